What follows belongs to an exercise in optimizing a design on an open flow for small area and a short achievable clock period; a production flow would make more cautious choices.
The RTL was checked by simulation tests, not by an equivalence proof against the original design.
Runs are listed by start time; runs that overlapped did not see each other's results, and the first one shown may already differ from the original design.
The series may have gaps, and a smaller design here may also do less where the tests do not look.

**design.v**
```verilog
module md_unit (
  input  logic        clk,
  input  logic        reset,
  input  logic        start,
  input  logic [2:0]  op,
  input  logic [31:0] a,
  input  logic [31:0] b,
  input  logic        mthi,
  input  logic        mtlo,
  output logic        busy,
  output logic        done,
  output logic [31:0] hi,
  output logic [31:0] lo
);
  logic        busy_q, done_q;
  logic [3:0]  cnt_q;
  logic [2:0]  op_q;
  logic        a31_q;
  logic        bprev_q;
  logic [31:0] b_q;      
  logic [32:0] ph_q;     
  logic [31:0] pl_q;     
  logic [31:0] hi_q, lo_q;
  wire is_div  = (op_q[2:1] == 2'b01);
  wire sgn     = ~op_q[0];
  wire is_acc  = op_q[2];
  wire is_sub  = op_q[2] & op_q[1];
  wire last    = (cnt_q == 4'd1);
  wire first_m = (cnt_q == 4'd5);
  wire first_d = (cnt_q == 4'd10);
  wire a_neg   = sgn & a31_q;
  wire b_neg   = sgn & b_q[31];
  wire b_zero  = (b_q == 32'd0);
  wire         neg_en = is_div & ((first_d & a_neg) | (last & (a_neg ^ b_neg) & ~b_zero));
  logic [31:0] neg_out;
  always_comb begin
    logic seen;
    seen = 1'b0;
    for (int i = 0; i < 32; i++) begin
      neg_out[i] = pl_q[i] ^ (neg_en & seen);
      seen = seen | pl_q[i];
    end
  end
  wire [32:0] mcand = {sgn & b_q[31], b_q};
  wire [7:0]  chunk = last ? {8{sgn & a31_q}} : pl_q[7:0];
  wire [8:0]  xb    = {chunk, bprev_q};
  wire        inv_r = is_div & last & a_neg;
  wire [32:0] pin   = (ph_q & {33{~(first_m & ~is_acc)}}) ^ {33{inv_r}};
  wire [31:0] acc_h = (last & is_acc & ~is_div) ? hi_q : 32'd0;
  logic [40:0] pp [4];
  logic        [40:0] cin_v;
  always_comb begin
    cin_v = '0;
    for (int k = 0; k < 4; k++) begin
      logic n, o, t;
      logic [33:0] mag;
      n = xb[2*k+2];
      o = xb[2*k+1] ^ xb[2*k];
      t = (xb[2*k+2] & ~xb[2*k+1] & ~xb[2*k]) | (~xb[2*k+2] & xb[2*k+1] & xb[2*k]);
      o = o & ~is_div;
      t = t & ~is_div;
      n = (n ^ is_sub) & ~is_div;
      mag = o ? {mcand[32], mcand} : (t ? {mcand, 1'b0} : 34'd0);
      mag = mag ^ {34{n}};
      pp[k] = {{7{mag[33]}}, mag} << (2 * k);
      cin_v[2*k] = n;
    end
    cin_v[0] = cin_v[0] | inv_r;
  end
  wire [40:0] xsum = {{8{pin[32]}}, pin} + pp[0] + pp[1] + pp[2] + pp[3] + cin_v + {9'd0, acc_h};
  logic [31:0] r_div, q_div;
  always_comb begin
    logic [32:0] x;
    logic [33:0] tr;
    logic [33:0] e;
    r_div = ph_q[31:0];
    q_div = pl_q;
    e = b_neg ? {{2{b_q[31]}}, b_q} : ~{2'b00, b_q};
    for (int k = 0; k < 4; k++) begin
      x  = {r_div, q_div[31]};
      tr = {1'b0, x} + e + {33'd0, ~b_neg};
      q_div = {q_div[30:0], ~tr[33]};
      r_div = tr[33] ? x[31:0] : tr[31:0];
    end
  end
  always_ff @(posedge clk) begin
    if (!busy_q) begin
      op_q    <= op;
      cnt_q   <= (op[2:1] == 2'b01) ? 4'd10 : 4'd5;
      a31_q   <= a[31];
      bprev_q <= 1'b0;
      b_q     <= b;
      ph_q    <= {1'b0, lo_q};
      pl_q    <= a;
    end else begin
      cnt_q <= cnt_q - 4'd1;
      if (is_div) begin
        if (first_d) begin
          ph_q <= '0;
          pl_q <= neg_out;
        end else begin
          ph_q <= {1'b0, r_div};
          pl_q <= q_div;
        end
      end else begin
        ph_q    <= xsum[40:8];
        pl_q    <= {xsum[7:0], pl_q[31:8]};
        bprev_q <= pl_q[7];
      end
    end
  end
  always_ff @(posedge clk or negedge reset) begin
    if (!reset) begin
      busy_q <= 1'b0;
      done_q <= 1'b0;
      hi_q   <= '0;
      lo_q   <= '0;
    end else begin
      done_q <= busy_q & last;
      if (!busy_q) begin
        busy_q <= start;
        if (!start) begin
          if (mthi) hi_q <= a;
          if (mtlo) lo_q <= a;
        end
      end else if (last) begin
        busy_q <= 1'b0;
        hi_q   <= xsum[31:0];
        lo_q   <= neg_out;
      end
    end
  end
  assign busy = busy_q;
  assign done = done_q;
  assign hi   = hi_q;
  assign lo   = lo_q;
endmodule
```
**run.sh**
```bash
#!/bin/bash
# synth_recipe.tcl (not shown) runs the flow's synth.tcl, then flattens the netlist and writes it again
# the make line also repeats each setting of config.mk as NAME=value (left out here)
make -C /OpenROAD-flow-scripts/flow DESIGN_CONFIG=/design/flow/config.mk WORK_HOME=/design/flow/orfs CLKGATE_MAP_FILE= SYNTH_SCRIPT=/design/flow/synth_recipe.tcl finish
```
**config.mk**
```make
export PLATFORM = sky130hd
export DESIGN_NAME = md_unit
export DESIGN_NICKNAME = md_unit
export VERILOG_FILES = /design/flow/design.v
export SDC_FILE = /design/flow/constraint.sdc
export NUM_CORES = 4
export LEC_CHECK = 0
export CAP_MARGIN = 20
export CORE_MARGIN = 2
export CORE_UTILIZATION = 40
export SLEW_MARGIN = 20
```
**constraint.sdc**
```tcl
create_clock -name core_clock -period 80.0 [get_ports {clk}]
set_input_delay 16.0000 -clock core_clock [delete_from_list [all_inputs] [get_ports {clk}]]
set_output_delay 16.0000 -clock core_clock [all_outputs]
set_load 0.01 [all_outputs]
```
==> results of run 1 <==
-- layer usage --
| layer | vias to the layer above | GRT usage, % |
|---|---|---|
| met5 | - | 0 |
| met4 | 0 | 13.9 |
| met3 | 205 | 3.96 |
| met2 | 1106 | 45.4 |
| met1 | 11789 | 40.1 |
| li1 | 11402 | - |
-- Yosys cell counts, drive strengths merged, types with 9 or more instances --
master / number
inv: 243
nor4: 17
a211oi: 62
o21a: 31
a22oi: 9
fa: 143
o21ai: 164
a221oi: 41
o211ai: 25
xor2: 147
nand2b: 22
edfxtp: 37
mux2i: 33
a221o: 11
dfxtp: 69
or3: 17
dfrtp: 66
a211o: 11
and2: 9
o21bai: 12
nor2: 186
and3: 49
nand3: 36
nand4: 17
mux2: 49
o31ai: 16
xnor2: 225
o22ai: 32
a31oi: 27
buf: 36
a21o: 92
ha: 221
a21oi: 299
nor2b: 19
nor3b: 13
clkbuf: 149
nor3: 41
nand2: 481
-- kinds of logic after synthesis --
family          after synthesis  share of synthesized area, %
buf+inv                     429                          6.47
fa+ha+maj                   364                          22.0
xor+xnor                    372                          12.7
flops                       172                          16.2
compound gates              911                          22.9
other cells                   1                        0.0146
simple gates                931                          16.3
mux                          82                          3.46
-- area by class of cell --
type	count	area share, %
Antenna cell	2	0.0177
Tap cell	846	3.74
Timing Repair Buffer	177	5.89
Sequential cell	172	14.6
Clock buffer	20	1.65
Multi-Input combinational cell	2664	70.3
Clock inverter	11	0.530
Inverter	244	3.24
-- per-stage QoR --
stage	instances	util [%]	hold WS [ns]	instance area, um2
final	4136	44.8	0.494	28300
after floorplan	3265	-	0.450	25600
after global routing	4134	44.8	0.527	28300
after detailed placement	4103	43.8	0.482	27700
after global placement	4103	43.8	0.470	27700
after CTS	4134	44.8	0.499	28300
-- final timing paths --
check / startpoint / to / slack, ns
worst max register to register: op_q[0]$_DFFE_PN_ / ph_q[22]$_DFF_P_ / 63.94
min in group asynchronous: reset / hi_q[18]$_DFFE_PN0P_ / 15.67
worst min register to register: cnt_q[0]$_DFF_P_ / cnt_q[0]$_DFF_P_ / 0.49
worst max-delay path: busy_q$_DFF_PN0_ / busy / 62.09
worst min-delay path: cnt_q[0]$_DFF_P_ / cnt_q[0]$_DFF_P_ / 0.49
max in group asynchronous: reset / busy_q$_DFF_PN0_ / 63.63
-- cells in the final DEF, fill, tap and decap left out, drive strengths merged, types with 69 or more instances in the layout --
cell	netlist	layout
o21ai	164	164
fa	143	143
xnor2	225	225
dfxtp	69	69
a21oi	299	299
a21o	92	92
xor2	147	147
inv	243	247
ha	221	221
nor2	186	186
nand2	481	481
clkdlybuf4s50	0	136
-- registers in the layout (all words and copies together) (netlist names) --
signal   count
a31_q        1
b_q         32
bprev_q      1
busy_q       1
cnt_q        4
done_q       1
hi_q        32
lo_q        32
op_q         3
ph_q        33
pl_q        32
==> flow_summary.yaml, run 1 <==
setup_path:
  start_kind: "flip-flop"
  crit_fanout: 40
  cpPeakStageDelay_ns: 0.78
  cp_cell_sequence: "clkdlybuf4s50_1"
  cp_top_family: "flip-flops"
  worst_setup_path_end_kind: "primary output"
  crit_slowest_cell: "dfrtp_4"
  crit_type: "flip-flop to primary output"
  path_buf_inv: 1
  critPathRequiredTime_ns: 64.00
  r2r.worst_path.cells: 43
  arrival_ns: 1.91
  path_depth: 1
place:
  gp_congestion: 1.00
  pre_cts_ws_ns: 62.16
  port_buffers: 137
  place_hpwl_um: 77400
sta:
  finalHoldViolCount: 0
  max-slew-margin-rel_pct: 20.1
  fin_ws_ns: 62.09
  layout_min_cycle_time_ns: 17.91
  drv_slew: 0
  fmax_ghz: 0.0558
  worst_clock_skew_ns: 0.0240
  period_share_pct: 22.4
  tightest_slew_ns: 1.19
  finalSetupViolCount: 0
  finalSetupTns_ns: 0
  rsz0062_at_grt: "false"
route:
  vias: 24502
  wl_per_cell_um: 23.8
  met2_length_um: 43900
  vias_per_cell: 5.92
  drt_pass1_iterations: 6
  wl_met1_um: 41800
  top_layer_used: "met4"
  routed_wl_um: 98400
  postRouteAntennaNets: 0
  wl_met3_um: 7750
  drc_errors: 0
  drtIter0Drc: 2549
clocking:
  cts_hold_buf: 0
  tritoncts: "built"
  cts-root-buf: "clkbuf_16"
  numCtsBuffers: 17
  cts_resized: 0
  cts_sinks: 172
  cts_max_level: 4
  clk_pin_slew_ns: 0.08
  postCtsSetupBuffers: 0
  max-clock-path-buffers: 2
  clock_latency_ns: 0.49
min_path:
  min_path_cells: 1
  worstHoldPathType: "flip-flop to flip-flop"
cells_and_area:
  synthToLayoutAreaGrowth_pct: 10.5
  multi_input_comb_area_um2: 19900
  drive_above_1_share_pct: 5.26
  nets: 3712
  seq_area_um2: 4150
  fillers: 6311
synthesis:
  ys_async_sr_fraction_pct: 38.4
  yosysSeqAreaShare_pct: 16.2
  synthFlopType: "dfxtp_1"
  synth_cells: 3262
  synth.ff_latch_count: 172
  synth_top_area_share_pct: 11.2
  synth_edf_count: 37
  avgSynthCellArea_um2: 7.86
  netlist_area_um2: 25600
  yosys.area.top_type: "fa_1"
  synth_cell_types: 92
  synthTopCellsByArea: "fa_1 11%, ha_1 11%, xnor2_1 7.7%"
  yosys_warnings: 2
outcome:
  status: "no timing/DRC/antenna violations"
grt:
  grtUsageTotal_pct: 29.3
  grt_pass1_wl_um: 147000
  grt_pass1_vias: 23173
  overflow: 0
  grt_max_degree: 71
  antenna_found_initial: 1
floorplan:
  io_pins: 138
  die_width_um: 257
  initial_core_util_pct: 40.5
  die_area_um2: 66100
  core-area_um2: 63200
  fp-row-count: 92
  dieHeight_um: 257
run:
  maxCapViolations: 0
Power of run 1 is not shown: default switching activity piles up to over one toggle a cycle in this logic, so the estimate is an artifact.
==> run 2: changes to the inputs <==
==> design.v (replaced) <==
module md_unit (
  input  logic        clk,
  input  logic        reset,
  input  logic        start,
  input  logic [2:0]  op,
  input  logic [31:0] a,
  input  logic [31:0] b,
  input  logic        mthi,
  input  logic        mtlo,
  output logic        busy,
  output logic        done,
  output logic [31:0] hi,
  output logic [31:0] lo
);
  localparam int RW = 35;   
  function automatic logic [RW-1:0] add_row(input logic [RW-1:0] x, input logic [RW-1:0] y,
                                            input logic c);
    logic [RW-1:0] g, p, gg, pp;
    logic [RW-1:0] s;
    g = x & y;
    p = x ^ y;
    gg = g;
    pp = p;
    gg[0] = g[0] | (p[0] & c);
    for (int d = 1; d < RW; d = d * 2)
      for (int i = 2 * d - 1; i < RW; i = i + 2 * d) begin
        gg[i] = gg[i] | (pp[i] & gg[i-d]);
        pp[i] = pp[i] & pp[i-d];
      end
    for (int d = 16; d >= 1; d = d / 2)
      for (int i = 3 * d - 1; i < RW; i = i + 2 * d) begin
        gg[i] = gg[i] | (pp[i] & gg[i-d]);
        pp[i] = pp[i] & pp[i-d];
      end
    s[0] = p[0] ^ c;
    for (int i = 1; i < RW; i++) s[i] = p[i] ^ gg[i-1];
    add_row = s;
  endfunction
  logic        busy_q, done_q;
  logic [3:0]  cnt_q;
  logic [2:0]  op_q;
  logic        a31_q;
  logic        bprev_q;
  logic [31:0] b_q;      
  logic [32:0] ph_q;     
  logic [31:0] pl_q;     
  logic [31:0] hi_q, lo_q;
  logic div_q, last_q, first_q, fin_q, zph_q, inv_q, acch_q, busy_o;
  wire is_div  = div_q;
  wire sgn     = ~op_q[0];
  wire is_acc  = op_q[2];
  wire is_sub  = op_q[2] & op_q[1];
  wire last    = last_q;
  wire first_d = first_q & div_q;
  wire fin_d   = fin_q;
  wire a_neg   = sgn & a31_q;
  wire b_neg   = sgn & b_q[31];
  wire b_zero  = (b_q == 32'd0);
  wire         neg_en = is_div & ((first_d & a_neg) | (last & (a_neg ^ b_neg) & ~b_zero));
  logic [31:0] neg_out;
  always_comb begin
    logic seen;
    seen = 1'b0;
    for (int i = 0; i < 32; i++) begin
      neg_out[i] = pl_q[i] ^ (neg_en & seen);
      seen = seen | pl_q[i];
    end
  end
  wire [33:0] mc    = {{2{sgn & b_q[31]}}, b_q};            
  wire [7:0]  chunk = last ? {8{sgn & a31_q}} : pl_q[7:0];
  wire [8:0]  xb    = {chunk, bprev_q};
  wire        inv_r = inv_q;
  wire        acc_h = acch_q;
  wire        zph   = zph_q;
  wire [32:0] phg   = ph_q & {33{~zph}};
  wire [RW-1:0] x0  = {{2{~is_div & phg[32]}}, phg} ^ {RW{inv_r}};
  logic [RW-1:0] y [4];
  logic [3:0]    cy;
  always_comb begin
    for (int k = 0; k < 4; k++) begin
      logic n, o, t;
      n = xb[2*k+2];
      o = xb[2*k+1] ^ xb[2*k];
      t = (xb[2*k+2] & ~xb[2*k+1] & ~xb[2*k]) | (~xb[2*k+2] & xb[2*k+1] & xb[2*k]);
      if (is_div) begin
        o = ~last;
        t = 1'b0;
        n = ~last & ~b_neg;
      end else begin
        n = n ^ is_sub;
        if (k == 1 && last) n = 1'b0;
      end
      y[k] = ({RW{o}} & {mc[33], mc}) | ({RW{t}} & {mc, 1'b0});
      if (k == 1) y[k] = y[k] | ({RW{acc_h}} & {3'd0, hi_q});
      y[k] = y[k] ^ {RW{n}};
      cy[k] = n;
    end
  end
  logic [RW-1:0] xr [4];
  logic [RW-1:0] sr [4];
  logic [3:0]    ge;
  logic [31:0]   sel3;
  always_comb begin
    xr[0] = x0;
    for (int k = 0; k < 4; k++) begin
      logic [31:0] selk;
      sr[k] = add_row(xr[k], y[k], cy[k] | ((k == 0) & inv_r));
      ge[k] = ~sr[k][RW-1];
      selk  = ge[k] ? sr[k][31:0] : xr[k][31:0];
      if (k < 3) begin
        if (last && k == 0)
          xr[k+1] = sr[k];
        else if (is_div)
          xr[k+1] = {2'b00, selk, pl_q[31-k]};
        else
          xr[k+1] = {{2{sr[k][RW-1]}}, sr[k][RW-1:2]};
      end else begin
        sel3 = selk;
      end
    end
  end
  always_ff @(posedge clk) begin
    last_q  <= busy_q & (cnt_q == 4'd2);
    fin_q   <= busy_q & div_q & (cnt_q == 4'd3);
    inv_q   <= busy_q & div_q & (cnt_q == 4'd2) & a_neg;
    acch_q  <= busy_q & ~div_q & (cnt_q == 4'd2) & is_acc;
    first_q <= ~busy_q;
    zph_q   <= ~busy_q & ~op[2] & ~op[1];
    if (!busy_q) begin
      div_q   <= (op[2:1] == 2'b01);
      op_q    <= op;
      cnt_q   <= (op[2:1] == 2'b01) ? 4'd10 : 4'd5;
      a31_q   <= a[31];
      bprev_q <= 1'b0;
      b_q     <= b;
      ph_q    <= {1'b0, lo_q};
      pl_q    <= a;
    end else begin
      cnt_q <= cnt_q - 4'd1;
      if (is_div) begin
        if (first_d) begin
          ph_q <= {32'd0, neg_out[31]};
          pl_q <= {neg_out[30:0], 1'b0};
        end else begin
          ph_q <= fin_d ? {1'b0, sel3} : {sel3, pl_q[28]};
          pl_q <= {pl_q[27:0], ge[0], ge[1], ge[2], ge[3]};
        end
      end else begin
        ph_q    <= sr[3][RW-1:2];
        pl_q    <= {sr[3][1:0], sr[2][1:0], sr[1][1:0], sr[0][1:0], pl_q[31:8]};
        bprev_q <= pl_q[7];
      end
    end
  end
  always_ff @(posedge clk or negedge reset) begin
    if (!reset) begin
      busy_q <= 1'b0;
      busy_o <= 1'b0;
      done_q <= 1'b0;
      hi_q   <= '0;
      lo_q   <= '0;
    end else begin
      done_q <= busy_q & last;
      if (!busy_q) begin
        busy_q <= start;
        busy_o <= start;
        if (!start) begin
          if (mthi) hi_q <= a;
          if (mtlo) lo_q <= a;
        end
      end else if (last) begin
        busy_q <= 1'b0;
        busy_o <= 1'b0;
        hi_q   <= sr[1][31:0];
        lo_q   <= neg_out;
      end
    end
  end
  assign busy = busy_o;
  assign done = done_q;
  assign hi   = hi_q;
  assign lo   = lo_q;
endmodule
==> run 2 against run 1 <==
- still clean on timing, DRC and antenna
- critical path depth grew 61
- worst setup slack lost 0.37 ns
- fmax shrank 2.0%
- global-route usage grew 5.4 points
- highest routed layer unchanged
==> flow_summary.yaml, run 2 <==
clocking:
  cts_max_level: 4
  clk_pin_slew_ns: 0.09
  clock_latency_ns: 0.52
  cts_resized: 0
  tritoncts: "built"
  cts_sinks: 180
  numCtsBuffers: 17
  cts-root-buf: "clkbuf_16"
  cts_hold_buf: 0
  postCtsSetupBuffers: 0
  max-clock-path-buffers: 2
place:
  place_hpwl_um: 72300
  gp_congestion: 1.01
  place_area_um2: 22600
  port_buffers: 137
sta:
  period_share_pct: 22.8
  tightest_slew_ns: 1.09
  fmax_ghz: 0.0547
  finalHoldViolCount: 0
  hold_slack_ns: 0.475
  worst_clock_skew_ns: 0.0248
  rsz0062_at_grt: "false"
  layout_min_cycle_time_ns: 18.28
  drv_slew: 0
  finalSetupViolCount: 0
  finalSetupTns_ns: 0
  max-slew-margin-rel_pct: 26.7
grt:
  grt_pass1_vias: 19973
  grtUsageTotal_pct: 34.7
  grt_pass1_wl_um: 135000
  antenna_found_initial: 0
  overflow: 0
  grt_max_degree: 74
setup_path:
  crit_slowest_cell: "xor2_1"
  crit_fanout: 57
  cp_top_family: "compound AO/OA/AOI/OAI gates"
  reg2reg_setup_slack_ns: 61.72
  crit_type: "flip-flop to flip-flop"
  critPathRequiredTime_ns: 80.36
  path_buf_inv: 6
  r2r.worst_path.cells: 62
  start_kind: "flip-flop"
  crit_top_cell: "a21oi_1"
  worst_setup_path_end_kind: "flip-flop"
  arrival_ns: 18.64
  cpPeakStageDelay_ns: 0.81
  path_depth: 62
synthesis:
  yosys.area.top_type: "dfrtp_1"
  synth.ff_latch_count: 180
  synth_edf_count: 37
  synth_cell_types: 91
  yosys.cell_count.top_type: "nand2_1"
  synth_top_area_share_pct: 8.10
  yosys_warnings: 4
  synthFlopType: "dfxtp_1"
  synthTopCellsByArea: "dfrtp_1 8.1%, ha_1 7.9%, dfxtp_1 7.3%"
  synthTopCellsByCount: "266 x nand2_1, 200 x nor2_1, 198 x o21ai_0"
  netlist_area_um2: 20700
  ys_async_sr_fraction_pct: 37.2
  avgSynthCellArea_um2: 7.88
  yosysSeqAreaShare_pct: 20.8
  synth_cells: 2628
route:
  drt_pass1_iterations: 7
  vias: 20849
  vias_per_cell: 6.27
  drc_errors: 0
  postRouteAntennaNets: 0
  wl_per_cell_um: 28.0
  drtIter0Drc: 2825
  routed_wl_um: 93100
outcome:
  status: "no timing/DRC/antenna violations"
cells_and_area:
  drive_above_1_share_pct: 5.68
  largest_register_ffs: 33
  fin_area_um2: 23200
  synthToLayoutAreaGrowth_pct: 12.1
  fin_util_pct: 45.3
  final_common_cell: "nand2_1"
  nets: 2901
  top_register: "ph_q"
  mostFrequentLayoutCells: "266 x nand2_1, 196 x nor2_1, 196 x o21ai_0"
floorplan:
  fp-row-count: 83
  io_pins: 138
  die_width_um: 231
  die_area_um2: 53600
  core-area_um2: 51200
  dieHeight_um: 231
  initial_core_util_pct: 40.4
min_path:
  worstHoldPathType: "flip-flop to flip-flop"
  min_path_cells: 1
run:
  maxCapViolations: 0
run 2: final cells by class:
class	count	area, um2
clock buffer	17	425
clock inverter	15	198
multi-input combinational	2082	15100
tap	680	851
inverter	172	648
fill	5142	28000
sequential	180	4320
antenna	2	5.00
timing repair buffer	177	1670
run 2: worst paths after layout:
| check | start | end |
|---|---|---|
| max in group asynchronous | reset | busy_q$_DFF_PN0_ |
| max | div_q$_DFFE_PN_ | ph_q[24]$_DFF_P_ |
| min | cnt_q[3]$_DFF_P_ | fin_q$_DFF_P_ |
| min reg2reg | cnt_q[3]$_DFF_P_ | fin_q$_DFF_P_ |
| max reg2reg | div_q$_DFFE_PN_ | ph_q[24]$_DFF_P_ |
| min in group asynchronous | reset | lo_q[6]$_DFFE_PN0P_ |
run 2: layer usage:
layer / routed length [um] / track usage [%] / up-vias
li1: - / - / 9293
met1: 37000 / 44.6 / 10071
met2: 40300 / 52.0 / 1207
met3: 8540 / 7.00 / 278
met4: 7280 / 24.2 / 0
met5: 0 / 0 / -
run 2: metrics by stage:
step                      setup slack [ns]  std cells
after floorplan                      62.87       2628
after global placement               62.12       3291
after detailed placement             62.14       3291
after CTS                            62.25       3323
after global routing                 60.67       3323
final                                61.72       3325
run 2: kinds of logic (layout without fill, tap and decap cells):
family	Yosys count	after routing	share of synthesized area [%]
compound gates	858	858	27.6
simple gates	682	682	15.2
buf+inv	366	381	6.85
xor+xnor	280	280	11.8
fa+ha+maj	199	199	14.5
flops	180	180	20.8
mux	63	63	3.17
other cells	0	2	0
Power of run 2 is left out for the same reason.
==> run 3: changes to the inputs <==
==> flow/run.sh (new file) <==
#!/bin/bash
# Standard ORFS layout, with port buffers of a normal drive cell and timing repair that
# aims for setup slack beyond zero at the design's clock period (over-fixing only; the
# clock and constraints are unchanged).
set -euo pipefail
export SETUP_SLACK_MARGIN=${SETUP_SLACK_MARGIN_OVERRIDE:-63}
export BUFFER_PORTS_ARGS="-buffer_cell sky130_fd_sc_hd__buf_2"
bash standard.sh > standard.log 2>&1
==> standard.sh (new file) <==
#!/bin/bash
# synth_recipe.tcl (not shown) runs the flow's synth.tcl, then flattens the netlist and writes it again
# the make line also repeats each setting of config.mk as NAME=value (left out here)
make -C /OpenROAD-flow-scripts/flow DESIGN_CONFIG=/design/flow/config.mk WORK_HOME=/design/flow/orfs CLKGATE_MAP_FILE= SYNTH_SCRIPT=/design/flow/synth_recipe.tcl "${@:-finish}"
removed: run.sh
==> run 3 against run 2 <==
- sequential share of layout area barely moved
- worst setup slack improved by 1.1 ns
- critical endpoint is now lo[3]
- non-clock buffer count increased by 68
- critical path type is now flip-flop to primary output
==> flow_summary.yaml, run 3 <==
outcome:
  status: "no timing/DRC/antenna violations"
cells_and_area:
  nets: 2969
  largest_register_ffs: 33
  seq_area_um2: 4370
  synthToLayoutAreaGrowth_pct: 13.4
  fillers: 5131
  drive_above_1_share_pct: 15.0
  multi_input_comb_area_um2: 15200
  fin_util_pct: 45.9
  final_common_cell: "nand2_1"
  top_register: "ph_q"
  mostFrequentLayoutCells: "263 x nand2_1, 195 x nor2_1, 194 x o21ai_0"
run:
  maxCapViolations: 0
setup_path:
  crit_slowest_cell: "dfrtp_2"
  cp_top_family: "flip-flops"
  cpPeakStageDelay_ns: 0.48
  cp_cell_sequence: "buf_6"
  start_kind: "flip-flop"
  crit_fanout: 2
  crit_type: "flip-flop to primary output"
  critPathRequiredTime_ns: 64.00
  arrival_ns: 1.13
  worst_setup_path_end_kind: "primary output"
  path_buf_inv: 1
route:
  vias_per_cell: 6.24
  drc_errors: 0
  vias: 21164
  met2_length_um: 40500
  drtIter0Drc: 2784
  postRouteAntennaNets: 0
  top_layer_used: "met4"
  wl_per_cell_um: 27.0
  routed_wl_um: 91600
  wl_met3_um: 9420
  wl_met1_um: 35300
  drt_pass1_iterations: 8
grt:
  overflow: 0
  grt_pass1_vias: 20131
  antenna_found_initial: 0
  grt_pass1_wl_um: 133000
  grtUsageTotal_pct: 33.8
  grt_max_degree: 121
synthesis:
  synthTopCellsByCount: "266 x nand2_1, 200 x nor2_1, 198 x o21ai_0"
  synth_cell_types: 91
  yosysSeqAreaShare_pct: 20.8
  synth_edf_count: 37
  yosys_warnings: 4
  avgSynthCellArea_um2: 7.88
  yosys.cell_count.top_type: "nand2_1"
  synth.ff_latch_count: 180
  synthTopCellsByArea: "dfrtp_1 8.1%, ha_1 7.9%, dfxtp_1 7.3%"
  yosys.area.top_type: "dfrtp_1"
  synthFlopType: "dfxtp_1"
  ys_async_sr_fraction_pct: 37.2
  synth_cells: 2628
  netlist_area_um2: 20700
  synth_top_area_share_pct: 8.10
floorplan:
  fp-row-count: 83
  core-area_um2: 51200
  die_width_um: 231
  initial_core_util_pct: 40.4
  dieHeight_um: 231
  die_area_um2: 53600
  io_pins: 138
clocking:
  tritoncts: "built"
  max-clock-path-buffers: 2
  numCtsBuffers: 17
  cts_sinks: 180
  cts-root-buf: "clkbuf_16"
  cts_hold_buf: 0
  clk_pin_slew_ns: 0.08
  cts_max_level: 4
  clock_latency_ns: 0.51
sta:
  drv_slew: 0
  rsz0062_at_grt: "true"
  fin_ws_ns: 62.87
  tightest_slew_ns: 1.19
  fmax_ghz: 0.0584
  period_share_pct: 21.4
  finalSetupViolCount: 0
  max-slew-margin-rel_pct: 19.4
  layout_min_cycle_time_ns: 17.13
  finalSetupTns_ns: 0
  worst_clock_skew_ns: 0.0290
  finalHoldViolCount: 0
place:
  pre_cts_ws_ns: 62.49
  port_buffers: 137
  place_hpwl_um: 70600
  gp_congestion: 0.999
min_path:
  worstHoldPathType: "flip-flop to flip-flop"
==> run 3: cell types whose count changed in the layout (fill, tap and decap cells not counted), moves of 3 or more <==
cell             change
clkdlybuf4s50_1    -136
buf_2               +93
buf_4               +62
buf_6               +48
dfrtp_1             -41
dfrtp_2             +41
inv_8                -3
nand2_1              -3
nand2_2              +3
==> run 3: stage by stage <==
stage | cell area (um2) | hold WS, ns | std cells
final | 23500 | 0.485 | 3392
after global routing | 23500 | 0.512 | 3391
after CTS | 23300 | 0.490 | 3382
after detailed placement | 21900 | 0.475 | 3287
after global placement | 21900 | 0.464 | 3287
after floorplan | 20700 | 0.445 | 2628
==> run 3: logic make-up after synthesis <==
| group | share of synthesized area, % |
|---|---|
| simple gates | 15.2 |
| fa+ha+maj | 14.5 |
| mux | 3.17 |
| buf+inv | 6.85 |
| flops | 20.8 |
| compound gates | 27.6 |
| xor+xnor | 11.8 |
==> run 3: timing repair <==
item,in CTS,in global routing
resized for setup,90,20
gates cloned,0,0
endpoints found under the setup margin,99,100
setup buffers,63,9
==> run 3: routing by layer <==
metal	global-route usage [%]	vias up
met4	20.1	0
met1	42.0	10251
met5	0	-
met2	52.5	1197
li1	-	9433
met3	8.88	283
==> run 3: worst paths after layout <==
check | from | end | slack, ns | cells past startpoint
max | lo_q[3]$_DFFE_PN0P_ | lo[3] | 62.87 | 1
min | cnt_q[3]$_DFF_P_ | fin_q$_DFF_P_ | 0.49 | 1
max reg2reg | last_q$_DFF_P_ | ph_q[24]$_DFF_P_ | 63.65 | 63
min reg2reg | cnt_q[3]$_DFF_P_ | fin_q$_DFF_P_ | 0.49 | 1
max in group asynchronous | reset | busy_q$_DFF_PN0_ | 63.56 | 2
min in group asynchronous | reset | lo_q[4]$_DFFE_PN0P_ | 15.68 | 2
==> run 3: area by class of cell <==
cell class / count / area share, %
antenna: 1 / 0.0107
inverter: 172 / 2.76
clock buffer: 17 / 1.81
clock inverter: 15 / 0.911
multi-input combinational: 2082 / 64.6
timing repair buffer: 245 / 7.65
tap: 680 / 3.62
sequential: 180 / 18.6
Power of run 3 is left out for the same reason.
==> run 4: changes to the inputs <==
--- a/design.v
+++ b/design.v
@@ -42,10 +42,11 @@
   logic        a31_q;
   logic        bprev_q;
   logic [31:0] b_q;      
-  logic [32:0] ph_q;     
+  logic [33:0] ph_q;     
   logic [31:0] pl_q;     
   logic [31:0] hi_q, lo_q;
-  logic div_q, last_q, first_q, fin_q, zph_q, inv_q, acch_q, busy_o;
+  logic div_q, last_q, first_q, fin_q, inv_q, acch_q, busy_o;
+  logic o0_q, t0_q, n0_q;    
   wire is_div  = div_q;
   wire sgn     = ~op_q[0];
   wire is_acc  = op_q[2];
@@ -71,61 +72,99 @@
   wire [8:0]  xb    = {chunk, bprev_q};
   wire        inv_r = inv_q;
   wire        acc_h = acch_q;
-  wire        zph   = zph_q;
-  wire [32:0] phg   = ph_q & {33{~zph}};
-  wire [RW-1:0] x0  = {{2{~is_div & phg[32]}}, phg} ^ {RW{inv_r}};
+  wire [RW-1:0] x0  = {ph_q[33], ph_q};
+  wire        rneg  = ph_q[33];
+  logic [RW-1:0] xr [4];
+  logic [RW-1:0] sr [4];
   logic [RW-1:0] y [4];
   logic [3:0]    cy;
+  logic [3:0]    ge;
   always_comb begin
+    xr[0] = x0;
     for (int k = 0; k < 4; k++) begin
-      logic n, o, t;
+      logic n, o, t, rn;
+      rn = (k == 0) ? rneg : sr[k-1][RW-1];
       n = xb[2*k+2];
       o = xb[2*k+1] ^ xb[2*k];
       t = (xb[2*k+2] & ~xb[2*k+1] & ~xb[2*k]) | (~xb[2*k+2] & xb[2*k+1] & xb[2*k]);
-      if (is_div) begin
-        o = ~last;
+      if (k == 0) begin
+        o = o0_q;
+        t = t0_q;
+        n = n0_q;
+      end else if (is_div) begin
         t = 1'b0;
-        n = ~last & ~b_neg;
+        if (last) begin
+          o = (k == 0) & rneg;
+          n = (k == 0) & (b_neg ^ inv_r);
+        end else begin
+          o = 1'b1;
+          n = ~rn ^ b_neg;
+        end
       end else begin
         n = n ^ is_sub;
         if (k == 1 && last) n = 1'b0;
       end
       y[k] = ({RW{o}} & {mc[33], mc}) | ({RW{t}} & {mc, 1'b0});
-      if (k == 1) y[k] = y[k] | ({RW{acc_h}} & {3'd0, hi_q});
+      if (k == 1) y[k] = y[k] | ({RW{acc_h}} & {2'd0, hi_q, 1'b0});
       y[k] = y[k] ^ {RW{n}};
-      cy[k] = n;
-    end
-  end
-  logic [RW-1:0] xr [4];
-  logic [RW-1:0] sr [4];
-  logic [3:0]    ge;
-  logic [31:0]   sel3;
-  always_comb begin
-    xr[0] = x0;
-    for (int k = 0; k < 4; k++) begin
-      logic [31:0] selk;
-      sr[k] = add_row(xr[k], y[k], cy[k] | ((k == 0) & inv_r));
+      cy[k] = n | ((k == 1) & inv_r);
+      sr[k] = add_row(xr[k], y[k], cy[k]);
       ge[k] = ~sr[k][RW-1];
-      selk  = ge[k] ? sr[k][31:0] : xr[k][31:0];
       if (k < 3) begin
-        if (last && k == 0)
-          xr[k+1] = sr[k];
-        else if (is_div)
-          xr[k+1] = {2'b00, selk, pl_q[31-k]};
+        if (is_div || last)
+          xr[k+1] = {sr[k][RW-2:0], (k == 0 && last) ? inv_r : pl_q[31-k]};
         else
           xr[k+1] = {{2{sr[k][RW-1]}}, sr[k][RW-1:2]};
-      end else begin
-        sel3 = selk;
-      end
+      end
+    end
+  end
+  logic o0_d, t0_d, n0_d;
+  always_comb begin
+    logic p1, p0, pm, sx, sub_in;
+    sub_in = op[2] & op[1];
+    sx     = sgn & a31_q;
+    p1     = 1'b0;
+    p0     = 1'b0;
+    pm     = 1'b0;
+    if (!busy_q) begin
+      o0_d = a[0];
+      t0_d = a[1] & ~a[0];
+      n0_d = a[1] ^ sub_in;
+    end else if (div_q) begin
+      t0_d = 1'b0;
+      if (first_q) begin
+        o0_d = 1'b1;
+        n0_d = ~b_neg;
+      end else if (cnt_q == 4'd2) begin
+        o0_d = sr[3][33];
+        n0_d = b_neg ^ a_neg;
+      end else begin
+        o0_d = 1'b1;
+        n0_d = ~sr[3][32] ^ b_neg;
+      end
+    end else begin
+      if (cnt_q == 4'd2) begin
+        p1 = sx;
+        p0 = sx;
+      end else begin
+        p1 = pl_q[9];
+        p0 = pl_q[8];
+      end
+      pm   = pl_q[7];
+      o0_d = p0 ^ pm;
+      t0_d = (p1 & ~p0 & ~pm) | (~p1 & p0 & pm);
+      n0_d = p1 ^ is_sub;
     end
   end
   always_ff @(posedge clk) begin
+    o0_q    <= o0_d;
+    t0_q    <= t0_d;
+    n0_q    <= n0_d;
     last_q  <= busy_q & (cnt_q == 4'd2);
     fin_q   <= busy_q & div_q & (cnt_q == 4'd3);
     inv_q   <= busy_q & div_q & (cnt_q == 4'd2) & a_neg;
     acch_q  <= busy_q & ~div_q & (cnt_q == 4'd2) & is_acc;
     first_q <= ~busy_q;
-    zph_q   <= ~busy_q & ~op[2] & ~op[1];
     if (!busy_q) begin
       div_q   <= (op[2:1] == 2'b01);
       op_q    <= op;
@@ -133,20 +172,20 @@
       a31_q   <= a[31];
       bprev_q <= 1'b0;
       b_q     <= b;
-      ph_q    <= {1'b0, lo_q};
+      ph_q    <= {2'b00, lo_q & {32{op[2]}}};    
       pl_q    <= a;
     end else begin
       cnt_q <= cnt_q - 4'd1;
       if (is_div) begin
         if (first_d) begin
-          ph_q <= {32'd0, neg_out[31]};
+          ph_q <= {33'd0, neg_out[31]};
           pl_q <= {neg_out[30:0], 1'b0};
         end else begin
-          ph_q <= fin_d ? {1'b0, sel3} : {sel3, pl_q[28]};
+          ph_q <= fin_d ? (sr[3][33:0] ^ {34{a_neg}}) : {sr[3][32:0], pl_q[28]};
           pl_q <= {pl_q[27:0], ge[0], ge[1], ge[2], ge[3]};
         end
       end else begin
-        ph_q    <= sr[3][RW-1:2];
+        ph_q    <= {sr[3][RW-1], sr[3][RW-1:2]};
         pl_q    <= {sr[3][1:0], sr[2][1:0], sr[1][1:0], sr[0][1:0], pl_q[31:8]};
         bprev_q <= pl_q[7];
       end
@@ -171,7 +210,7 @@
       end else if (last) begin
         busy_q <= 1'b0;
         busy_o <= 1'b0;
-        hi_q   <= sr[1][31:0];
+        hi_q   <= sr[1][32:1];
         lo_q   <= neg_out;
       end
     end
==> run 4 against run 3 <==
- die area shrank 8.0%
- final cell count shrank 10%
- sequential share of layout area grew 1.8 points
- synthesized cell count down 12%
- largest cell class unchanged
- highest routed layer unchanged
==> flow_summary.yaml, run 4 <==
setup_path:
  start_kind: "flip-flop"
  path_depth: 1
  r2r.worst_path.cells: 56
  cpPeakStageDelay_ns: 0.48
  path_buf_inv: 1
  timing.critical_path.to: "lo[7]"
  crit_fanout: 2
  r2r-end: "n0_q$_DFF_P_"
  reg2reg_setup_slack_ns: 63.72
  critPathRequiredTime_ns: 64.00
  worst_setup_path_end_kind: "primary output"
  r2r-start: "n0_q$_DFF_P_"
  cp_top_family: "flip-flops"
  arrival_ns: 1.12
  cp_cell_sequence: "buf_6"
  crit_type: "flip-flop to primary output"
  startpoint: "lo_q[7]$_DFFE_PN0P_"
  crit_slowest_cell: "dfrtp_2"
sta:
  drv_slew: 0
  tightest_slew_ns: 0.984
  period_share_pct: 21.4
  layout_min_cycle_time_ns: 17.12
  finalSetupTns_ns: 0
  max-slew-margin-rel_pct: 34.4
  finalHoldViolCount: 0
  fmax_ghz: 0.0584
  rsz0062_at_grt: "true"
  worst_clock_skew_ns: 0.0236
  finalSetupViolCount: 0
synthesis:
  yosys.area.top_type: "dfrtp_1"
  synth_top_area_share_pct: 8.82
  synth_cell_types: 81
  ys_async_sr_fraction_pct: 36.8
  synthTopCellsByArea: "dfrtp_1 8.8%, xnor2_1 8.8%, ha_1 8.6%"
  synth.ff_latch_count: 182
  synthTopCellsByCount: "287 x nand2_1, 201 x o21ai_0, 190 x xnor2_1"
  avgSynthCellArea_um2: 8.18
  synth_edf_count: 37
  yosys.cell_count.top_type: "nand2_1"
  yosys_warnings: 4
  yosysSeqAreaShare_pct: 22.9
  netlist_area_um2: 19000
  synth_cells: 2323
  synthFlopType: "dfxtp_1"
grt:
  grtUsageTotal_pct: 30.7
  grt_max_degree: 90
  grt_pass1_vias: 17746
  overflow: 0
  grt_pass1_wl_um: 113000
  antenna_found_initial: 0
floorplan:
  fp-row-count: 79
  die_width_um: 222
  io_pins: 138
  initial_core_util_pct: 40.7
  dieHeight_um: 222
  core-area_um2: 46800
  die_area_um2: 49300
clocking:
  cts_max_level: 4
  numCtsBuffers: 17
  clk_pin_slew_ns: 0.08
  cts-root-buf: "clkbuf_16"
  cts_sinks: 182
  clock_latency_ns: 0.50
  tritoncts: "built"
  max-clock-path-buffers: 2
place:
  place_area_um2: 20100
  gp_congestion: 1.06
  port_buffers: 137
  place_hpwl_um: 58700
route:
  drc_errors: 0
  met2_length_um: 32800
  vias_per_cell: 5.98
  drt_pass1_iterations: 7
  routed_wl_um: 75900
  drtIter0Drc: 2052
  top_layer_used: "met4"
  wl_per_cell_um: 25.0
  wl_met3_um: 6380
  wl_met1_um: 33200
  vias: 18152
  postRouteAntennaNets: 0
cells_and_area:
  synthToLayoutAreaGrowth_pct: 13.3
  final_common_cell: "nand2_1"
  nets: 2688
  largest_register_ffs: 34
  fillers: 4590
  top_register: "ph_q"
  mostFrequentLayoutCells: "287 x nand2_1, 200 x o21ai_0, 190 x xnor2_1"
  fin_area_um2: 21500
  n_antenna_cell: 0
  drive_above_1_share_pct: 15.0
min_path:
  worstHoldPathType: "flip-flop to flip-flop"
run:
  maxCapViolations: 0
outcome:
  status: "no timing/DRC/antenna violations"
-- run 4: cell types whose count changed after synthesis, moves of 16 or more --
cell and change:
nor2_1 -40, nand2b_1 -17, nand2_1 +21, a21oi_1 -27, buf_1 -16, a22oi_1 +25, nor2b_1 -31, xnor2_1 +32
inv_1 -60, o211ai_1 -27
-- run 4: worst min path at each step --
stage,start,end,slack (ns),cells past startpoint
2_1_floorplan,cnt_q[0]$_DFF_P_,cnt_q[0]$_DFF_P_,0.46,1
3_3_place_gp,busy_o$_DFFE_PN0P_,busy_o$_DFFE_PN0P_,0.47,1
3_5_place_dp,busy_o$_DFFE_PN0P_,busy_o$_DFFE_PN0P_,0.47,1
4_1_cts,busy_o$_DFFE_PN0P_,busy_o$_DFFE_PN0P_,0.50,1
5_1_grt,busy_o$_DFFE_PN0P_,busy_o$_DFFE_PN0P_,0.52,1
6_report,busy_o$_DFFE_PN0P_,busy_o$_DFFE_PN0P_,0.48,1
-- run 4: final cells by class --
| class | instances | area, um2 | area share [%] |
|---|---|---|---|
| clock buffer | 17 | 425 | 1.97 |
| clock inverter | 15 | 141 | 0.656 |
| inverter | 110 | 413 | 1.92 |
| multi-input combinational | 1855 | 13600 | 63.1 |
| sequential | 182 | 4390 | 20.4 |
| tap | 607 | 759 | 3.53 |
| timing repair buffer | 250 | 1820 | 8.46 |
-- run 4: through the flow --
stage	cells	utilization, %	hold slack (ns)	worst slack (ns)
after floorplan	2323	-	0.464	63.01
after detailed placement	2929	42.9	0.475	62.57
after CTS	3023	45.7	0.496	62.89
after global placement	2929	42.9	0.465	62.57
final	3036	46.1	0.484	62.88
after global routing	3036	46.1	0.520	62.87
-- run 4: what timing repair did --
action	4_1_cts	5_1_grt
endpoints found under the hold margin	0	0
gates resized for setup	69	14
pin swaps	0	1
setup endpoints to repair	66	96
setup buffers	62	13
gates cloned	0	0
hold buffers	0	0
-- run 4: layer usage --
| layer | up-vias | track usage (%) |
|---|---|---|
| met1 | 8867 | 42.8 |
| met3 | 108 | 5.05 |
| met5 | - | 0 |
| met4 | 0 | 14.7 |
| met2 | 848 | 46.0 |
| li1 | 8329 | - |
-- run 4: cell families after synthesis --
group | after synthesis | share of synthesized area [%]
multiplexers | 51 | 2.73
flip-flops | 182 | 22.9
XOR/XNOR | 313 | 14.6
AO/OA/AOI/OAI | 725 | 24.7
adder cells (fa/ha/maj) | 200 | 15.9
buffers and inverters | 286 | 6.36
AND/OR/NAND/NOR | 566 | 12.9
Power of run 4 is left out for the same reason.
==> run 5: changes to the inputs <==
==> flow/run.sh (replaced) <==
#!/bin/bash
# Standard ORFS layout (standard.sh) with three changes to how it is built:
#  - port buffers start as the smallest buffer (repair resizes them where timing needs it);
#  - clock tree synthesis without dummy balancing loads, with clkbuf_8 leaf buffers;
#  - timing repair aims for setup slack beyond zero at the design's clock period
#    (over-fixing only; the clock period and constraints are the design's).
# Each tool's output stays in ORFS's own per-step logs under orfs/logs; make's output is in
# standard.log.
set -euo pipefail
export SETUP_SLACK_MARGIN=63
export BUFFER_PORTS_ARGS="-buffer_cell sky130_fd_sc_hd__buf_1"
export CTS_ARGS="-sink_clustering_enable -repair_clock_nets -dont_use_dummy_load -buf_list sky130_fd_sc_hd__clkbuf_8 -root_buf sky130_fd_sc_hd__clkbuf_16"
bash standard.sh > standard.log 2>&1
==> run 5 against run 4 <==
- clock skew rose by 0.020 ns
- still clean
- hold slack improved by 0.014 ns
- non-clock buffer count rose by 2
- synthesized area did not move
- synthesized cell count did not move
==> flow_summary.yaml, run 5 <==
synthesis:
  yosysSeqAreaShare_pct: 22.9
  ys_async_sr_fraction_pct: 36.8
  yosys.area.top_type: "dfrtp_1"
  synth_cell_types: 81
  synthTopCellsByCount: "287 x nand2_1, 201 x o21ai_0, 190 x xnor2_1"
  yosys_warnings: 4
  synthTopCellsByArea: "dfrtp_1 8.8%, xnor2_1 8.8%, ha_1 8.6%"
  yosys.cell_count.top_type: "nand2_1"
  synth_top_area_share_pct: 8.82
  avgSynthCellArea_um2: 8.18
  netlist_area_um2: 19000
  synth_cells: 2323
  synth_edf_count: 37
  synth.ff_latch_count: 182
  synthFlopType: "dfxtp_1"
clocking:
  cts_sinks: 182
  cts_hold_buf: 0
  cts_max_level: 4
  clock_latency_ns: 0.44
  numCtsBuffers: 17
  clk_pin_slew_ns: 0.11
  tritoncts: "built"
  max-clock-path-buffers: 2
  cts-root-buf: "clkbuf_16"
setup_path:
  cp_top_family: "flip-flops"
  path_depth: 1
  crit_type: "flip-flop to primary output"
  worst_setup_path_end_kind: "primary output"
  startpoint: "lo_q[6]$_DFFE_PN0P_"
  r2r-start: "o0_q$_DFF_P_"
  cpPeakStageDelay_ns: 0.48
  crit_slowest_cell: "dfrtp_2"
  r2r-end: "n0_q$_DFF_P_"
  timing.critical_path.to: "lo[6]"
  path_buf_inv: 1
  critPathRequiredTime_ns: 64.00
  arrival_ns: 1.07
  cp_cell_sequence: "buf_6"
  start_kind: "flip-flop"
  crit_fanout: 2
  r2r.worst_path.cells: 58
  reg2reg_setup_slack_ns: 63.81
place:
  place_area_um2: 19900
  port_buffers: 137
  place_hpwl_um: 58600
  gp_congestion: 1.02
outcome:
  status: "no timing/DRC/antenna violations"
sta:
  finalSetupViolCount: 0
  period_share_pct: 21.3
  finalSetupTns_ns: 0
  tightest_slew_ns: 1.27
  fmax_ghz: 0.0586
  layout_min_cycle_time_ns: 17.07
  worst_clock_skew_ns: 0.0440
  drv_slew: 0
  hold_slack_ns: 0.498
  rsz0062_at_grt: "true"
  max-slew-margin-rel_pct: 14.1
  finalHoldViolCount: 0
floorplan:
  dieHeight_um: 222
  die_area_um2: 49300
  die_width_um: 222
  initial_core_util_pct: 40.7
  io_pins: 138
  fp-row-count: 79
  core-area_um2: 46800
cells_and_area:
  nets: 2691
  fin_area_um2: 21100
  synthToLayoutAreaGrowth_pct: 10.8
  final_common_cell: "nand2_1"
  fillers: 4663
  n_antenna_cell: 0
  drive_above_1_share_pct: 11.6
  largest_register_ffs: 34
  mostFrequentLayoutCells: "287 x nand2_1, 200 x o21ai_0, 189 x xnor2_1"
  top_register: "ph_q"
route:
  routed_wl_um: 75800
  postRouteAntennaNets: 0
  drc_errors: 0
  vias: 18285
  vias_per_cell: 6.05
  drtIter0Drc: 1940
  drt_pass1_iterations: 5
  wl_per_cell_um: 25.1
grt:
  overflow: 0
  antenna_found_initial: 2
  grt_pass1_vias: 17717
  grt_pass1_wl_um: 113000
  grtUsageTotal_pct: 30.4
  grt_max_degree: 81
run:
  maxCapViolations: 0
min_path:
  worstHoldPathType: "flip-flop to flip-flop"
run 5: cell counts after synthesis:
Identical to the previous run, type by type.
run 5: area by class of cell:
| type | count | area, um2 | area share [%] |
|---|---|---|---|
| Multi-Input combinational cell | 1856 | 13600 | 64.5 |
| Sequential cell | 182 | 4390 | 20.8 |
| Timing Repair Buffer | 252 | 1670 | 7.95 |
| Tap cell | 607 | 759 | 3.61 |
| Inverter | 110 | 413 | 1.96 |
| Clock buffer | 17 | 245 | 1.16 |
run 5: metrics by stage:
step	setup slack, ns	std cells	utilization (%)
2_1_floorplan	63.01	2323	-
6_report	62.93	3024	45.1
4_1_cts	62.92	3008	44.6
5_1_grt	62.90	3024	45.1
3_5_place_dp	62.55	2933	42.6
3_3_place_gp	62.59	2933	42.6
run 5: kinds of logic (layout without fill, tap and decap cells):
group	Yosys count	in the layout	share of synthesized area [%]
flops	182	182	22.9
xor+xnor	313	313	14.6
compound gates	725	726	24.7
simple gates	566	566	12.9
mux	51	51	2.73
buf+inv	286	379	6.36
fa+ha+maj	200	200	15.9
run 5: worst min path at each step:
stage                                   from                 end  depth (start not counted)
after global routing      busy_o$_DFFE_PN0P_  busy_o$_DFFE_PN0P_                          1
final                     busy_o$_DFFE_PN0P_  busy_o$_DFFE_PN0P_                          1
after CTS                 busy_o$_DFFE_PN0P_  busy_o$_DFFE_PN0P_                          1
after floorplan             cnt_q[0]$_DFF_P_    cnt_q[0]$_DFF_P_                          1
after detailed placement  busy_o$_DFFE_PN0P_  busy_o$_DFFE_PN0P_                          1
after global placement    busy_o$_DFFE_PN0P_  busy_o$_DFFE_PN0P_                          1
run 5: timing repair:
action                                  in CTS  in global routing
setup buffers                               58                 15
hold endpoints to repair                     0                  0
cloned                                       0                  1
pin swaps                                    0                  1
endpoints found under the setup margin      60                 90
resized for setup                          104                 31
run 5: layer usage:
layer,global-route usage (%),wire length (um),vias to the layer above
met4,14.2,3910,2
met1,41.9,32300,8857
met2,45.6,32400,948
met5,0,11,-
met3,6.14,7170,147
li1,-,-,8331
Power of run 5 is left out for the same reason.
==> run 6: changes to the inputs <==
==> flow/run.sh (replaced) <==
#!/bin/bash
# Standard ORFS layout (standard.sh) with three changes to how it is built:
#  - port buffers start as the smallest buffer (repair resizes them where timing needs it);
#  - clock tree synthesis without dummy balancing loads, with the default clock buffers;
#  - timing repair aims for setup slack beyond zero at the design's clock period
#    (over-fixing only; the clock period and constraints are the design's).
# Each tool's output stays in ORFS's own per-step logs under orfs/logs; make's output is in
# standard.log.
set -euo pipefail
export SETUP_SLACK_MARGIN=62.7
export BUFFER_PORTS_ARGS="-buffer_cell sky130_fd_sc_hd__buf_1"
export CTS_ARGS="-sink_clustering_enable -repair_clock_nets -dont_use_dummy_load"
bash standard.sh > standard.log 2>&1
--- a/config.mk
+++ b/config.mk
@@ -5,7 +5,8 @@
 export SDC_FILE = /design/flow/constraint.sdc
 export NUM_CORES = 4
 export LEC_CHECK = 0
+export ABC_AREA = 1
 export CAP_MARGIN = 20
 export CORE_MARGIN = 2
-export CORE_UTILIZATION = 40
+export CORE_UTILIZATION = 60
 export SLEW_MARGIN = 20
==> run 6 against run 5 <==
- synthesized cell count grew 6.2%
- fmax shrank 1.0%
- critical path depth is the same
- flip-flop and latch count is the same
- critical path type unchanged
- still clean
- first-iteration DRC count grew 12%
- via count grew 0.88%
- design area shrank 7.0%
- non-clock buffer count shrank 88
- utilization grew 19 points
- largest cell class unchanged
- clock skew shrank 0.021 ns
- count of clock-buffer cells in the layout is the same
==> flow_summary.yaml, run 6 <==
outcome:
  status: "no timing/DRC/antenna violations"
setup_path:
  start_kind: "flip-flop"
  r2r.worst_path.cells: 82
  r2r-start: "n0_q$_DFF_P_"
  critPathRequiredTime_ns: 64.00
  reg2reg_setup_slack_ns: 64.14
  crit_type: "flip-flop to primary output"
  worst_setup_path_end_kind: "primary output"
  crit_slowest_cell: "dfrtp_1"
  arrival_ns: 1.24
  cpPeakStageDelay_ns: 0.58
  crit_fanout: 3
  cp_top_family: "flip-flops"
  startpoint: "lo_q[6]$_DFFE_PN0P_"
  path_buf_inv: 1
  timing.critical_path.to: "lo[6]"
  r2r-end: "n0_q$_DFF_P_"
  cp_cell_sequence: "buf_1"
  path_depth: 1
synthesis:
  synth.ff_latch_count: 182
  synth_top_area_share_pct: 9.12
  ys_async_sr_fraction_pct: 36.8
  synthFlopType: "dfxtp_1"
  yosys.area.top_type: "dfrtp_1"
  yosys_warnings: 4
  synth_edf_count: 37
  synth_cell_types: 56
  synth_cells: 2468
  netlist_area_um2: 18400
  yosysSeqAreaShare_pct: 23.7
  synthTopCellsByCount: "431 x nand2_1, 319 x inv_1, 192 x o21ai_0"
  synthTopCellsByArea: "dfrtp_1 9.1%, ha_1 8.9%, nand2_1 8.8%"
  avgSynthCellArea_um2: 7.45
  yosys.cell_count.top_type: "nand2_1"
clocking:
  cts_max_level: 4
  clock_latency_ns: 0.47
  cts-root-buf: "clkbuf_16"
  numCtsBuffers: 17
  max-clock-path-buffers: 2
  cts_hold_buf: 0
  cts_sinks: 182
  tritoncts: "built"
  clk_pin_slew_ns: 0.07
floorplan:
  fp-row-count: 64
  core-area_um2: 30300
  initial_core_util_pct: 60.5
  io_pins: 138
  die_area_um2: 32000
  dieHeight_um: 179
  die_width_um: 179
sta:
  worst_clock_skew_ns: 0.0232
  fmax_ghz: 0.0580
  max-slew-margin-rel_pct: 26.9
  drv_slew: 0
  tightest_slew_ns: 1.10
  finalSetupTns_ns: 0
  rsz0062_at_grt: "false"
  period_share_pct: 21.6
  finalHoldViolCount: 0
  layout_min_cycle_time_ns: 17.24
  finalSetupViolCount: 0
cells_and_area:
  n_antenna_cell: 0
  largest_register_ffs: 34
  synthToLayoutAreaGrowth_pct: 6.58
  final_cells: 2921
  fin_area_um2: 19600
  top_register: "ph_q"
  drive_above_1_share_pct: 5.62
  nets: 2799
  mostFrequentLayoutCells: "429 x nand2_1, 317 x inv_1, 192 x o21ai_0"
  final_common_cell: "nand2_1"
grt:
  grtUsageTotal_pct: 42.4
  grt_pass1_wl_um: 101000
  antenna_found_initial: 2
  grt_max_degree: 77
  overflow: 0
  grt_pass1_vias: 17295
route:
  routed_wl_um: 66900
  vias: 18445
  drt_pass1_iterations: 9
  wl_per_cell_um: 22.9
  drc_errors: 0
  postRouteAntennaNets: 0
  vias_per_cell: 6.31
  drtIter0Drc: 2165
place:
  dpl.cell_count: 2902
  place_area_um2: 19100
  gp_congestion: 0.967
  place_hpwl_um: 51600
  port_buffers: 137
run:
  maxCapViolations: 0
min_path:
  worstHoldPathType: "flip-flop to flip-flop"
==> run 6: cell types whose count changed after synthesis, moves of 38 or more <==
| cell | previous run | this run |
|---|---|---|
| o211ai_1 | 7 | 67 |
| a21oi_1 | 167 | 104 |
| inv_1 | 109 | 319 |
| a21o_1 | 58 | 20 |
| nand3_1 | 12 | 63 |
| a22oi_1 | 98 | 2 |
| a31oi_1 | 1 | 81 |
| o22ai_1 | 6 | 98 |
| nand2_1 | 287 | 431 |
| xnor2_1 | 190 | 77 |
==> run 6: cell type report <==
cell class | count | area, um2
fill | 2829 | 10800
tap | 396 | 495
inverter | 338 | 1270
multi-input combinational | 1824 | 12300
clock buffer | 17 | 425
timing repair buffer | 164 | 721
sequential | 182 | 4350
==> run 6: cells by family after synthesis <==
group	share of synthesized area [%]
flops	23.7
simple gates	16.8
compound gates	22.0
fa+ha+maj	16.4
mux	0.490
xor+xnor	11.0
buf+inv	9.60
==> run 6: metrics by stage <==
stage	util [%]	worst slack [ns]	hold slack, ns
5_1_grt	64.5	62.72	0.490
3_3_place_gp	63.0	62.50	0.462
2_1_floorplan	-	63.07	0.456
3_5_place_dp	63.0	62.43	0.475
4_1_cts	64.4	62.79	0.489
6_report	64.5	62.76	0.484
==> run 6: how the worst min path moves through the flow <==
| stage | startpoint | to | slack, ns | depth (start not counted) |
|---|---|---|---|---|
| global route | busy_o$_DFFE_PN0P_ | busy_o$_DFFE_PN0P_ | 0.49 | 1 |
| finish | busy_o$_DFFE_PN0P_ | busy_o$_DFFE_PN0P_ | 0.48 | 1 |
| global placement | busy_o$_DFFE_PN0P_ | busy_o$_DFFE_PN0P_ | 0.46 | 1 |
| detailed placement | busy_o$_DFFE_PN0P_ | busy_o$_DFFE_PN0P_ | 0.47 | 1 |
| floorplan | cnt_q[0]$_DFF_P_ | cnt_q[0]$_DFF_P_ | 0.46 | 1 |
| CTS | busy_o$_DFFE_PN0P_ | busy_o$_DFFE_PN0P_ | 0.49 | 1 |
==> run 6: what timing repair did <==
action                     4_1_cts  5_1_grt
hold endpoints to repair         0        0
setup endpoints to repair        0       15
setup buffers                    0        2
resized for setup                0        4
==> run 6: layer usage <==
| layer | global-route usage (%) | vias up | share of wire (%) |
|---|---|---|---|
| met2 | 64.1 | 1057 | 43 |
| li1 | - | 8458 | - |
| met5 | 0 | - | 0.037 |
| met3 | 8.08 | 255 | 9.5 |
| met1 | 53.5 | 8671 | 38 |
| met4 | 32.7 | 4 | 9.1 |
Power of run 6 is left out for the same reason.
==> run 7: changes to the inputs <==
--- a/config.mk
+++ b/config.mk
@@ -8,5 +8,5 @@
 export ABC_AREA = 1
 export CAP_MARGIN = 20
 export CORE_MARGIN = 2
-export CORE_UTILIZATION = 60
+export CORE_UTILIZATION = 40
 export SLEW_MARGIN = 20
==> run 7 against run 6 <==
- worst setup slack gained 0.057 ns
- first-iteration DRC count shrank 26%
- clock skew grew 0.019 ns
- largest cell class unchanged
- highest routed layer unchanged
==> flow_summary.yaml, run 7 <==
grt:
  grtUsageTotal_pct: 29.2
  grt_max_degree: 73
  overflow: 0
  grt_pass1_wl_um: 105000
  grt_pass1_vias: 17240
  antenna_found_initial: 1
route:
  drc_errors: 0
  drt_pass1_iterations: 5
  postRouteAntennaNets: 0
  vias: 18017
  vias_per_cell: 5.77
  drtIter0Drc: 1610
  routed_wl_um: 68500
  wl_per_cell_um: 21.9
synthesis:
  synthFlopType: "dfxtp_1"
  synth_cells: 2468
  synthTopCellsByArea: "dfrtp_1 9.1%, ha_1 8.9%, nand2_1 8.8%"
  synth_cell_types: 56
  netlist_area_um2: 18400
  synth_edf_count: 37
  ys_async_sr_fraction_pct: 36.8
  yosys_warnings: 4
  synthTopCellsByCount: "431 x nand2_1, 319 x inv_1, 192 x o21ai_0"
  yosys.area.top_type: "dfrtp_1"
  synth.ff_latch_count: 182
  yosysSeqAreaShare_pct: 23.7
  avgSynthCellArea_um2: 7.45
  synth_top_area_share_pct: 9.12
  yosys.cell_count.top_type: "nand2_1"
setup_path:
  cp_top_family: "flip-flops"
  cpPeakStageDelay_ns: 0.45
  worst_setup_path_end_kind: "primary output"
  cp_cell_sequence: "buf_1"
  start_kind: "flip-flop"
  crit_type: "flip-flop to primary output"
  arrival_ns: 1.19
  path_buf_inv: 1
  critPathRequiredTime_ns: 64.00
  crit_fanout: 3
  crit_slowest_cell: "dfrtp_1"
sta:
  fin_ws_ns: 62.81
  finalSetupTns_ns: 0
  fmax_ghz: 0.0582
  max-slew-margin-rel_pct: 32.4
  worst_clock_skew_ns: 0.0424
  finalSetupViolCount: 0
  drv_slew: 0
  period_share_pct: 21.5
  layout_min_cycle_time_ns: 17.19
  rsz0062_at_grt: "false"
  tightest_slew_ns: 1.01
  finalHoldViolCount: 0
clocking:
  clk_pin_slew_ns: 0.09
  cts-root-buf: "clkbuf_16"
  max-clock-path-buffers: 2
  clock_latency_ns: 0.51
  numCtsBuffers: 17
  cts_sinks: 182
  tritoncts: "built"
  cts_max_level: 4
place:
  dpl.cell_count: 3105
  place_hpwl_um: 52800
  pre_cts_ws_ns: 62.50
  gp_congestion: 0.954
  port_buffers: 137
cells_and_area:
  n_antenna_cell: 0
  mostFrequentLayoutCells: "429 x nand2_1, 316 x inv_1, 192 x o21ai_0"
  top_register: "ph_q"
  drive_above_1_share_pct: 5.74
  largest_register_ffs: 34
  final_common_cell: "nand2_1"
  nets: 2799
  final_cells: 3125
  synthToLayoutAreaGrowth_pct: 8.01
floorplan:
  die_area_um2: 47700
  io_pins: 138
  die_width_um: 218
  core-area_um2: 45400
  dieHeight_um: 218
  fp-row-count: 78
  initial_core_util_pct: 40.5
min_path:
  worstHoldPathType: "flip-flop to flip-flop"
run:
  maxCapViolations: 0
outcome:
  status: "no timing/DRC/antenna violations"
## run 7: cell counts after synthesis
Identical to the previous run, type by type.
## run 7: logic make-up (layout without fill, tap and decap cells)
family,after synthesis,count (layout),share of synthesized area [%]
flops,182,182,23.7
mux,9,9,0.490
fa+ha+maj,200,200,16.4
simple gates,740,740,16.8
compound gates,656,656,22.0
xor+xnor,219,219,11.0
buf+inv,462,519,9.60
## run 7: metal layers
layer / up-vias / wire [um] / track usage [%]
met5: - / 12 / 0
met4: 2 / 5550 / 21.0
met3: 172 / 4140 / 4.34
met2: 744 / 30900 / 45.8
met1: 8651 / 27900 / 36.7
li1: 8448 / - / -
## run 7: what timing repair did
action | 4_1_cts | 5_1_grt
hold endpoints to repair | 0 | 0
setup buffers | 0 | 3
resized for setup | 0 | 6
setup endpoints to repair | 0 | 17
hold buffers | 0 | 0
## run 7: cell type report
type	count	area [um2]
timing repair buffer	164	728
multi-input combinational	1824	12300
tap	600	751
inverter	338	1280
clock buffer	17	425
fill	4675	25500
sequential	182	4350
## run 7: per-stage QoR
step / hold WS, ns / utilization [%] / area (um2)
final: 0.491 / 43.7 / 19800
after global routing: 0.499 / 43.7 / 19800
after CTS: 0.494 / 43.6 / 19800
after detailed placement: 0.477 / 42.7 / 19400
after global placement: 0.472 / 42.7 / 19400
after floorplan: 0.456 / - / 18400
## run 7: worst paths after layout
| check | start | to | slack, ns | depth (start not counted) |
|---|---|---|---|---|
| worst min-delay path | busy_o$_DFFE_PN0P_ | busy_o$_DFFE_PN0P_ | 0.49 | 1 |
| min in group asynchronous | reset | lo_q[4]$_DFFE_PN0P_ | 15.63 | 2 |
| worst min register to register | busy_o$_DFFE_PN0P_ | busy_o$_DFFE_PN0P_ | 0.49 | 1 |
| worst max-delay path | lo_q[31]$_DFFE_PN0P_ | lo[31] | 62.81 | 1 |
| max in group asynchronous | reset | hi_q[27]$_DFFE_PN0P_ | 63.79 | 2 |
| worst max register to register | n0_q$_DFF_P_ | n0_q$_DFF_P_ | 63.93 | 82 |
Power of run 7 is left out for the same reason.
==> run 8: changes to the inputs <==
--- a/design.v
+++ b/design.v
@@ -45,33 +45,33 @@
   logic [33:0] ph_q;     
   logic [31:0] pl_q;     
   logic [31:0] hi_q, lo_q;
-  logic div_q, last_q, first_q, fin_q, inv_q, acch_q, busy_o;
+  logic div_q, last_q, busy_o;
   logic o0_q, t0_q, n0_q;    
   wire is_div  = div_q;
   wire sgn     = ~op_q[0];
   wire is_acc  = op_q[2];
   wire is_sub  = op_q[2] & op_q[1];
   wire last    = last_q;
-  wire first_d = first_q & div_q;
-  wire fin_d   = fin_q;
+  wire first_d = div_q & (cnt_q == 4'd10);
+  wire fin_d   = div_q & (cnt_q == 4'd2);
   wire a_neg   = sgn & a31_q;
   wire b_neg   = sgn & b_q[31];
   wire b_zero  = (b_q == 32'd0);
   wire         neg_en = is_div & ((first_d & a_neg) | (last & (a_neg ^ b_neg) & ~b_zero));
   logic [31:0] neg_out;
   always_comb begin
-    logic seen;
-    seen = 1'b0;
+    logic t;
+    t = 1'b0;
     for (int i = 0; i < 32; i++) begin
-      neg_out[i] = pl_q[i] ^ (neg_en & seen);
-      seen = seen | pl_q[i];
+      neg_out[i] = pl_q[i] ^ t;
+      t = t | (neg_en & pl_q[i]);
     end
   end
   wire [33:0] mc    = {{2{sgn & b_q[31]}}, b_q};            
   wire [7:0]  chunk = last ? {8{sgn & a31_q}} : pl_q[7:0];
   wire [8:0]  xb    = {chunk, bprev_q};
-  wire        inv_r = inv_q;
-  wire        acc_h = acch_q;
+  wire        inv_r = last & div_q & a_neg;
+  wire        acc_h = last & ~div_q & is_acc;
   wire [RW-1:0] x0  = {ph_q[33], ph_q};
   wire        rneg  = ph_q[33];
   logic [RW-1:0] xr [4];
@@ -132,7 +132,7 @@
       n0_d = a[1] ^ sub_in;
     end else if (div_q) begin
       t0_d = 1'b0;
-      if (first_q) begin
+      if (cnt_q == 4'd10) begin
         o0_d = 1'b1;
         n0_d = ~b_neg;
       end else if (cnt_q == 4'd2) begin
@@ -161,10 +161,6 @@
     t0_q    <= t0_d;
     n0_q    <= n0_d;
     last_q  <= busy_q & (cnt_q == 4'd2);
-    fin_q   <= busy_q & div_q & (cnt_q == 4'd3);
-    inv_q   <= busy_q & div_q & (cnt_q == 4'd2) & a_neg;
-    acch_q  <= busy_q & ~div_q & (cnt_q == 4'd2) & is_acc;
-    first_q <= ~busy_q;
     if (!busy_q) begin
       div_q   <= (op[2:1] == 2'b01);
       op_q    <= op;
--- a/config.mk
+++ b/config.mk
@@ -6,7 +6,7 @@
 export NUM_CORES = 4
 export LEC_CHECK = 0
 export ABC_AREA = 1
-export CAP_MARGIN = 20
+export CAP_MARGIN = 10
 export CORE_MARGIN = 2
 export CORE_UTILIZATION = 40
-export SLEW_MARGIN = 20
+export SLEW_MARGIN = 10
==> run 8 against run 7 <==
- synthesized area decreased by 1.9%
- register-to-register slack got worse by 0.12 ns
- global-route usage increased by 0.90 points
- utilization increased by 0.42 points
- worst setup slack got worse by 0.080 ns
- synthesized cell count decreased by 2.2%
- critical path depth unchanged
- flip-flop and latch count decreased by 4
- hold slack got worse by 0.017 ns
==> flow_summary.yaml, run 8 <==
outcome:
  status: "no timing/DRC/antenna violations"
sta:
  max-slew-margin-rel_pct: 20.8
  tightest_slew_ns: 1.18
  finalSetupTns_ns: 0
  fin_ws_ns: 62.73
  layout_min_cycle_time_ns: 17.27
  worst_clock_skew_ns: 0.0277
  finalHoldViolCount: 0
  fmax_ghz: 0.0579
  hold_slack_ns: 0.474
  drv_slew: 0
  period_share_pct: 21.6
  rsz0062_at_grt: "false"
  finalSetupViolCount: 0
clocking:
  cts_sinks: 178
  cts_hold_buf: 0
  cts-root-buf: "clkbuf_16"
  tritoncts: "built"
  numCtsBuffers: 17
  clock_latency_ns: 0.48
  max-clock-path-buffers: 2
  cts_max_level: 4
  clk_pin_slew_ns: 0.08
route:
  drc_errors: 0
  vias_per_cell: 5.90
  drt_pass1_iterations: 6
  wl_per_cell_um: 23.3
  drtIter0Drc: 2091
  routed_wl_um: 71500
  postRouteAntennaNets: 0
  vias: 18128
cells_and_area:
  drive_above_1_share_pct: 5.20
  mostFrequentLayoutCells: "467 x nand2_1, 309 x inv_1, 228 x o21ai_0"
  n_antenna_cell: 0
  synthToLayoutAreaGrowth_pct: 8.57
  top_register: "ph_q"
  largest_register_ffs: 34
  fillers: 4600
  final_common_cell: "nand2_1"
  nets: 2754
synthesis:
  avgSynthCellArea_um2: 7.47
  synth-simple-area-share_pct: 16.1
  yosys.cell_count.top_type: "nand2_1"
  synth_cells: 2413
  yosysSeqAreaShare_pct: 23.7
  synth.ff_latch_count: 178
  ys_async_sr_fraction_pct: 37.6
  synth_edf_count: 37
  synthTopCellsByCount: "469 x nand2_1, 313 x inv_1, 228 x o21ai_0"
  yosys_warnings: 4
  synth_fa_ha_area_share_pct: 16.7
  synth_compound_area_share_pct: 22.1
  netlist_area_um2: 18000
  synth_xor_area_share_pct: 11.5
  synth_cell_types: 53
  synthTopCellsByArea: "nand2_1 9.8%, dfrtp_1 9.3%, ha_1 9.0%"
  synth_comb_area_leader: "compound AO/OA/AOI/OAI gates"
  synthFlopType: "dfxtp_1"
  muxShareOfSynthArea_pct: 0.444
  yosys.area.top_type: "nand2_1"
  synth_top_area_share_pct: 9.77
floorplan:
  die_area_um2: 46800
  initial_core_util_pct: 40.7
  io_pins: 138
  die_width_um: 216
  fp-row-count: 77
  dieHeight_um: 216
  core-area_um2: 44300
setup_path:
  arrival_ns: 1.27
  worst_setup_path_end_kind: "primary output"
  r2r.worst_path.cells: 83
  path_depth: 1
  path_buf_inv: 1
  critPathRequiredTime_ns: 64.00
  crit_type: "flip-flop to primary output"
  crit_fanout: 3
  crit_slowest_cell: "dfrtp_1"
  cpPeakStageDelay_ns: 0.59
  start_kind: "flip-flop"
  cp_cell_sequence: "buf_1"
  cp_top_family: "flip-flops"
grt:
  grtUsageTotal_pct: 30.1
  grt_pass1_wl_um: 106000
  antenna_found_initial: 0
  met1_usage_pct: 40.6
  gr-max-usage-layer: "met2"
  grt_pass1_vias: 17221
  use_met2_pct: 46.9
  overflow: 0
  grtUsageMet3_pct: 4.84
  grt_max_degree: 94
place:
  pre_cts_ws_ns: 62.36
  port_buffers: 137
  place_hpwl_um: 54100
  gp_congestion: 0.963
run:
  maxCapViolations: 0
min_path:
  worstHoldPathType: "flip-flop to flip-flop"
  min_path_cells: 1
[run 8: kinds of logic after synthesis]
logic type,after synthesis
and+or+nand+nor,692
AOI/OAI and AO/OA,660
buffers and inverters,448
xor gates and xnor gates,228
adders and majority gates,199
DFF,178
muxes,8
[run 8: worst paths after layout]
| path | from | endpoint | slack [ns] |
|---|---|---|---|
| hold reg to reg | cnt_q[0]$_DFF_P_ | cnt_q[0]$_DFF_P_ | 0.47 |
| setup / recovery | lo_q[11]$_DFFE_PN0P_ | lo[11] | 62.73 |
| setup reg to reg | o0_q$_DFF_P_ | n0_q$_DFF_P_ | 63.81 |
| hold / removal | cnt_q[0]$_DFF_P_ | cnt_q[0]$_DFF_P_ | 0.47 |
| max in group asynchronous | reset | lo_q[5]$_DFFE_PN0P_ | 63.41 |
| min in group asynchronous | reset | hi_q[11]$_DFFE_PN0P_ | 15.78 |
[run 8: layout make-up]
class / count / area (um2) / area share [%]
inverters: 326 / 1240 / 6.32
well taps: 592 / 741 / 3.78
repair inverters: 2 / 15.0 / 0.0767
repair buffers: 171 / 798 / 4.08
flip-flops and latches: 178 / 4270 / 21.8
clock buffers: 17 / 425 / 2.17
multi-input cells: 1787 / 12100 / 61.7
[run 8: through the flow]
stage | util, % | area [um2] | instances
4_1_cts | 43.8 | 19400 | 3061
2_1_floorplan | - | 18000 | 2413
5_1_grt | 44.2 | 19600 | 3073
3_5_place_dp | 42.9 | 19000 | 3044
6_report | 44.2 | 19600 | 3073
3_3_place_gp | 42.9 | 19000 | 3044
[run 8: per-layer routing]
| layer | share of wire (%) | wire length (um) | vias up |
|---|---|---|---|
| li1 | - | - | 8314 |
| met1 | 42 | 30300 | 8804 |
| met2 | 44 | 31300 | 851 |
| met3 | 8.1 | 5800 | 159 |
| met4 | 5.7 | 4060 | 0 |
| met5 | 0 | 0 | - |
[run 8: what timing repair did]
item | CTS | global route
setup endpoints to repair | 1 | 28
setup buffers | 0 | 9
gates resized for setup | 1 | 7
gates cloned | 0 | 2
pin swaps | 0 | 1
Power of run 8 is left out for the same reason.
==> run 9: changes to the inputs <==
--- a/flow/run.sh
+++ b/flow/run.sh
@@ -7,7 +7,8 @@
 # Each tool's output stays in ORFS's own per-step logs under orfs/logs; make's output is in
 # standard.log.
 set -euo pipefail
-export SETUP_SLACK_MARGIN=62.7
+export SETUP_SLACK_MARGIN=63
+export SETUP_MOVE_SEQUENCE="unbuffer,sizeup,swap"
 export BUFFER_PORTS_ARGS="-buffer_cell sky130_fd_sc_hd__buf_1"
 export CTS_ARGS="-sink_clustering_enable -repair_clock_nets -dont_use_dummy_load"
 bash standard.sh > standard.log 2>&1
==> run 9 against run 8 <==
- register-to-register slack improved by 0.14 ns
- synthesized area unchanged
- hold slack about the same
- clock skew about the same
- count of clock-buffer cells in the layout unchanged
- non-clock buffer count decreased by 10
- first-iteration DRC count decreased by 4.9%
- utilization increased by 0.74 points
- fmax increased by 0.71%
- design area increased by 1.7%
- routed wire length decreased by 1.2%
==> flow_summary.yaml, run 9 <==
outcome:
  status: "no timing/DRC/antenna violations"
grt:
  grt_pass1_vias: 17183
  antenna_found_initial: 0
  grt_pass1_wl_um: 106000
  overflow: 0
  grtUsageTotal_pct: 30.2
  grt_max_degree: 94
synthesis:
  ys_async_sr_fraction_pct: 37.6
  synth_cells: 2413
  yosysSeqAreaShare_pct: 23.7
  yosys_warnings: 4
  synth-simple-area-share_pct: 16.1
  synth_fa_ha_area_share_pct: 16.7
  yosys.area.top_type: "nand2_1"
  synth_xor_area_share_pct: 11.5
  synth_edf_count: 37
  synth_comb_area_leader: "compound AO/OA/AOI/OAI gates"
  netlist_area_um2: 18000
  avgSynthCellArea_um2: 7.47
  synth.ff_latch_count: 178
  synthTopCellsByCount: "469 x nand2_1, 313 x inv_1, 228 x o21ai_0"
  yosys.cell_count.top_type: "nand2_1"
  synth_compound_area_share_pct: 22.1
  muxShareOfSynthArea_pct: 0.444
  synth_cell_types: 53
  synth_top_area_share_pct: 9.77
  synthFlopType: "dfxtp_1"
  synthTopCellsByArea: "nand2_1 9.8%, dfrtp_1 9.3%, ha_1 9.0%"
route:
  drc_errors: 0
  wl_per_cell_um: 23.1
  postRouteAntennaNets: 0
  drtIter0Drc: 1989
  routed_wl_um: 70600
  drt_pass1_iterations: 5
  vias: 17963
  vias_per_cell: 5.87
sta:
  worst_clock_skew_ns: 0.0275
  finalSetupTns_ns: 0
  layout_min_cycle_time_ns: 17.15
  max-slew-margin-rel_pct: 21.7
  finalHoldViolCount: 0
  period_share_pct: 21.4
  finalSetupViolCount: 0
  drv_slew: 0
  tightest_slew_ns: 1.17
  rsz0062_at_grt: "true"
  fmax_ghz: 0.0583
cells_and_area:
  largest_register_ffs: 34
  mostFrequentLayoutCells: "466 x nand2_1, 308 x inv_1, 227 x o21ai_0"
  final_cells: 3062
  fillers: 4565
  synthToLayoutAreaGrowth_pct: 10.4
  nets: 2742
  final_common_cell: "nand2_1"
  top_register: "ph_q"
  drive_above_1_share_pct: 9.07
setup_path:
  timing.critical_path.to: "lo[11]"
  crit_fanout: 3
  r2r-end: "n0_q$_DFF_P_"
  startpoint: "lo_q[11]$_DFFE_PN0P_"
  critPathRequiredTime_ns: 64.00
  reg2reg_setup_slack_ns: 63.95
  crit_type: "flip-flop to primary output"
  r2r.worst_path.cells: 81
  cp_cell_sequence: "buf_6"
  crit_slowest_cell: "dfrtp_2"
  r2r-start: "o0_q$_DFF_P_"
  path_buf_inv: 1
  cp_top_family: "flip-flops"
  worst_setup_path_end_kind: "primary output"
  cpPeakStageDelay_ns: 0.51
  arrival_ns: 1.15
  start_kind: "flip-flop"
  path_depth: 1
floorplan:
  initial_core_util_pct: 40.7
  io_pins: 138
  core-area_um2: 44300
  die_width_um: 216
  fp-row-count: 77
  die_area_um2: 46800
  dieHeight_um: 216
place:
  port_buffers: 137
  place_hpwl_um: 54100
  gp_congestion: 0.963
  dpl.cell_count: 3044
clocking:
  cts_hold_buf: 0
  max-clock-path-buffers: 2
  numCtsBuffers: 17
  cts_max_level: 4
  clock_latency_ns: 0.48
  postCtsSetupBuffers: 0
  tritoncts: "built"
  cts_sinks: 178
  clk_pin_slew_ns: 0.08
  cts-root-buf: "clkbuf_16"
run:
  maxCapViolations: 0
min_path:
  worstHoldPathType: "flip-flop to flip-flop"
## run 9: cell count changes in the layout (fill, tap and decap cells not counted), sizes merged
cell and delta:
clkinvlp -1, clkbuf +19, inv -1, buf -29, diode +1
## run 9: how the worst min path moves through the flow
stage          cells past startpoint  slack, ns                from                 end
6_report                           1       0.47    cnt_q[0]$_DFF_P_    cnt_q[0]$_DFF_P_
5_1_grt                            1       0.51  busy_o$_DFFE_PN0P_  busy_o$_DFFE_PN0P_
4_1_cts                            1       0.48    cnt_q[0]$_DFF_P_    cnt_q[0]$_DFF_P_
3_5_place_dp                       1       0.47    cnt_q[0]$_DFF_P_    cnt_q[0]$_DFF_P_
3_3_place_gp                       1       0.45    cnt_q[0]$_DFF_P_    cnt_q[0]$_DFF_P_
2_1_floorplan                      1       0.43    cnt_q[0]$_DFF_P_    cnt_q[0]$_DFF_P_
## run 9: routing by layer
layer	track usage, %	part of all wire (%)	up-vias
met5	0	0	-
met4	15.7	5.6	0
met3	5.26	8.5	140
met2	46.6	44	853
met1	40.4	42	8688
li1	-	-	8282
## run 9: cell type report
class / count / area, um2 / area share, %
Tap cell: 592 / 741 / 3.72
Antenna cell: 1 / 2.50 / 0.0126
Multi-Input combinational cell: 1787 / 12100 / 61.0
Sequential cell: 178 / 4320 / 21.7
Inverter: 326 / 1240 / 6.24
Timing Repair Buffer: 161 / 1030 / 5.18
Clock buffer: 17 / 425 / 2.14
## run 9: stage by stage
stage,setup slack [ns],util (%),hold WS (ns),area (um2)
after floorplan,63.07,-,0.435,18000
after global placement,62.41,42.9,0.451,19000
after detailed placement,62.36,42.9,0.468,19000
after CTS,62.84,44.5,0.480,19700
after global routing,62.85,44.9,0.509,19900
final,62.85,44.9,0.474,19900
## run 9: cell families (layout without fill, tap and decap cells)
logic type / after synthesis / count (layout)
fa+ha+maj: 199 / 199
mux: 8 / 8
flops: 178 / 178
simple gates: 692 / 692
xor+xnor: 228 / 228
buf+inv: 448 / 504
compound gates: 660 / 660
other cells: 0 / 1
## run 9: what timing repair did
| item | 4_1_cts | 5_1_grt |
|---|---|---|
| pin swaps | 5 | 4 |
| hold endpoints to repair | 0 | 0 |
| endpoints found under the setup margin | 156 | 88 |
| gates resized for setup | 112 | 52 |
Power of run 9 is left out for the same reason.
==> run 10: changes to the inputs <==
--- a/design.v
+++ b/design.v
@@ -73,7 +73,6 @@
   wire        inv_r = last & div_q & a_neg;
   wire        acc_h = last & ~div_q & is_acc;
   wire [RW-1:0] x0  = {ph_q[33], ph_q};
-  wire        rneg  = ph_q[33];
   logic [RW-1:0] xr [4];
   logic [RW-1:0] sr [4];
   logic [RW-1:0] y [4];
@@ -83,7 +82,7 @@
     xr[0] = x0;
     for (int k = 0; k < 4; k++) begin
       logic n, o, t, rn;
-      rn = (k == 0) ? rneg : sr[k-1][RW-1];
+      rn = (k == 0) ? 1'b0 : sr[k-1][RW-1];
       n = xb[2*k+2];
       o = xb[2*k+1] ^ xb[2*k];
       t = (xb[2*k+2] & ~xb[2*k+1] & ~xb[2*k]) | (~xb[2*k+2] & xb[2*k+1] & xb[2*k]);
@@ -94,8 +93,8 @@
       end else if (is_div) begin
         t = 1'b0;
         if (last) begin
-          o = (k == 0) & rneg;
-          n = (k == 0) & (b_neg ^ inv_r);
+          o = 1'b0;
+          n = 1'b0;
         end else begin
           o = 1'b1;
           n = ~rn ^ b_neg;
--- a/flow/run.sh
+++ b/flow/run.sh
@@ -7,8 +7,7 @@
 # Each tool's output stays in ORFS's own per-step logs under orfs/logs; make's output is in
 # standard.log.
 set -euo pipefail
-export SETUP_SLACK_MARGIN=63
-export SETUP_MOVE_SEQUENCE="unbuffer,sizeup,swap"
+export SETUP_SLACK_MARGIN=62.7
 export BUFFER_PORTS_ARGS="-buffer_cell sky130_fd_sc_hd__buf_1"
 export CTS_ARGS="-sink_clustering_enable -repair_clock_nets -dont_use_dummy_load"
 bash standard.sh > standard.log 2>&1
--- a/config.mk
+++ b/config.mk
@@ -9,4 +9,5 @@
 export CAP_MARGIN = 10
 export CORE_MARGIN = 2
 export CORE_UTILIZATION = 40
+export GPL_TIMING_DRIVEN = 1
 export SLEW_MARGIN = 10
==> run 10 against run 9 <==
- still clean on timing, DRC and antenna
- critical path depth stayed put
- die area did not move
- synthesized cell count unchanged
- flip-flop and latch count unchanged
- critical path type unchanged
- hold slack better by 0.0073 ns
- clock skew rose by 0.0081 ns
==> flow_summary.yaml, run 10 <==
cells_and_area:
  n_antenna_cell: 0
  fillers: 4608
  mostFrequentLayoutCells: "467 x nand2_1, 309 x inv_1, 228 x o21ai_0"
  seq_area_um2: 4270
  final_common_cell: "nand2_1"
  largest_register_ffs: 34
  multi_input_comb_area_um2: 12100
  synthToLayoutAreaGrowth_pct: 8.52
  drive_above_1_share_pct: 5.20
  fin_area_um2: 19600
  top_register: "ph_q"
  nets: 2752
floorplan:
  fp-row-count: 77
  core-area_um2: 44300
  die_width_um: 216
  io_pins: 138
  die_area_um2: 46800
  dieHeight_um: 216
  initial_core_util_pct: 40.7
setup_path:
  crit_slowest_cell: "dfrtp_1"
  arrival_ns: 1.30
  crit_fanout: 3
  start_kind: "flip-flop"
  crit_type: "flip-flop to primary output"
  cp_top_family: "flip-flops"
  cp_cell_sequence: "buf_1"
  critPathRequiredTime_ns: 64.00
  path_buf_inv: 1
  cpPeakStageDelay_ns: 0.61
  worst_setup_path_end_kind: "primary output"
clocking:
  numCtsBuffers: 17
  cts_sinks: 178
  cts-root-buf: "clkbuf_16"
  cts_max_level: 4
  tritoncts: "built"
  clock_latency_ns: 0.49
  max-clock-path-buffers: 2
  clk_pin_slew_ns: 0.08
synthesis:
  synth_cells: 2413
  synth_edf_count: 37
  muxShareOfSynthArea_pct: 0.444
  yosys_warnings: 4
  synthTopCellsByCount: "469 x nand2_1, 313 x inv_1, 228 x o21ai_0"
  yosys.area.top_type: "nand2_1"
  synth_cell_types: 53
  ys_async_sr_fraction_pct: 37.6
  synth_compound_area_share_pct: 22.1
  synth.ff_latch_count: 178
  synthFlopType: "dfxtp_1"
  yosys.cell_count.top_type: "nand2_1"
  synth_top_area_share_pct: 9.77
  avgSynthCellArea_um2: 7.47
  netlist_area_um2: 18000
  synthTopCellsByArea: "nand2_1 9.8%, dfrtp_1 9.3%, ha_1 9.0%"
  synth_comb_area_leader: "compound AO/OA/AOI/OAI gates"
  yosysSeqAreaShare_pct: 23.7
  synth-simple-area-share_pct: 16.1
  synth_fa_ha_area_share_pct: 16.7
  synth_xor_area_share_pct: 11.5
place:
  gp_congestion: 0.976
  place_hpwl_um: 54500
  port_buffers: 137
  place_area_um2: 19000
route:
  routed_wl_um: 71500
  postRouteAntennaNets: 0
  drtIter0Drc: 1742
  vias_per_cell: 5.84
  wl_per_cell_um: 23.3
  drc_errors: 0
  vias: 17946
  drt_pass1_iterations: 6
grt:
  grtUsageTotal_pct: 30.3
  overflow: 0
  grt_max_degree: 73
  grt_pass1_vias: 17276
  antenna_found_initial: 0
  grt_pass1_wl_um: 107000
sta:
  layout_min_cycle_time_ns: 17.30
  max-slew-margin-rel_pct: 15.3
  fmax_ghz: 0.0578
  worst_clock_skew_ns: 0.0356
  rsz0062_at_grt: "true"
  period_share_pct: 21.6
  hold_slack_ns: 0.481
  finalSetupViolCount: 0
  drv_slew: 0
  finalSetupTns_ns: 0
  finalHoldViolCount: 0
  tightest_slew_ns: 1.27
outcome:
  status: "no timing/DRC/antenna violations"
run:
  maxCapViolations: 0
min_path:
  worstHoldPathType: "flip-flop to flip-flop"
-- run 10: cell types whose count changed in the layout (fill, tap and decap cells not counted), moves of 2 or more --
cell,previous run,this run
buf_1,72,136
buf_12,0,2
buf_2,6,0
buf_4,23,30
buf_6,39,0
clkbuf_2,19,0
dfrtp_1,30,65
dfrtp_2,37,2
nand2_8,4,2
o22ai_1,102,104
o22ai_2,2,0
-- run 10: metal layers --
layer | track usage [%] | part of all wire (%)
met2 | 48.3 | 45
met5 | 0 | 0
met4 | 13.1 | 4.5
met3 | 4.38 | 8.1
met1 | 41.1 | 42
-- run 10: final timing paths --
path                                     startpoint                    to  slack, ns  depth (start not counted)
worst max-delay path            lo_q[4]$_DFFE_PN0P_                 lo[4]      62.70                          1
worst min-delay path               cnt_q[0]$_DFF_P_      cnt_q[0]$_DFF_P_       0.48                          1
worst max register to register         o0_q$_DFF_P_          n0_q$_DFF_P_      63.79                         83
worst min register to register     cnt_q[0]$_DFF_P_      cnt_q[0]$_DFF_P_       0.48                          1
max in group asynchronous                     reset   lo_q[6]$_DFFE_PN0P_      63.42                          1
min in group asynchronous                     reset  hi_q[13]$_DFFE_PN0P_      15.76                          1
-- run 10: worst register-to-register path: cells and delay by family (launching register included) --
| kind | cells | cell delay, ns |
|---|---|---|
| AOI/OAI and AO/OA | 19 | 4.43 |
| xor gates and xnor gates | 4 | 0.96 |
| adders and majority gates | 6 | 2.78 |
| buffers and inverters | 10 | 1.32 |
| DFF | 1 | 0.63 |
| and+or+nand+nor | 44 | 5.95 |
-- run 10: repair_timing --
| action | in CTS | in global routing |
|---|---|---|
| setup endpoints to repair | 2 | 14 |
| setup buffers | 0 | 9 |
| gates resized for setup | 2 | 7 |
| hold endpoints to repair | 0 | 0 |
| cloned | 0 | 2 |
| hold buffers | 0 | 0 |
| pin swaps | 0 | 1 |
-- run 10: layout make-up --
cell class / instances / share of cell area (%)
Inverter: 326 / 6.33
Timing Repair inverter: 2 / 0.0768
Sequential cell: 178 / 21.8
Tap cell: 592 / 3.79
Timing Repair Buffer: 169 / 4.00
Clock buffer: 17 / 2.17
Multi-Input combinational cell: 1787 / 61.8
-- run 10: cells by family (layout without fill, tap and decap cells) --
family | after synthesis | in the layout
adder cells (fa/ha/maj) | 199 | 199
buffers and inverters | 448 | 514
AND/OR/NAND/NOR | 692 | 692
AO/OA/AOI/OAI | 660 | 660
flip-flops | 178 | 178
multiplexers | 8 | 8
XOR/XNOR | 228 | 228
-- run 10: per-stage QoR --
stage | instances | worst slack, ns | util, %
2_1_floorplan | 2413 | 63.07 | -
3_3_place_gp | 3042 | 62.42 | 42.9
3_5_place_dp | 3042 | 62.37 | 42.9
4_1_cts | 3059 | 62.71 | 43.8
5_1_grt | 3071 | 62.64 | 44.1
6_report | 3071 | 62.70 | 44.1
Power of run 10 is left out for the same reason.
==> run 11: changes to the inputs <==
--- a/flow/run.sh
+++ b/flow/run.sh
@@ -9,5 +9,5 @@
 set -euo pipefail
 export SETUP_SLACK_MARGIN=62.7
 export BUFFER_PORTS_ARGS="-buffer_cell sky130_fd_sc_hd__buf_1"
-export CTS_ARGS="-sink_clustering_enable -repair_clock_nets -dont_use_dummy_load"
+export CTS_ARGS="-sink_clustering_enable -repair_clock_nets -dont_use_dummy_load -buf_list sky130_fd_sc_hd__clkbuf_8 -root_buf sky130_fd_sc_hd__clkbuf_16 -sink_clustering_size 10"
 bash standard.sh > standard.log 2>&1
--- a/config.mk
+++ b/config.mk
@@ -9,5 +9,4 @@
 export CAP_MARGIN = 10
 export CORE_MARGIN = 2
 export CORE_UTILIZATION = 40
-export GPL_TIMING_DRIVEN = 1
 export SLEW_MARGIN = 10
==> run 11 against run 10 <==
- critical path type unchanged
- sequential share of layout area is 0.19 points higher
- critical path depth unchanged
- highest routed layer unchanged
- utilization shrank 0.41 points
- synthesized area is the same
- die area unchanged
- global-route usage about the same
- synthesized cell count unchanged
- register-to-register slack hardly changed
- critical endpoint is now lo[5]
==> flow_summary.yaml, run 11 <==
floorplan:
  fp-row-count: 77
  io_pins: 138
  die_width_um: 216
  die_area_um2: 46800
  dieHeight_um: 216
  initial_core_util_pct: 40.7
  core-area_um2: 44300
synthesis:
  synth_cell_types: 53
  synthFlopType: "dfxtp_1"
  synth_cells: 2413
  yosys.area.top_type: "nand2_1"
  netlist_area_um2: 18000
  ys_async_sr_fraction_pct: 37.6
  yosys.cell_count.top_type: "nand2_1"
  synthTopCellsByArea: "nand2_1 9.8%, dfrtp_1 9.3%, ha_1 9.0%"
  synth_top_area_share_pct: 9.77
  synth_edf_count: 37
  avgSynthCellArea_um2: 7.47
  yosys_warnings: 4
  yosysSeqAreaShare_pct: 23.7
  synth.ff_latch_count: 178
  synthTopCellsByCount: "469 x nand2_1, 313 x inv_1, 228 x o21ai_0"
route:
  routed_wl_um: 71300
  wl_met3_um: 5440
  wl_met1_um: 30600
  drt_pass1_iterations: 6
  postRouteAntennaNets: 0
  wl_per_cell_um: 23.2
  top_layer_used: "met4"
  drc_errors: 0
  met2_length_um: 31900
  vias_per_cell: 5.84
  drtIter0Drc: 1864
  vias: 17933
grt:
  antenna_found_initial: 0
  overflow: 0
  grt_pass1_wl_um: 107000
  grt_max_degree: 73
  grtUsageTotal_pct: 30.3
  grt_pass1_vias: 17248
setup_path:
  worst_setup_path_end_kind: "primary output"
  cp_top_family: "flip-flops"
  reg2reg_setup_slack_ns: 63.80
  critPathRequiredTime_ns: 64.00
  path_depth: 1
  path_buf_inv: 1
  start_kind: "flip-flop"
  cp_cell_sequence: "buf_1"
  crit_type: "flip-flop to primary output"
  crit_fanout: 3
  arrival_ns: 1.33
  crit_slowest_cell: "dfrtp_1"
  r2r.worst_path.cells: 83
  cpPeakStageDelay_ns: 0.66
sta:
  finalHoldViolCount: 0
  worst_clock_skew_ns: 0.0500
  max-slew-margin-rel_pct: 12.9
  period_share_pct: 21.7
  tightest_slew_ns: 1.30
  rsz0062_at_grt: "true"
  finalSetupViolCount: 0
  drv_slew: 0
  layout_min_cycle_time_ns: 17.33
  hold_slack_ns: 0.487
  finalSetupTns_ns: 0
  fmax_ghz: 0.0577
clocking:
  max-clock-path-buffers: 2
  cts_max_level: 4
  clk_pin_slew_ns: 0.12
  cts_hold_buf: 0
  clock_latency_ns: 0.45
  tritoncts: "built"
  cts_sinks: 178
  cts-root-buf: "clkbuf_16"
  numCtsBuffers: 17
cells_and_area:
  largest_register_ffs: 34
  drive_above_1_share_pct: 5.12
  nets: 2752
  final_common_cell: "nand2_1"
  synthToLayoutAreaGrowth_pct: 7.50
  final_cells: 3071
  mostFrequentLayoutCells: "467 x nand2_1, 309 x inv_1, 228 x o21ai_0"
  top_register: "ph_q"
  fillers: 4619
  n_antenna_cell: 0
min_path:
  worstHoldPathType: "flip-flop to flip-flop"
  min_path_cells: 1
run:
  maxCapViolations: 0
place:
  dpl.cell_count: 3042
  gp_congestion: 0.976
  place_hpwl_um: 54500
  port_buffers: 137
outcome:
  status: "no timing/DRC/antenna violations"
-- run 11: cell counts after synthesis --
No cell type changed its count.
-- run 11: stage by stage --
| step | setup WS, ns | instance area (um2) | util (%) |
|---|---|---|---|
| 2_1_floorplan | 63.07 | 18000 | - |
| 3_3_place_gp | 62.42 | 19000 | 42.9 |
| 3_5_place_dp | 62.37 | 19000 | 42.9 |
| 4_1_cts | 62.73 | 19200 | 43.4 |
| 5_1_grt | 62.68 | 19400 | 43.7 |
| 6_report | 62.67 | 19400 | 43.7 |
-- run 11: worst paths after layout --
path	start	endpoint
hold / removal	cnt_q[0]$_DFF_P_	cnt_q[0]$_DFF_P_
min in group asynchronous	reset	hi_q[13]$_DFFE_PN0P_
hold reg to reg	cnt_q[0]$_DFF_P_	cnt_q[0]$_DFF_P_
setup reg to reg	o0_q$_DFF_P_	n0_q$_DFF_P_
max in group asynchronous	reset	lo_q[16]$_DFFE_PN0P_
setup / recovery	lo_q[5]$_DFFE_PN0P_	lo[5]
-- run 11: cell families (layout without fill, tap and decap cells) --
| group | count (synthesis) | after routing | synth area share [%] |
|---|---|---|---|
| compound gates | 660 | 660 | 22.1 |
| xor+xnor | 228 | 228 | 11.5 |
| fa+ha+maj | 199 | 199 | 16.7 |
| buf+inv | 448 | 514 | 9.47 |
| flops | 178 | 178 | 23.7 |
| mux | 8 | 8 | 0.444 |
| simple gates | 692 | 692 | 16.1 |
-- run 11: final cells by class --
class / count / area, um2 / area share (%)
clock buffer: 17 / 245 / 1.27
inverter: 326 / 1240 / 6.39
multi-input combinational: 1787 / 12100 / 62.4
sequential: 178 / 4270 / 22.0
tap: 592 / 741 / 3.82
timing repair buffer: 169 / 783 / 4.04
timing repair inverter: 2 / 15.0 / 0.0775
-- run 11: worst register-to-register path, delay by kind of cell, from the launching register on --
family	cells	cell delay, ns
and+or+nand+nor	44	5.92
AOI/OAI and AO/OA	19	4.49
adders and majority gates	6	2.78
buffers and inverters	10	1.33
xor gates and xnor gates	4	0.97
DFF	1	0.62
-- run 11: timing repair --
action                                  4_1_cts  5_1_grt
setup buffers                                 0        9
resized for setup                             0        7
endpoints found under the setup margin        0       22
-- run 11: layer usage --
| layer | track usage (%) | vias up |
|---|---|---|
| li1 | - | 8302 |
| met1 | 41.3 | 8718 |
| met2 | 47.8 | 802 |
| met3 | 3.69 | 111 |
| met4 | 14.5 | 0 |
| met5 | 0 | - |
Power of run 11 is left out for the same reason.
==> run 12: changes to the inputs <==
--- a/flow/run.sh
+++ b/flow/run.sh
@@ -9,5 +9,5 @@
 set -euo pipefail
 export SETUP_SLACK_MARGIN=62.7
 export BUFFER_PORTS_ARGS="-buffer_cell sky130_fd_sc_hd__buf_1"
-export CTS_ARGS="-sink_clustering_enable -repair_clock_nets -dont_use_dummy_load -buf_list sky130_fd_sc_hd__clkbuf_8 -root_buf sky130_fd_sc_hd__clkbuf_16 -sink_clustering_size 10"
+export CTS_ARGS="-sink_clustering_enable -repair_clock_nets -dont_use_dummy_load -buf_list sky130_fd_sc_hd__clkbuf_8 -root_buf sky130_fd_sc_hd__clkbuf_16 -sink_clustering_size 8"
 bash standard.sh > standard.log 2>&1
==> run 12 against run 11 <==
- final cell count stayed put
- fmax stayed put
- hold slack unchanged
- count of clock-buffer cells in the layout unchanged
- synthesized area is the same
- sequential share of layout area stayed put
- critical path depth unchanged
- flip-flop and latch count did not move
- worst setup slack did not move
- critical path type unchanged
- highest routed layer unchanged
==> flow_summary.yaml, run 12 <==
sta:
  max-slew-margin-rel_pct: 12.9
  finalHoldViolCount: 0
  worst_clock_skew_ns: 0.0500
  finalSetupViolCount: 0
  fin_ws_ns: 62.67
  period_share_pct: 21.7
  tightest_slew_ns: 1.30
  layout_min_cycle_time_ns: 17.33
  drv_slew: 0
  finalSetupTns_ns: 0
  fmax_ghz: 0.0577
  rsz0062_at_grt: "true"
  hold_slack_ns: 0.487
synthesis:
  ys_async_sr_fraction_pct: 37.6
  synth.ff_latch_count: 178
  netlist_area_um2: 18000
  yosys.area.top_type: "nand2_1"
  avgSynthCellArea_um2: 7.47
  synth_cells: 2413
  synthFlopType: "dfxtp_1"
  yosys_warnings: 4
  yosys.cell_count.top_type: "nand2_1"
  synth_edf_count: 37
  synthTopCellsByArea: "nand2_1 9.8%, dfrtp_1 9.3%, ha_1 9.0%"
  synthTopCellsByCount: "469 x nand2_1, 313 x inv_1, 228 x o21ai_0"
  yosysSeqAreaShare_pct: 23.7
  synth_cell_types: 53
  synth_top_area_share_pct: 9.77
run:
  maxCapViolations: 0
floorplan:
  core-area_um2: 44300
  io_pins: 138
  initial_core_util_pct: 40.7
  die_area_um2: 46800
  fp-row-count: 77
  die_width_um: 216
  dieHeight_um: 216
route:
  routed_wl_um: 71300
  postRouteAntennaNets: 0
  drtIter0Drc: 1864
  vias: 17933
  wl_per_cell_um: 23.2
  vias_per_cell: 5.84
  drt_pass1_iterations: 6
  drc_errors: 0
setup_path:
  crit_fanout: 3
  critPathRequiredTime_ns: 64.00
  startpoint: "lo_q[5]$_DFFE_PN0P_"
  start_kind: "flip-flop"
  cp_cell_sequence: "buf_1"
  path_buf_inv: 1
  crit_type: "flip-flop to primary output"
  worst_setup_path_end_kind: "primary output"
  crit_slowest_cell: "dfrtp_1"
  arrival_ns: 1.33
  cp_top_family: "flip-flops"
  r2r-start: "o0_q$_DFF_P_"
  cpPeakStageDelay_ns: 0.66
clocking:
  tritoncts: "built"
  cts_max_level: 4
  clock_latency_ns: 0.45
  clk_pin_slew_ns: 0.12
  max-clock-path-buffers: 2
  cts-root-buf: "clkbuf_16"
  cts_sinks: 178
  numCtsBuffers: 17
grt:
  grt_max_degree: 73
  grt_pass1_wl_um: 107000
  grt_pass1_vias: 17248
  overflow: 0
  antenna_found_initial: 0
  grtUsageTotal_pct: 30.3
place:
  pre_cts_ws_ns: 62.37
  port_buffers: 137
  dpl.cell_count: 3042
  gp_congestion: 0.976
  place_hpwl_um: 54500
outcome:
  status: "no timing/DRC/antenna violations"
cells_and_area:
  largest_register_ffs: 34
  drive_above_1_share_pct: 5.12
  top_register: "ph_q"
  final_cells: 3071
  n_antenna_cell: 0
  fillers: 4619
  mostFrequentLayoutCells: "467 x nand2_1, 309 x inv_1, 228 x o21ai_0"
  multi_input_comb_area_um2: 12100
  final_common_cell: "nand2_1"
  synthToLayoutAreaGrowth_pct: 7.50
  seq_area_um2: 4270
  nets: 2752
min_path:
  min-delay-start: "cnt_q[0]$_DFF_P_"
  worstHoldPathType: "flip-flop to flip-flop"
## run 12: layout make-up
class / instances / area share, %
Inverter: 326 / 6.39
Tap cell: 592 / 3.82
Sequential cell: 178 / 22.0
Clock buffer: 17 / 1.27
Timing Repair Buffer: 169 / 4.04
Multi-Input combinational cell: 1787 / 62.4
Timing Repair inverter: 2 / 0.0775
## run 12: final timing paths
kind,to,slack [ns],cells past startpoint
setup / recovery,lo[5],62.67,1
hold / removal,cnt_q[0]$_DFF_P_,0.49,1
setup reg to reg,n0_q$_DFF_P_,63.80,83
hold reg to reg,cnt_q[0]$_DFF_P_,0.49,1
max in group asynchronous,lo_q[16]$_DFFE_PN0P_,63.41,1
min in group asynchronous,hi_q[13]$_DFFE_PN0P_,15.79,1
## run 12: metal layers
layer / GRT usage, % / wire (um) / up-vias
met4: 14.5 / 3460 / 0
met1: 41.3 / 30600 / 8718
met5: 0 / 0 / -
li1: - / - / 8302
met3: 3.69 / 5440 / 111
met2: 47.8 / 31900 / 802
## run 12: cell families after synthesis
logic type                 after synthesis  share of synthesized area [%]
AOI/OAI and AO/OA                      660                           22.1
xor gates and xnor gates               228                           11.5
adders and majority gates              199                           16.7
buffers and inverters                  448                           9.47
DFF                                    178                           23.7
muxes                                    8                          0.444
and+or+nand+nor                        692                           16.1
## run 12: through the flow
stage,util [%],cell area [um2]
6_report,43.7,19400
5_1_grt,43.7,19400
4_1_cts,43.4,19200
3_5_place_dp,42.9,19000
3_3_place_gp,42.9,19000
2_1_floorplan,-,18000
## run 12: repair_timing
item | CTS | global route
gates resized for setup | 0 | 7
setup buffers | 0 | 9
setup endpoints to repair | 0 | 22
hold buffers | 0 | 0
Power of run 12 is left out for the same reason.
==> run 13: changes to the inputs <==
--- a/flow/run.sh
+++ b/flow/run.sh
@@ -7,7 +7,7 @@
 # Each tool's output stays in ORFS's own per-step logs under orfs/logs; make's output is in
 # standard.log.
 set -euo pipefail
-export SETUP_SLACK_MARGIN=62.7
+export SETUP_SLACK_MARGIN=62.85
 export BUFFER_PORTS_ARGS="-buffer_cell sky130_fd_sc_hd__buf_1"
-export CTS_ARGS="-sink_clustering_enable -repair_clock_nets -dont_use_dummy_load -buf_list sky130_fd_sc_hd__clkbuf_8 -root_buf sky130_fd_sc_hd__clkbuf_16 -sink_clustering_size 8"
+export CTS_ARGS="-sink_clustering_enable -repair_clock_nets -dont_use_dummy_load -buf_list sky130_fd_sc_hd__clkbuf_8 -root_buf sky130_fd_sc_hd__clkbuf_16 -sink_clustering_size 10"
 bash standard.sh > standard.log 2>&1
==> run 13 against run 12 <==
- critical path depth grew 3
- worst setup slack improved by 0.19 ns
- synthesized area unchanged
- global-route usage about the same
- sequential share of layout area rose by 0.058 points
- still clean
- non-clock buffer count up 2
- count of clock-buffer cells in the layout unchanged
- synthesized cell count is the same
- flip-flop and latch count did not move
- critical path type is now input pin to flip-flop
- hold slack better by 0.00055 ns
==> flow_summary.yaml, run 13 <==
route:
  vias_per_cell: 5.84
  met2_length_um: 31700
  top_layer_used: "met4"
  routed_wl_um: 71400
  wl_met1_um: 30200
  wl_per_cell_um: 23.2
  drc_errors: 0
  drtIter0Drc: 1840
  drt_pass1_iterations: 5
  postRouteAntennaNets: 0
  wl_met3_um: 5700
  vias: 17947
sta:
  max-slew-margin-rel_pct: 14.6
  layout_min_cycle_time_ns: 17.14
  finalSetupViolCount: 0
  fmax_ghz: 0.0583
  tightest_slew_ns: 1.28
  rsz0062_at_grt: "true"
  period_share_pct: 21.4
  finalHoldViolCount: 0
  drv_slew: 0
  worst_clock_skew_ns: 0.0479
  finalSetupTns_ns: 0
synthesis:
  ys_async_sr_fraction_pct: 37.6
  synthFlopType: "dfxtp_1"
  yosys.area.top_type: "nand2_1"
  synth_cell_types: 53
  yosysSeqAreaShare_pct: 23.7
  yosys_warnings: 4
  synthTopCellsByCount: "469 x nand2_1, 313 x inv_1, 228 x o21ai_0"
  synthTopCellsByArea: "nand2_1 9.8%, dfrtp_1 9.3%, ha_1 9.0%"
  synth_top_area_share_pct: 9.77
  netlist_area_um2: 18000
  yosys.cell_count.top_type: "nand2_1"
  avgSynthCellArea_um2: 7.47
  synth_cells: 2413
  synth_edf_count: 37
  synth.ff_latch_count: 178
clocking:
  numCtsBuffers: 17
  cts_sinks: 178
  cts_hold_buf: 0
  tritoncts: "built"
  clock_latency_ns: 0.45
  max-clock-path-buffers: 2
  cts-root-buf: "clkbuf_16"
  clk_pin_slew_ns: 0.12
  cts_max_level: 4
min_path:
  worstHoldPathType: "flip-flop to flip-flop"
  min-delay-start: "cnt_q[0]$_DFF_P_"
  min_path_cells: 1
  hold_end: "cnt_q[0]$_DFF_P_"
cells_and_area:
  n_antenna_cell: 0
  top_register: "ph_q"
  nets: 2754
  synthToLayoutAreaGrowth_pct: 7.73
  drive_above_1_share_pct: 5.88
  largest_register_ffs: 34
  mostFrequentLayoutCells: "467 x nand2_1, 308 x inv_1, 228 x o21ai_0"
  final_common_cell: "nand2_1"
  final_cells: 3073
grt:
  grt_pass1_vias: 17281
  antenna_found_initial: 0
  grt_max_degree: 73
  overflow: 0
  grtUsageTotal_pct: 30.4
  grt_pass1_wl_um: 107000
place:
  gp_congestion: 0.976
  dpl.cell_count: 3042
  port_buffers: 137
  place_hpwl_um: 54500
setup_path:
  critPathRequiredTime_ns: 80.32
  start_kind: "input pin"
  arrival_ns: 17.46
  reg2reg_setup_slack_ns: 63.97
  crit_type: "input pin to flip-flop"
  r2r.worst_path.cells: 83
  r2r-end: "n0_q$_DFF_P_"
  r2r-start: "o0_q$_DFF_P_"
  worst_setup_path_end_kind: "flip-flop"
  crit_fanout: 31
floorplan:
  io_pins: 138
  dieHeight_um: 216
  die_area_um2: 46800
  core-area_um2: 44300
  die_width_um: 216
  initial_core_util_pct: 40.7
  fp-row-count: 77
outcome:
  status: "no timing/DRC/antenna violations"
run:
  maxCapViolations: 0
run 13: per-layer routing:
| layer | GRT usage, % | vias to the layer above |
|---|---|---|
| met4 | 15.1 | 0 |
| met5 | 0 | - |
| met1 | 41.2 | 8660 |
| met2 | 47.5 | 856 |
| met3 | 3.97 | 133 |
| li1 | - | 8298 |
run 13: worst max-delay path: stages:
cell and delay [ns]:
buf_1 0.11, nand2_1 0.22, clkinvlp_4 0.57, a221o_1 0.53
run 13: stage by stage:
step                      hold slack (ns)  utilization, %  area (um2)  setup slack (ns)
after global routing                0.518            43.8       19400             62.80
after CTS                           0.486            43.5       19300             62.83
after detailed placement            0.469            42.9       19000             62.37
final                               0.488            43.8       19400             62.86
after global placement              0.455            42.9       19000             62.42
after floorplan                     0.435               -       18000             63.07
run 13: cell type report:
class                   count  area, um2
well taps                 592        741
flip-flops and latches    178       4290
fillers                  4621      24900
multi-input cells        1787      12100
repair buffers            171        786
inverters                 326       1240
repair inverters            2       15.0
clock buffers              17        245
run 13: timing repair:
action / 4_1_cts / 5_1_grt
pin swaps: 0 / 1
setup endpoints to repair: 24 / 22
setup buffers: 2 / 10
cloned: 0 / 2
gates resized for setup: 18 / 8
run 13: how the worst max path moves through the flow:
stage,from,endpoint,cells past startpoint
after detailed placement,op[2],ph_q[25]$_DFF_P_,5
after global placement,op[2],ph_q[1]$_DFF_P_,5
after CTS,lo_q[5]$_DFFE_PN0P_,lo[5],1
after floorplan,start,lo_q[10]$_DFFE_PN0P_,6
after global routing,op[2],ph_q[16]$_DFF_P_,4
final,op[2],ph_q[16]$_DFF_P_,4
run 13: logic make-up (layout without fill, tap and decap cells):
logic type                 after synthesis  in the layout  share of synthesized area, %
xor gates and xnor gates               228            228                          11.5
and+or+nand+nor                        692            692                          16.1
muxes                                    8              8                         0.444
DFF                                    178            178                          23.7
AOI/OAI and AO/OA                      660            660                          22.1
buffers and inverters                  448            516                          9.47
adders and majority gates              199            199                          16.7
Power of run 13 is left out for the same reason.
==> run 14: changes to the inputs <==
--- a/flow/run.sh
+++ b/flow/run.sh
@@ -7,7 +7,7 @@
 # Each tool's output stays in ORFS's own per-step logs under orfs/logs; make's output is in
 # standard.log.
 set -euo pipefail
-export SETUP_SLACK_MARGIN=62.85
+export SETUP_SLACK_MARGIN=62.55
 export BUFFER_PORTS_ARGS="-buffer_cell sky130_fd_sc_hd__buf_1"
 export CTS_ARGS="-sink_clustering_enable -repair_clock_nets -dont_use_dummy_load -buf_list sky130_fd_sc_hd__clkbuf_8 -root_buf sky130_fd_sc_hd__clkbuf_16 -sink_clustering_size 10"
 bash standard.sh > standard.log 2>&1
==> run 14 against run 13 <==
- still clean
- sequential share of layout area decreased by 0.052 points
- flip-flop and latch count unchanged
- routed wire length about the same
- utilization decreased by 0.10 points
- count of clock-buffer cells in the layout unchanged
- final cell count about the same
- global-route usage about the same
- synthesized area unchanged
- highest routed layer unchanged
==> flow_summary.yaml, run 14 <==
outcome:
  status: "no timing/DRC/antenna violations"
sta:
  fmax_ghz: 0.0577
  max-slew-margin-rel_pct: 16.4
  rsz0062_at_grt: "false"
  finalSetupViolCount: 0
  drv_slew: 0
  worst_clock_skew_ns: 0.0492
  tightest_slew_ns: 1.25
  finalSetupTns_ns: 0
  layout_min_cycle_time_ns: 17.33
  finalHoldViolCount: 0
  period_share_pct: 21.7
synthesis:
  synth_cells: 2413
  yosys_warnings: 4
  avgSynthCellArea_um2: 7.47
  synthTopCellsByCount: "469 x nand2_1, 313 x inv_1, 228 x o21ai_0"
  netlist_area_um2: 18000
  yosys.cell_count.top_type: "nand2_1"
  synth_edf_count: 37
  synth_top_area_share_pct: 9.77
  yosys.area.top_type: "nand2_1"
  synthFlopType: "dfxtp_1"
  synthTopCellsByArea: "nand2_1 9.8%, dfrtp_1 9.3%, ha_1 9.0%"
  yosysSeqAreaShare_pct: 23.7
  synth.ff_latch_count: 178
  ys_async_sr_fraction_pct: 37.6
  synth_cell_types: 53
floorplan:
  fp-row-count: 77
  die_width_um: 216
  dieHeight_um: 216
  io_pins: 138
  core-area_um2: 44300
  initial_core_util_pct: 40.7
  die_area_um2: 46800
cells_and_area:
  synthToLayoutAreaGrowth_pct: 7.48
  top_register: "ph_q"
  drive_above_1_share_pct: 5.12
  nets: 2752
  multi_input_comb_area_um2: 12100
  n_antenna_cell: 0
  fillers: 4620
  final_common_cell: "nand2_1"
  largest_register_ffs: 34
  seq_area_um2: 4270
  mostFrequentLayoutCells: "467 x nand2_1, 309 x inv_1, 228 x o21ai_0"
grt:
  grtUsageTotal_pct: 30.3
  grt_pass1_wl_um: 107000
  grt_max_degree: 73
  antenna_found_initial: 0
  overflow: 0
  grt_pass1_vias: 17248
min_path:
  worstHoldPathType: "flip-flop to flip-flop"
setup_path:
  cpPeakStageDelay_ns: 0.67
  crit_type: "flip-flop to primary output"
  start_kind: "flip-flop"
  cp_cell_sequence: "buf_1"
  path_buf_inv: 1
  crit_fanout: 3
  worst_setup_path_end_kind: "primary output"
  cp_top_family: "flip-flops"
  critPathRequiredTime_ns: 64.00
  arrival_ns: 1.33
  crit_slowest_cell: "dfrtp_1"
clocking:
  numCtsBuffers: 17
  cts-root-buf: "clkbuf_16"
  cts_max_level: 4
  clk_pin_slew_ns: 0.12
  cts_sinks: 178
  max-clock-path-buffers: 2
  clock_latency_ns: 0.45
  tritoncts: "built"
route:
  drtIter0Drc: 1864
  wl_met1_um: 30300
  top_layer_used: "met4"
  postRouteAntennaNets: 0
  drt_pass1_iterations: 8
  met2_length_um: 31900
  wl_per_cell_um: 23.2
  vias_per_cell: 5.84
  wl_met3_um: 5570
  vias: 17941
  routed_wl_um: 71300
  drc_errors: 0
place:
  port_buffers: 137
  place_hpwl_um: 54500
  gp_congestion: 0.976
run:
  maxCapViolations: 0
run 14: cell counts after synthesis:
No cell type changed its count.
run 14: layer usage:
metal | track usage [%] | vias to the layer above
met2 | 47.8 | 838
li1 | - | 8297
met5 | 0 | -
met3 | 3.69 | 117
met1 | 41.3 | 8689
met4 | 14.5 | 0
run 14: cell families (layout without fill, tap and decap cells):
| group | count (synthesis) | after routing | synth area share [%] |
|---|---|---|---|
| AO/OA/AOI/OAI | 660 | 660 | 22.1 |
| XOR/XNOR | 228 | 228 | 11.5 |
| adder cells (fa/ha/maj) | 199 | 199 | 16.7 |
| buffers and inverters | 448 | 514 | 9.47 |
| flip-flops | 178 | 178 | 23.7 |
| multiplexers | 8 | 8 | 0.444 |
| AND/OR/NAND/NOR | 692 | 692 | 16.1 |
run 14: layout make-up:
| cell class | instances | share of cell area [%] |
|---|---|---|
| Multi-Input combinational cell | 1787 | 62.4 |
| Sequential cell | 178 | 22.0 |
| Inverter | 326 | 6.39 |
| Timing Repair Buffer | 169 | 4.04 |
| Tap cell | 592 | 3.82 |
| Clock buffer | 17 | 1.27 |
| Timing Repair inverter | 2 | 0.0775 |
run 14: final timing paths:
check,from,end,slack [ns],cells after the start
max in group asynchronous,reset,lo_q[16]$_DFFE_PN0P_,63.40,1
worst min register to register,cnt_q[0]$_DFF_P_,cnt_q[0]$_DFF_P_,0.49,1
min in group asynchronous,reset,hi_q[11]$_DFFE_PN0P_,15.80,1
worst min-delay path,cnt_q[0]$_DFF_P_,cnt_q[0]$_DFF_P_,0.49,1
worst max register to register,o0_q$_DFF_P_,n0_q$_DFF_P_,63.85,83
worst max-delay path,lo_q[5]$_DFFE_PN0P_,lo[5],62.67,1
run 14: stage by stage:
step                      util, %  setup WS, ns  instances  instance area [um2]  hold slack, ns
after floorplan                 -         63.07       2413                18000           0.435
after global placement       42.9         62.42       3042                19000           0.455
after detailed placement     42.9         62.37       3042                19000           0.469
after CTS                    43.4         62.73       3059                19200           0.486
after global routing         43.7         62.62       3071                19400           0.518
final                        43.7         62.67       3071                19400           0.487
run 14: what timing repair did:
| item | CTS | global route |
|---|---|---|
| hold buffers | 0 | 0 |
| gates resized for setup | 0 | 6 |
| setup buffers | 0 | 9 |
| endpoints found under the setup margin | 0 | 11 |
Power of run 14 is left out for the same reason.
==> run 15: changes to the inputs <==
--- a/flow/run.sh
+++ b/flow/run.sh
@@ -7,7 +7,7 @@
 # Each tool's output stays in ORFS's own per-step logs under orfs/logs; make's output is in
 # standard.log.
 set -euo pipefail
-export SETUP_SLACK_MARGIN=62.55
+export SETUP_SLACK_MARGIN=63.1
 export BUFFER_PORTS_ARGS="-buffer_cell sky130_fd_sc_hd__buf_1"
 export CTS_ARGS="-sink_clustering_enable -repair_clock_nets -dont_use_dummy_load -buf_list sky130_fd_sc_hd__clkbuf_8 -root_buf sky130_fd_sc_hd__clkbuf_16 -sink_clustering_size 10"
 bash standard.sh > standard.log 2>&1
==> run 15 against run 14 <==
- global-route usage rose by 0.17 points
- clock skew down 0.0069 ns
- critical path type unchanged
- die area stayed put
- still clean
==> flow_summary.yaml, run 15 <==
synthesis:
  synth_top_area_share_pct: 9.77
  yosysSeqAreaShare_pct: 23.7
  yosys.cell_count.top_type: "nand2_1"
  avgSynthCellArea_um2: 7.47
  synth-simple-area-share_pct: 16.1
  ys_async_sr_fraction_pct: 37.6
  synth_cells: 2413
  synth_compound_area_share_pct: 22.1
  synth.ff_latch_count: 178
  yosys_warnings: 4
  synth_cell_types: 53
  synth_xor_area_share_pct: 11.5
  synth_comb_area_leader: "compound AO/OA/AOI/OAI gates"
  synth_edf_count: 37
  yosys.area.top_type: "nand2_1"
  synthTopCellsByCount: "469 x nand2_1, 313 x inv_1, 228 x o21ai_0"
  synthTopCellsByArea: "nand2_1 9.8%, dfrtp_1 9.3%, ha_1 9.0%"
  synthFlopType: "dfxtp_1"
  muxShareOfSynthArea_pct: 0.444
  netlist_area_um2: 18000
  synth_fa_ha_area_share_pct: 16.7
setup_path:
  path_buf_inv: 1
  startpoint: "lo_q[6]$_DFFE_PN0P_"
  cpPeakStageDelay_ns: 0.49
  crit_type: "flip-flop to primary output"
  cp_cell_sequence: "buf_6"
  arrival_ns: 1.07
  cp_top_family: "flip-flops"
  r2r-start: "o0_q$_DFF_P_"
  critPathRequiredTime_ns: 64.00
  worst_setup_path_end_kind: "primary output"
  crit_slowest_cell: "dfrtp_2"
  crit_fanout: 2
  start_kind: "flip-flop"
clocking:
  clock_latency_ns: 0.44
  cts_max_level: 4
  tritoncts: "built"
  clk_pin_slew_ns: 0.10
  numCtsBuffers: 17
  cts_hold_buf: 0
  cts_sinks: 178
  cts-root-buf: "clkbuf_16"
  max-clock-path-buffers: 2
route:
  postRouteAntennaNets: 0
  drtIter0Drc: 2232
  wl_per_cell_um: 23.5
  drt_pass1_iterations: 5
  drc_errors: 0
  vias_per_cell: 5.82
  vias: 18110
  routed_wl_um: 73200
sta:
  period_share_pct: 21.3
  finalHoldViolCount: 0
  worst_clock_skew_ns: 0.0423
  tightest_slew_ns: 1.27
  max-slew-margin-rel_pct: 15.0
  layout_min_cycle_time_ns: 17.07
  drv_slew: 0
  hold_slack_ns: 0.480
  fmax_ghz: 0.0586
  finalSetupViolCount: 0
  finalSetupTns_ns: 0
  rsz0062_at_grt: "true"
grt:
  overflow: 0
  grt_pass1_wl_um: 107000
  grt_pass1_vias: 17168
  antenna_found_initial: 3
  grtUsageTotal_pct: 30.5
  grt_max_degree: 91
place:
  dpl.cell_count: 3044
  place_hpwl_um: 54300
  port_buffers: 137
  gp_congestion: 0.958
cells_and_area:
  nets: 2794
  synthToLayoutAreaGrowth_pct: 11.6
  top_register: "ph_q"
  final_common_cell: "nand2_1"
  seq_area_um2: 4320
  largest_register_ffs: 34
  multi_input_comb_area_um2: 12100
  drive_above_1_share_pct: 10.8
  fillers: 4560
  mostFrequentLayoutCells: "466 x nand2_1, 308 x inv_1, 228 x o21ai_0"
  final_cells: 3114
  fin_util_pct: 45.4
floorplan:
  fp-row-count: 77
  io_pins: 138
  die_width_um: 216
  die_area_um2: 46800
  dieHeight_um: 216
  core-area_um2: 44300
  initial_core_util_pct: 40.7
min_path:
  worstHoldPathType: "flip-flop to flip-flop"
  min-delay-start: "cnt_q[0]$_DFF_P_"
outcome:
  status: "no timing/DRC/antenna violations"
run:
  maxCapViolations: 0
==> run 15: cell counts after synthesis <==
Identical to the previous run, type by type.
==> run 15: area by class of cell <==
class	instances	share of cell area (%)
Multi-Input combinational cell	1787	60.2
Sequential cell	178	21.5
Timing Repair Buffer	210	7.12
Inverter	326	6.17
Tap cell	592	3.68
Clock buffer	17	1.22
Timing Repair inverter	3	0.112
Antenna cell	1	0.0124
==> run 15: kinds of logic (layout without fill, tap and decap cells) <==
logic type,count (synthesis),in the layout
adders and majority gates,199,199
buffers and inverters,448,556
and+or+nand+nor,692,692
AOI/OAI and AO/OA,660,660
xor gates and xnor gates,228,228
DFF,178,178
muxes,8,8
other,0,1
==> run 15: metrics by stage <==
step	setup WS (ns)	instance area (um2)
after detailed placement	62.39	19000
after CTS	62.85	19800
after floorplan	63.09	18000
after global routing	62.90	20100
after global placement	62.44	19000
final	62.93	20100
==> run 15: path summary, 6_finish.rpt <==
kind | end | slack [ns] | cells past startpoint
min | cnt_q[0]$_DFF_P_ | 0.48 | 1
max reg2reg | n0_q$_DFF_P_ | 64.09 | 83
min in group asynchronous | hi_q[12]$_DFFE_PN0P_ | 15.79 | 1
max in group asynchronous | lo_q[21]$_DFFE_PN0P_ | 63.33 | 1
min reg2reg | cnt_q[0]$_DFF_P_ | 0.48 | 1
max | lo[6] | 62.93 | 1
==> run 15: layer usage <==
layer	track usage, %	routed length, um	share of wire [%]
met1	40.5	30300	41
met2	46.3	31800	43
met3	6.65	6860	9.4
met4	16.4	4210	5.8
met5	0	18	0.025
==> run 15: what timing repair did <==
action / 4_1_cts / 5_1_grt
setup buffers: 33 / 16
gates resized for setup: 103 / 61
cloned: 1 / 2
endpoints found under the setup margin: 161 / 150
pin swaps: 0 / 1
Power of run 15 is left out for the same reason.
==> run 16: changes to the inputs <==
--- a/flow/run.sh
+++ b/flow/run.sh
@@ -7,7 +7,7 @@
 # Each tool's output stays in ORFS's own per-step logs under orfs/logs; make's output is in
 # standard.log.
 set -euo pipefail
-export SETUP_SLACK_MARGIN=63.1
+export SETUP_SLACK_MARGIN=62.95
 export BUFFER_PORTS_ARGS="-buffer_cell sky130_fd_sc_hd__buf_1"
 export CTS_ARGS="-sink_clustering_enable -repair_clock_nets -dont_use_dummy_load -buf_list sky130_fd_sc_hd__clkbuf_8 -root_buf sky130_fd_sc_hd__clkbuf_16 -sink_clustering_size 10"
 bash standard.sh > standard.log 2>&1
==> run 16 against run 15 <==
- sequential share of layout area rose by 0.46 points
- die area is the same
- utilization down 0.95 points
- critical path depth is 3 higher
- first-iteration DRC count fell by 17%
- flip-flop and latch count stayed put
- fmax is 0.43% lower
- register-to-register slack got worse by 0.11 ns
- final cell count down 0.55%
==> flow_summary.yaml, run 16 <==
outcome:
  status: "no timing/DRC/antenna violations"
sta:
  worst_clock_skew_ns: 0.0492
  finalSetupTns_ns: 0
  fmax_ghz: 0.0583
  drv_slew: 0
  max-slew-margin-rel_pct: 16.9
  rsz0062_at_grt: "true"
  tightest_slew_ns: 1.24
  fin_ws_ns: 62.85
  layout_min_cycle_time_ns: 17.15
  finalHoldViolCount: 0
  period_share_pct: 21.4
  finalSetupViolCount: 0
clocking:
  cts_sinks: 178
  clock_latency_ns: 0.45
  tritoncts: "built"
  cts-root-buf: "clkbuf_16"
  clk_pin_slew_ns: 0.12
  cts_hold_buf: 0
  max-clock-path-buffers: 2
  numCtsBuffers: 17
  cts_max_level: 4
synthesis:
  synth_edf_count: 37
  synthTopCellsByCount: "469 x nand2_1, 313 x inv_1, 228 x o21ai_0"
  synth_cell_types: 53
  synth_cells: 2413
  yosysSeqAreaShare_pct: 23.7
  synthTopCellsByArea: "nand2_1 9.8%, dfrtp_1 9.3%, ha_1 9.0%"
  synth_top_area_share_pct: 9.77
  yosys.cell_count.top_type: "nand2_1"
  synth.ff_latch_count: 178
  avgSynthCellArea_um2: 7.47
  yosys.area.top_type: "nand2_1"
  netlist_area_um2: 18000
  yosys_warnings: 4
  synthFlopType: "dfxtp_1"
  ys_async_sr_fraction_pct: 37.6
cells_and_area:
  largest_register_ffs: 34
  synthToLayoutAreaGrowth_pct: 9.27
  seq_area_um2: 4320
  nets: 2777
  drive_above_1_share_pct: 8.23
  fin_util_pct: 44.4
  multi_input_comb_area_um2: 12100
  top_register: "ph_q"
  fillers: 4586
  final_common_cell: "nand2_1"
  mostFrequentLayoutCells: "467 x nand2_1, 308 x inv_1, 228 x o21ai_0"
setup_path:
  worst_setup_path_end_kind: "flip-flop"
  timing.critical_path.to: "ph_q[16]$_DFF_P_"
  crit_fanout: 31
  crit_type: "input pin to flip-flop"
  startpoint: "op[2]"
  r2r-start: "o0_q$_DFF_P_"
  arrival_ns: 17.46
  r2r.worst_path.cells: 83
  start_kind: "input pin"
  critPathRequiredTime_ns: 80.31
  reg2reg_setup_slack_ns: 63.98
  r2r-end: "n0_q$_DFF_P_"
grt:
  grt_max_degree: 73
  overflow: 0
  grt_pass1_vias: 17353
  grt_pass1_wl_um: 108000
  antenna_found_initial: 1
  grtUsageTotal_pct: 30.6
min_path:
  min-delay-start: "cnt_q[0]$_DFF_P_"
  min_path_cells: 1
  worstHoldPathType: "flip-flop to flip-flop"
floorplan:
  dieHeight_um: 216
  fp-row-count: 77
  die_width_um: 216
  io_pins: 138
  die_area_um2: 46800
  initial_core_util_pct: 40.7
  core-area_um2: 44300
place:
  port_buffers: 137
  place_hpwl_um: 54500
  gp_congestion: 0.976
  pre_cts_ws_ns: 62.37
route:
  drtIter0Drc: 1854
  drc_errors: 0
  postRouteAntennaNets: 0
  vias_per_cell: 5.85
  drt_pass1_iterations: 6
  wl_per_cell_um: 23.3
  routed_wl_um: 72000
  vias: 18121
run:
  maxCapViolations: 0
[run 16: critical path, stage by stage]
cell and delay [ns]:
buf_1 0.11, nand2_1 0.20, clkinvlp_4 0.57, a221o_1 0.54
[run 16: repair_timing]
item,in CTS,in global routing
resized for setup,55,20
setup endpoints to repair,132,37
setup buffers,25,10
gates cloned,0,2
pin swaps,0,1
[run 16: worst min path at each step]
| stage | to |
|---|---|
| 6_report | cnt_q[0]$_DFF_P_ |
| 5_1_grt | busy_o$_DFFE_PN0P_ |
| 4_1_cts | cnt_q[0]$_DFF_P_ |
| 3_5_place_dp | cnt_q[0]$_DFF_P_ |
| 3_3_place_gp | cnt_q[0]$_DFF_P_ |
| 2_1_floorplan | cnt_q[0]$_DFF_P_ |
[run 16: per-stage QoR]
step           instance area [um2]  hold slack, ns  cells
2_1_floorplan                18000           0.435   2413
3_3_place_gp                 19000           0.455   3042
3_5_place_dp                 19000           0.469   3042
4_1_cts                      19500           0.486   3084
5_1_grt                      19700           0.518   3096
6_report                     19700           0.487   3097
[run 16: kinds of logic (layout without fill, tap and decap cells)]
group                      count (synthesis)  in the layout  synth area share [%]
muxes                                      8              8                 0.444
other                                      0              1                     0
AOI/OAI and AO/OA                        660            660                  22.1
adders and majority gates                199            199                  16.7
buffers and inverters                    448            539                  9.47
DFF                                      178            178                  23.7
xor gates and xnor gates                 228            228                  11.5
and+or+nand+nor                          692            692                  16.1
[run 16: metal layers]
metal	wire [um]	share of wire, %	vias to the layer above	GRT usage [%]
li1	-	-	8347	-
met1	30800	43	8797	41.8
met2	32000	44	860	47.8
met3	5670	7.9	117	4.01
met4	3560	4.9	0	15.0
met5	0	0	-	0
[run 16: final cells by class]
type	instances	share of cell area (%)
timing repair inverter	2	0.0762
timing repair buffer	194	5.25
tap	592	3.76
sequential	178	21.9
antenna	1	0.0127
multi-input combinational	1787	61.4
inverter	326	6.30
clock buffer	17	1.25
Power of run 16 is left out for the same reason.
==> run 17: changes to the inputs <==
==> flow/run.sh (replaced) <==
#!/bin/bash
# Standard ORFS layout (standard.sh, which runs the standard flow's own synthesis unchanged)
# with three changes to how it is built:
#  - port buffers start as the smallest buffer (timing repair resizes them where needed);
#  - clock tree synthesis without dummy balancing loads, with clkbuf_8 leaf buffers under a
#    clkbuf_16 root, at most 10 sinks per cluster;
#  - timing repair aims for setup slack beyond zero at the design's clock period
#    (over-fixing only; the clock period and constraints are the design's).
# Each tool's output stays in ORFS's own per-step logs under orfs/logs; make's output is in
# standard.log.
set -euo pipefail
export SETUP_SLACK_MARGIN=62.85
export BUFFER_PORTS_ARGS="-buffer_cell sky130_fd_sc_hd__buf_1"
export CTS_ARGS="-sink_clustering_enable -repair_clock_nets -dont_use_dummy_load -buf_list sky130_fd_sc_hd__clkbuf_8 -root_buf sky130_fd_sc_hd__clkbuf_16 -sink_clustering_size 10"
bash standard.sh > standard.log 2>&1
==> run 17 against run 16 <==
- routed wire length fell by 0.91%
- global-route usage fell by 0.23 points
- synthesized area did not move
- count of clock-buffer cells in the layout did not move
- highest routed layer unchanged
- final cell count fell by 0.77%
- still clean
- critical path depth did not move
==> flow_summary.yaml, run 17 <==
sta:
  finalSetupViolCount: 0
  drv_slew: 0
  finalSetupTns_ns: 0
  rsz0062_at_grt: "true"
  fmax_ghz: 0.0583
  finalHoldViolCount: 0
  tightest_slew_ns: 1.28
  max-slew-margin-rel_pct: 14.6
  layout_min_cycle_time_ns: 17.14
  worst_clock_skew_ns: 0.0479
  period_share_pct: 21.4
grt:
  grt_max_degree: 73
  grt_pass1_vias: 17281
  grt_pass1_wl_um: 107000
  overflow: 0
  grtUsageTotal_pct: 30.4
  antenna_found_initial: 0
place:
  place_hpwl_um: 54500
  port_buffers: 137
  gp_congestion: 0.976
synthesis:
  netlist_area_um2: 18000
  yosys.cell_count.top_type: "nand2_1"
  synth_cell_types: 53
  synth.ff_latch_count: 178
  yosys.area.top_type: "nand2_1"
  synth_top_area_share_pct: 9.77
  synth_edf_count: 37
  synthTopCellsByArea: "nand2_1 9.8%, dfrtp_1 9.3%, ha_1 9.0%"
  synthFlopType: "dfxtp_1"
  ys_async_sr_fraction_pct: 37.6
  synthTopCellsByCount: "469 x nand2_1, 313 x inv_1, 228 x o21ai_0"
  synth_cells: 2413
  avgSynthCellArea_um2: 7.47
  yosys_warnings: 4
  yosysSeqAreaShare_pct: 23.7
setup_path:
  start_kind: "input pin"
  worst_setup_path_end_kind: "flip-flop"
  reg2reg_setup_slack_ns: 63.97
  cp_cell_sequence: "buf_1 > nand2_1 > clkinvlp_4 > a221o_1"
  crit_fanout: 31
  arrival_ns: 17.46
  startpoint: "op[2]"
  critPathRequiredTime_ns: 80.32
  r2r.worst_path.cells: 83
  cpPeakStageDelay_ns: 0.57
  r2r-start: "o0_q$_DFF_P_"
  r2r-end: "n0_q$_DFF_P_"
  crit_slowest_cell: "clkinvlp_4"
  crit_type: "input pin to flip-flop"
clocking:
  clock_latency_ns: 0.45
  cts_max_level: 4
  tritoncts: "built"
  numCtsBuffers: 17
  cts_hold_buf: 0
  cts-root-buf: "clkbuf_16"
  clk_pin_slew_ns: 0.12
  max-clock-path-buffers: 2
  cts_sinks: 178
floorplan:
  io_pins: 138
  fp-row-count: 77
  die_width_um: 216
  dieHeight_um: 216
  core-area_um2: 44300
  die_area_um2: 46800
  initial_core_util_pct: 40.7
route:
  wl_per_cell_um: 23.2
  routed_wl_um: 71400
  postRouteAntennaNets: 0
  vias_per_cell: 5.84
  drt_pass1_iterations: 5
  vias: 17947
  drc_errors: 0
  drtIter0Drc: 1840
cells_and_area:
  n_antenna_cell: 0
  top_register: "ph_q"
  final_common_cell: "nand2_1"
  drive_above_1_share_pct: 5.88
  mostFrequentLayoutCells: "467 x nand2_1, 308 x inv_1, 228 x o21ai_0"
  synthToLayoutAreaGrowth_pct: 7.73
  nets: 2754
  largest_register_ffs: 34
run:
  maxCapViolations: 0
min_path:
  min_path_cells: 1
  hold_end: "cnt_q[0]$_DFF_P_"
  worstHoldPathType: "flip-flop to flip-flop"
  min-delay-start: "cnt_q[0]$_DFF_P_"
outcome:
  status: "no timing/DRC/antenna violations"
## run 17: logic make-up (layout without fill, tap and decap cells)
group | count (synthesis) | count (layout) | synth area share [%]
xor+xnor | 228 | 228 | 11.5
flops | 178 | 178 | 23.7
mux | 8 | 8 | 0.444
buf+inv | 448 | 516 | 9.47
compound gates | 660 | 660 | 22.1
simple gates | 692 | 692 | 16.1
fa+ha+maj | 199 | 199 | 16.7
## run 17: how the worst max path moves through the flow
stage / end / cells after the start
after global routing: ph_q[16]$_DFF_P_ / 4
final: ph_q[16]$_DFF_P_ / 4
after floorplan: lo_q[10]$_DFFE_PN0P_ / 6
after CTS: lo[5] / 1
after detailed placement: ph_q[25]$_DFF_P_ / 5
after global placement: ph_q[1]$_DFF_P_ / 5
## run 17: stage by stage
step                      cell area (um2)  setup slack, ns  instances  hold WS [ns]  utilization (%)
after detailed placement            19000            62.37       3042         0.469             42.9
after floorplan                     18000            63.07       2413         0.435                -
after CTS                           19300            62.83       3061         0.486             43.5
after global routing                19400            62.80       3073         0.518             43.8
final                               19400            62.86       3073         0.488             43.8
after global placement              19000            62.42       3042         0.455             42.9
## run 17: layout make-up
cell class / instances / area [um2]
clock buffer: 17 / 245
tap: 592 / 741
fill: 4621 / 24900
timing repair inverter: 2 / 15.0
multi-input combinational: 1787 / 12100
sequential: 178 / 4290
timing repair buffer: 171 / 786
inverter: 326 / 1240
## run 17: metal layers
| layer | part of all wire [%] | GRT usage, % |
|---|---|---|
| met1 | 42 | 41.2 |
| met2 | 44 | 47.5 |
| met3 | 8.0 | 3.97 |
| met4 | 5.3 | 15.1 |
| met5 | 0 | 0 |
## run 17: critical path: cells and delay by family
kind | cells | cell delay, ns
simple gates | 1 | 0.22
buf+inv | 2 | 0.68
compound gates | 1 | 0.53
## run 17: what timing repair did
| item | CTS | global route |
|---|---|---|
| pin swaps | 0 | 1 |
| endpoints found under the setup margin | 24 | 22 |
| setup buffers | 2 | 10 |
| gates cloned | 0 | 2 |
| gates resized for setup | 18 | 8 |
Power of run 17 is left out for the same reason.

==> re-timing with driven ports <==
The flow's constraints put no driver on any port. The routed layouts listed below were extracted and timed again, unchanged, in two steps.
Step 1 (the two cells are an assumption about what drives the block):
set clk [get_ports {clk}]
set_driving_cell -lib_cell sky130_fd_sc_hd__clkbuf_16 $clk
set_driving_cell -lib_cell sky130_fd_sc_hd__buf_2 [delete_from_list [all_inputs] $clk]
Step 2 adds t to the input delays and takes it off the output delays; t is the mean of the earliest and latest rising clock arrival at the registers after step 1. Input paths then give back, and output paths get back, about the clock's delay inside the block.
Three values: no drivers, after step 1, after step 2; two values: the first two.
| run | shift t [ns] | slack for setup (ns) | latest minus earliest clock arrival (ns) | worst slew at a driven data input, ns |
|---|---|---|---|---|
| run 1 | 0.529 | 62.090 / 62.035 / 62.140 | 0.024 / 0.024 | 0.05 |
| run 2 | 0.567 | 61.722 / 61.722 / 61.722 | 0.025 / 0.025 | 0.08 |
| run 3 | 0.560 | 62.872 / 62.810 / 62.552 | 0.029 / 0.029 | 0.11 |
| run 4 | 0.540 | 62.878 / 62.823 / 62.657 | 0.023 / 0.024 | 0.05 |
| run 5 | 0.480 | 62.932 / 62.873 / 62.661 | 0.044 / 0.044 | 0.04 |
| run 6 | 0.515 | 62.756 / 62.703 / 62.498 | 0.023 / 0.024 | 0.05 |
| run 7 | 0.547 | 62.813 / 62.754 / 62.516 | 0.043 / 0.042 | 0.04 |
| run 8 | 0.530 | 62.733 / 62.673 / 62.345 | 0.028 / 0.027 | 0.05 |
| run 9 | 0.526 | 62.854 / 62.796 / 62.553 | 0.027 / 0.027 | 0.05 |
| run 10 | 0.525 | 62.699 / 62.647 / 62.364 | 0.035 / 0.036 | 0.04 |
| run 11 | 0.480 | 62.671 / 62.615 / 62.379 | 0.050 / 0.050 | 0.05 |
| run 12 | 0.480 | 62.671 / 62.615 / 62.379 | 0.050 / 0.050 | 0.05 |
| run 13 | 0.476 | 62.857 / 62.824 / 62.414 | 0.048 / 0.048 | 0.05 |
| run 14 | 0.478 | 62.672 / 62.617 / 62.337 | 0.049 / 0.049 | 0.05 |
| run 15 | 0.472 | 62.926 / 62.869 / 62.791 | 0.042 / 0.042 | 0.04 |
| run 16 | 0.476 | 62.851 / 62.841 / 62.411 | 0.049 / 0.049 | 0.05 |
| run 17 | 0.476 | 62.857 / 62.824 / 62.414 | 0.048 / 0.048 | 0.05 |
After both steps every run listed still meets setup and hold.
